Context: an optimization exercise on an open-source flow, tuned for small area, a short achievable clock period and few clock cycles per item. The choices shown serve that exercise and are no tape-out recipe.
Only simulation tests tie the RTL to the original design; equivalence was not proved.
Runs are listed by start time; runs that overlapped did not see each other's results, and the first one shown may already differ from the original design.
Not every run is shown, and edits may drop behaviour that the tests do not exercise.
Power figures rest on the tool's default switching activity, not on a simulated workload.

--- design/flow/run.sh ---
#!/bin/bash
# synth_recipe.tcl (not shown) runs the flow's synth.tcl, then flattens the netlist and writes it again
# the make line also repeats each setting of config.mk as NAME=value (left out here)
make -C /OpenROAD-flow-scripts/flow DESIGN_CONFIG=/design/flow/config.mk WORK_HOME=/design/flow/orfs CLKGATE_MAP_FILE= SYNTH_SCRIPT=/design/flow/synth_recipe.tcl finish
--- design/flow/config.mk ---
export PLATFORM = sky130hd
export DESIGN_NAME = rational_arithmetic_unit
export DESIGN_NICKNAME = rational_arithmetic_unit
export VERILOG_FILES = /design/flow/design.v
export SDC_FILE = /design/flow/constraint.sdc
export NUM_CORES = 4
export LEC_CHECK = 0
export CAP_MARGIN = 20
export CORE_MARGIN = 2
export CORE_UTILIZATION = 40
export PLACE_DENSITY = 0.6
export SLEW_MARGIN = 20
--- design/flow/constraint.sdc ---
create_clock -name core_clock -period 11.0 [get_ports {i_clk}]
set_input_delay 2.2000 -clock core_clock [delete_from_list [all_inputs] [get_ports {i_clk}]]
set_output_delay 2.2000 -clock core_clock [all_outputs]
set_load 0.01 [all_outputs]
--- design/flow/design.v ---
package rau_pkg;
    localparam int DEF_WIDTH = 32;
    typedef enum logic [2:0] {
        MODE_NORM = 3'd0,
        MODE_ADD  = 3'd1,
        MODE_SUB  = 3'd2,
        MODE_MUL  = 3'd3,
        MODE_DIV  = 3'd4,
        MODE_EQ   = 3'd5,
        MODE_LT   = 3'd6,
        MODE_NONE = 3'd7
    } t_mode;
    typedef enum logic [1:0] {
        ST_OK   = 2'd0,
        ST_ZERO = 2'd1,
        ST_OVF  = 2'd2,
        ST_RSVD = 2'd3
    } t_status;
    typedef struct packed {
        logic [2:0]  mode;
        logic [31:0] a_num;
        logic [31:0] a_den;
        logic [31:0] b_num;
        logic [30:0] b_den;
    } t_in_word;
    typedef struct packed {
        logic [31:0] res_num;
        logic [30:0] res_den;
        logic        truth;
        logic [1:0]  status;
    } t_out_word;
endpackage
module rau_divider (
    input  logic        i_clk,
    input  logic        i_rst_n,
    input  logic        i_start,
    input  logic [63:0] i_dividend,
    input  logic [63:0] i_divisor,
    output logic        o_done,
    output logic [63:0] o_quot,
    output logic [63:0] o_rem
);
    logic [63:0] r_quot;
    logic [64:0] r_rem;
    logic [63:0] r_div;
    logic [6:0]  r_cnt;
    logic        r_busy;
    logic        r_done;
    logic [64:0] w_sh;
    assign w_sh = {r_rem[63:0], r_quot[63]};
    always_ff @(posedge i_clk) begin
        if (!i_rst_n) begin
            r_busy <= 1'b0;
            r_done <= 1'b0;
            r_cnt  <= '0;
        end else begin
            r_done <= 1'b0;
            if (i_start) begin
                r_busy <= 1'b1;
                r_cnt  <= 7'd64;
                r_quot <= i_dividend;
                r_rem  <= '0;
                r_div  <= i_divisor;
            end else if (r_busy) begin
                if (w_sh >= {1'b0, r_div}) begin
                    r_rem <= w_sh - {1'b0, r_div};
                    r_quot <= {r_quot[62:0], 1'b1};
                end else begin
                    r_rem <= w_sh;
                    r_quot <= {r_quot[62:0], 1'b0};
                end
                r_cnt <= r_cnt - 7'd1;
                if (r_cnt == 7'd1) begin
                    r_busy <= 1'b0;
                    r_done <= 1'b1;
                end
            end
        end
    end
    assign o_done = r_done;
    assign o_quot = r_quot;
    assign o_rem  = r_rem[63:0];
endmodule
module rational_arithmetic_unit #(
    parameter int WIDTH = rau_pkg::DEF_WIDTH
) (
    input  logic        i_clk,
    input  logic        i_rst_n,
    input  logic        i_in_valid,
    output logic        o_in_ready,
    input  logic [2:0]  i_in_mode,
    input  logic [31:0] i_in_a_num,
    input  logic [31:0] i_in_a_den,
    input  logic [31:0] i_in_b_num,
    input  logic [30:0] i_in_b_den,
    output logic        o_out_valid,
    input  logic        i_out_ready,
    output logic [31:0] o_out_res_num,
    output logic [30:0] o_out_res_den,
    output logic        o_out_truth,
    output logic [1:0]  o_out_status
);
    typedef enum logic [2:0] {S_IDLE, S_MUL, S_GCD, S_FIN, S_OUT} t_state;
    localparam logic [1:0] K_CONST = 2'd0, K_CMP = 2'd1, K_FRAC = 2'd2;
    t_state      r_state;
    logic [2:0]  r_mode;
    logic [1:0]  r_kind;
    logic [1:0]  r_st;
    logic        r_truth;
    logic        r_neg;       
    logic        r_sa, r_sb;  
    logic        r_two;       
    logic [4:0]  r_cnt;
    logic [63:0] r_x, r_y;
    logic [31:0] r_a, r_b, r_c, r_d;
    logic        r_ab, r_bb, r_cb, r_db;    
    logic [31:0] am_in, ad_in, bm_in, bd_in;
    logic        sa_in, sb_in, zero_in;
    assign am_in = i_in_a_num[31] ? 32'd0 - i_in_a_num : i_in_a_num;
    assign ad_in = i_in_a_den[31] ? 32'd0 - i_in_a_den : i_in_a_den;
    assign bm_in = i_in_b_num[31] ? 32'd0 - i_in_b_num : i_in_b_num;
    assign bd_in = {1'b0, i_in_b_den};
    assign sa_in = i_in_a_num[31] ^ i_in_a_den[31];
    assign sb_in = i_in_b_num[31];
    assign zero_in = (i_in_a_den == 32'd0)
                  || (i_in_mode != rau_pkg::MODE_NORM && i_in_b_den == 31'd0)
                  || (i_in_mode == rau_pkg::MODE_DIV && i_in_b_num == 32'd0);
    logic w_load;
    logic w_zx, w_zy;
    assign w_load = i_in_valid && (r_state == S_IDLE || (r_state == S_OUT && i_out_ready));
    logic        w_dbit, w_cbit;
    logic [63:0] w_t1, w_t2, w_my;
    logic [63:0] w_mx_next, w_my_next;
    logic        w_skip;
    logic [7:0]  w_nib_zero;
    logic [31:0] w_cd;
    assign w_dbit = r_d[r_cnt];
    assign w_cbit = r_c[r_cnt];
    assign w_t1 = !w_dbit ? 64'd0 : r_sa ? 64'd0 - {32'd0, r_a} : {32'd0, r_a};
    assign w_t2 = !(w_cbit && r_two) ? 64'd0 : r_sb ? 64'd0 - {32'd0, r_b} : {32'd0, r_b};
    assign w_my = r_two ? (w_dbit ? {32'd0, r_c} : 64'd0) : (w_cbit ? {32'd0, r_b} : 64'd0);
    assign w_mx_next = {r_x[62:0], 1'b0} + w_t1 + w_t2;
    assign w_my_next = {r_y[62:0], 1'b0} + w_my;
    assign w_cd = r_c | r_d;
    always_comb
        for (int j = 0; j < 8; j++) w_nib_zero[j] = (w_cd[4*j +: 4] == 4'd0);
    assign w_skip = (r_cnt[1:0] == 2'd3) && (r_cnt[4:2] != 3'd0) && w_nib_zero[r_cnt[4:2]]
                 && w_zx && w_zy;
    logic [64:0] w_dxy, w_dyx;
    logic [63:0] w_yop;
    logic        w_negx;
    assign w_zx = (r_x == 64'd0);
    assign w_zy = (r_y == 64'd0);
    assign w_negx = r_x[63];
    assign w_yop = w_negx ? 64'd0 : r_y;
    assign w_dxy = {1'b0, r_x} - {1'b0, r_y};
    assign w_dyx = {1'b0, w_yop} - {1'b0, r_x};
    logic [32:0] w_apb, w_cpd;
    assign w_apb = {1'b0, r_a} + {1'b0, r_b};
    assign w_cpd = {1'b0, r_c} + {1'b0, r_d};
    logic        w_sel;
    logic [31:0] w_mag, w_den, w_num;
    logic        w_magbig, w_denbig, w_ovf;
    assign w_sel    = w_zx;
    assign w_mag    = w_sel ? r_b : r_a;
    assign w_magbig = w_sel ? r_bb : r_ab;
    assign w_den    = w_sel ? r_d : r_c;
    assign w_denbig = w_sel ? r_db : r_cb;
    assign w_ovf = w_denbig || w_den[31] || w_magbig
                || (r_neg ? (w_mag > 32'h8000_0000) : w_mag[31]);
    assign w_num = r_neg ? 32'd0 - w_mag : w_mag;
    assign o_in_ready    = (r_state == S_FIN);
    assign o_out_valid   = (r_state == S_OUT);
    assign o_out_res_num = r_x[31:0];
    assign o_out_res_den = r_y[30:0];
    assign o_out_truth   = r_truth;
    assign o_out_status  = r_st;
    always_ff @(posedge i_clk) begin
        if (!i_rst_n) begin
            r_state <= S_IDLE;
        end else begin
            if (w_load) begin
                r_mode  <= i_in_mode;
                r_st    <= rau_pkg::ST_OK;
                r_truth <= 1'b0;
                r_cnt   <= 5'd31;
                r_x     <= 64'd0;
                r_y     <= 64'd0;
                r_neg   <= 1'b0;
                r_sa    <= sa_in;
                r_sb    <= sb_in ^ (i_in_mode != rau_pkg::MODE_ADD);
                r_two   <= 1'b1;
                r_ab <= 1'b0; r_bb <= 1'b0; r_cb <= 1'b0; r_db <= 1'b0;
                r_a <= am_in; r_b <= bm_in; r_c <= ad_in; r_d <= bd_in;
                r_kind  <= K_FRAC;
                if (i_in_mode == rau_pkg::MODE_NONE) begin
                    r_kind  <= K_CONST;
                    r_state <= S_FIN;
                end else if (zero_in) begin
                    r_kind  <= K_CONST;
                    r_st    <= rau_pkg::ST_ZERO;
                    r_state <= S_FIN;
                end else begin
                    unique case (i_in_mode)
                        rau_pkg::MODE_NORM: begin
                            r_x <= {32'd0, am_in};
                            r_y <= {32'd0, ad_in};
                            r_neg <= sa_in;
                            r_a <= 32'd1; r_b <= 32'd0; r_c <= 32'd0; r_d <= 32'd1;
                            r_state <= S_GCD;
                        end
                        rau_pkg::MODE_MUL: begin
                            r_sa <= 1'b0; r_two <= 1'b0; r_neg <= sa_in ^ sb_in;
                            r_b <= ad_in; r_c <= bd_in; r_d <= bm_in;
                            r_state <= S_MUL;
                        end
                        rau_pkg::MODE_DIV: begin
                            r_sa <= 1'b0; r_two <= 1'b0; r_neg <= sa_in ^ sb_in;
                            r_b <= ad_in; r_c <= bm_in; r_d <= bd_in;
                            r_state <= S_MUL;
                        end
                        rau_pkg::MODE_EQ, rau_pkg::MODE_LT: begin
                            r_kind  <= K_CMP;
                            r_state <= S_MUL;
                        end
                        default: begin
                            r_state <= S_MUL;
                        end
                    endcase
                end
            end else begin
                unique case (r_state)
                    S_IDLE: ;
                    S_MUL: begin
                        if (w_skip) begin
                            r_cnt <= r_cnt - 5'd4;
                        end else begin
                            r_x <= w_mx_next;
                            r_y <= w_my_next;
                            r_cnt <= r_cnt - 5'd1;
                            if (r_cnt == 5'd0) begin
                                r_a <= 32'd1; r_b <= 32'd0; r_c <= 32'd0; r_d <= 32'd1;
                                r_state <= (r_kind == K_CMP) ? S_FIN : S_GCD;
                            end
                        end
                    end
                    S_GCD: begin
                        if (w_negx) begin
                            r_x <= w_dyx[63:0];
                            r_neg <= 1'b1;
                        end else if (w_zx || w_zy) begin
                            r_state <= S_FIN;
                        end else if (!r_x[0] && !r_y[0]) begin
                            r_x <= {1'b0, r_x[63:1]};
                            r_y <= {1'b0, r_y[63:1]};
                        end else if (!r_x[0]) begin
                            r_x <= {1'b0, r_x[63:1]};
                            r_a <= {r_a[30:0], 1'b0}; r_ab <= r_ab | r_a[31];
                            r_c <= {r_c[30:0], 1'b0}; r_cb <= r_cb | r_c[31];
                        end else if (!r_y[0]) begin
                            r_y <= {1'b0, r_y[63:1]};
                            r_b <= {r_b[30:0], 1'b0}; r_bb <= r_bb | r_b[31];
                            r_d <= {r_d[30:0], 1'b0}; r_db <= r_db | r_d[31];
                        end else if (!w_dxy[64]) begin
                            r_x <= w_dxy[64:1];
                            r_b <= w_apb[31:0]; r_bb <= r_ab | r_bb | w_apb[32];
                            r_d <= w_cpd[31:0]; r_db <= r_cb | r_db | w_cpd[32];
                            r_a <= {r_a[30:0], 1'b0}; r_ab <= r_ab | r_a[31];
                            r_c <= {r_c[30:0], 1'b0}; r_cb <= r_cb | r_c[31];
                        end else begin
                            r_y <= w_dyx[64:1];
                            r_a <= w_apb[31:0]; r_ab <= r_ab | r_bb | w_apb[32];
                            r_c <= w_cpd[31:0]; r_cb <= r_cb | r_db | w_cpd[32];
                            r_b <= {r_b[30:0], 1'b0}; r_bb <= r_bb | r_b[31];
                            r_d <= {r_d[30:0], 1'b0}; r_db <= r_db | r_d[31];
                        end
                    end
                    S_FIN: begin
                        r_state <= S_OUT;
                        r_x[31:0] <= 32'd0;
                        r_y[30:0] <= 31'd1;
                        if (r_kind == K_CMP) begin
                            r_truth <= (r_mode == rau_pkg::MODE_EQ) ? w_zx : w_negx;
                        end else if (r_kind == K_FRAC) begin
                            if (w_ovf) r_st <= rau_pkg::ST_OVF;
                            else begin
                                r_x[31:0] <= w_num;
                                r_y[30:0] <= w_den[30:0];
                            end
                        end
                    end
                    S_OUT: if (i_out_ready) r_state <= S_IDLE;
                    default: r_state <= S_IDLE;
                endcase
            end
        end
    end
endmodule
==> impl_metrics.prom, run 1 <==
# TYPE chip_impl_metric gauge
chip_impl_metric{name="synthDominantCellAreaShare",unit="%"} 19.77
chip_impl_info{name="timing.critical_path.max_delay_family",value="simple AND/OR/NAND/NOR gates"} 1
chip_impl_metric{name="worst-slew-pin-transition",unit="ps"} 1221
chip_impl_info{name="outcome",value="complete, no violations"} 1
chip_impl_metric{name="place_congestion",unit=""} 1.041
chip_impl_info{name="post_synth_most_frequent_cells",value="sky130_fd_sc_hd__nor2_1, sky130_fd_sc_hd__nand2_1, sky130_fd_sc_hd__a21oi_1"} 1
chip_impl_metric{name="timing.hold.worst_path_depth",unit=""} 2
chip_impl_metric{name="cts_setup_buffers",unit=""} 0
chip_impl_metric{name="cp_slowest_stage_delay",unit="ps"} 900
chip_impl_metric{name="design.final.nets",unit=""} 5893
chip_impl_metric{name="ant_nets_after_route",unit=""} 0
chip_impl_metric{name="dieWidth",unit="um"} 328.3
chip_impl_metric{name="postCtsHoldBufs",unit=""} 0
chip_impl_info{name="crit_chain",value="inv_1 -> ha_1 -> nor4b_1 -> nand3_1 -> nand3b_1 -> inv_1 -> nand4_1 -> or4_1 -> o311ai_1 -> clkinv_2 -> fa_1 -> ha_1 -> and2_1 -> nand3_1 -> or3_1 -> a2111o_1 -> a311o_1 -> a21oi_1 -> o41ai_1 -> and3_1 -> o41ai_1 -> a31oi_1"} 1
chip_impl_info{name="endpoint_kind",value="flop"} 1
chip_impl_metric{name="antenna_found_initial",unit=""} 9
chip_impl_metric{name="postRouteWirelength",unit="um"} 203800
chip_impl_metric{name="fin_worst_skew",unit="ps"} 48.60
chip_impl_metric{name="rr_worst_depth",unit=""} 22
chip_impl_metric{name="synthesis.yosys.warnings",unit=""} 1
chip_impl_metric{name="grt_start_max_net_pins",unit=""} 128
chip_impl_metric{name="io_pins",unit=""} 202
chip_impl_metric{name="final_critical_period",unit="ps"} 8682
chip_impl_info{name="leading_cell_types_by_total_area_after_synthesis",value="sky130_fd_sc_hd__edfxtp_1, sky130_fd_sc_hd__ha_1, sky130_fd_sc_hd__xnor2_1"} 1
chip_impl_metric{name="portBuffers",unit=""} 201
chip_impl_metric{name="synth_register_bits",unit=""} 280
chip_impl_metric{name="drv_slew",unit=""} 0
chip_impl_metric{name="worstSkewPairLatency",unit="ps"} 630
chip_impl_metric{name="clk_pin_slew_worst_paths",unit="ps"} 60
chip_impl_metric{name="fmax",unit="MHz"} 115.2
chip_impl_info{name="clock_tree_from_tritoncts",value="done"} 1
chip_impl_metric{name="critical_path_peak_fanout",unit=""} 30
chip_impl_metric{name="final-setup-viol-count",unit=""} 0
chip_impl_metric{name="grt_pass1_wl",unit="um"} 290600
chip_impl_metric{name="avgViaCountPerCell",unit=""} 6.595
chip_impl_info{name="worst_setup_path_start_kind",value="flop"} 1
chip_impl_metric{name="syn_to_final_growth",unit="%"} 9.875
chip_impl_metric{name="fraction_of_layout_cells_with_a_size_suffix_above_1",unit="%"} 4.532
chip_impl_metric{name="globalRouteTotalUtil",unit="%"} 36.61
chip_impl_metric{name="remaining_drcs",unit=""} 0
chip_impl_info{name="min-delay-start",value="r_state[1]"} 1
chip_impl_metric{name="postSynth.asyncResetShare",unit="%"} 0
chip_impl_metric{name="drtIter0Drc",unit=""} 6758
chip_impl_info{name="min_to",value="r_state[1]"} 1
chip_impl_info{name="crit-reg2reg-launch",value="r_b[1]"} 1
chip_impl_info{name="yosys_top_cell_by_area",value="sky130_fd_sc_hd__edfxtp_1"} 1
chip_impl_metric{name="cts_max_level",unit=""} 2
chip_impl_metric{name="max_cap_violations",unit=""} 0
chip_impl_metric{name="cell_count_along_the_critical_path",unit=""} 22
chip_impl_info{name="post-synth-top-count-cell",value="sky130_fd_sc_hd__nor2_1"} 1
chip_impl_metric{name="synth_area_per_cell",unit="sq um"} 7.780
chip_impl_metric{name="post_cts_resize_count",unit=""} 0
chip_impl_metric{name="netlist_instances",unit=""} 5407
chip_impl_metric{name="die_height",unit="um"} 328.3
chip_impl_info{name="clk_root_buffer_cell",value="sky130_fd_sc_hd__clkbuf_16"} 1
chip_impl_metric{name="crit_buf_inv",unit=""} 3
chip_impl_info{name="worstSetupPathType",value="reg2reg"} 1
chip_impl_metric{name="fp.dieArea",unit="sq mm"} 0.1078
chip_impl_metric{name="cts-buffers-inserted",unit=""} 40
chip_impl_metric{name="min_period_over_period",unit="%"} 78.92
chip_impl_metric{name="wl_per_cell",unit="um"} 30.11
chip_impl_metric{name="clock_path_buffers",unit=""} 3
chip_impl_metric{name="grt_overflow_total",unit=""} 0
chip_impl_metric{name="detailed_place_hpwl",unit="um"} 162600
chip_impl_metric{name="slew_headroom",unit="%"} 18.41
chip_impl_info{name="critPathSlowestCell",value="sky130_fd_sc_hd__clkinv_2"} 1
chip_impl_metric{name="reg2reg_slack",unit="ps"} 2320
chip_impl_info{name="leading_register_cell_type_out_of_synthesis",value="sky130_fd_sc_hd__edfxtp_1"} 1
chip_impl_metric{name="syn_area",unit="sq mm"} 0.04207
chip_impl_metric{name="rows",unit=""} 118
chip_impl_metric{name="synthesis.nets",unit=""} 5938
chip_impl_metric{name="worst-endpoint-arrival",unit="ps"} 9020
chip_impl_info{name="rsz0062_at_grt",value="false"} 1
chip_impl_metric{name="first_global_vias",unit=""} 41015
chip_impl_metric{name="finalHoldViolations",unit=""} 0
chip_impl_metric{name="initial_core_util",unit="%"} 40.47
chip_impl_metric{name="synth_sequential_area_ratio",unit="%"} 19.92
chip_impl_metric{name="core",unit="sq mm"} 0.1039
chip_impl_metric{name="req_time_crit_path",unit="ps"} 11340
chip_impl_metric{name="num_vias",unit=""} 44631
chip_impl_info{name="reg2reg_to",value="r_x[56]"} 1
chip_impl_metric{name="placement.setup.worst_slack",unit="ps"} 2830
chip_impl_metric{name="final_critical_path_setup_slack",unit="ps"} 2318
chip_impl_metric{name="post_synth_edffs",unit=""} 277
chip_impl_info{name="hold_path_class",value="reg2reg"} 1
chip_impl_metric{name="drtPass1Iterations",unit=""} 8
chip_impl_metric{name="synth_cell_type_count",unit=""} 90
chip_impl_metric{name="numClockSinks",unit=""} 280
chip_impl_metric{name="setup-tns-final",unit="ps"} 0
area by class of cell:
class	instances	area [sq um]
flip-flops and latches	280	8378
repair buffers	291	2738
inverters	322	1210
fillers	10663	57720
clock inverters	16	182.7
clock buffers	48	1041
multi-input cells	4427	30940
well taps	1380	1727
diodes	3	7.507
layer usage:
metal  routed length (um)  global-route usage, %
met1                85900                  52.54
met2                80800                  51.11
met5                   72                      0
met3                27130                  9.799
met4                 9885                  15.56
cells in the final DEF (no fill, tap or decap), drive strengths merged, types with 36 or more instances in the layout:
cell | Yosys | final
mux2i | 136 | 136
o22ai | 113 | 113
a221oi | 37 | 37
clkbuf | 266 | 48
a21o | 160 | 160
nor3 | 94 | 94
o31ai | 69 | 69
o221ai | 48 | 48
nand3 | 114 | 114
a31oi | 57 | 57
nor4 | 63 | 63
or3 | 52 | 52
o21ai | 406 | 406
nand2b | 53 | 53
nand2 | 451 | 451
xor2 | 189 | 189
ha | 329 | 329
o21bai | 47 | 47
o21a | 44 | 44
buf | 112 | 90
inv | 320 | 321
nor2b | 36 | 36
nor2 | 466 | 466
xnor2 | 273 | 273
a22oi | 55 | 55
edfxtp | 277 | 277
and3 | 42 | 42
a211oi | 52 | 52
a21oi | 446 | 446
o211ai | 48 | 48
nand4 | 96 | 96
clkdlybuf4s50 | 0 | 201
fa | 68 | 68
through the flow:
step | hold WS (ps) | utilization [%] | area [sq um] | cells
global route | 560.4 | 44.46 | 46220 | 6765
global placement | 506.6 | 43.27 | 44970 | 6700
detailed placement | 516.7 | 43.27 | 44980 | 6700
finish | 522.8 | 44.47 | 46220 | 6767
floorplan | 475.4 | - | 42070 | 5407
CTS | 523.5 | 44.45 | 46200 | 6764
worst register-to-register path, delay by kind of cell, from the launching register on:
family                   cells  cell delay (ps)
flip-flops                   1              550
adder cells (fa/ha/maj)      3             1380
AND/OR/NAND/NOR              9             2970
buffers and inverters        3             1090
AO/OA/AOI/OAI                7             2390
logic make-up (layout without fill, tap and decap cells):
family                     after synthesis  in the layout  synth area share, %
AOI/OAI and AO/OA                     1820           1820                28.08
and+or+nand+nor                       1577           1577                17.75
buffers and inverters                  700            677                6.871
adders and majority gates              397            397                13.02
muxes                                  171            171                4.744
xor gates and xnor gates               462            462                9.619
other                                    0              3                    0
DFF                                    280            280                19.92
how the worst max path moves through the flow:
stage / slack, ps / to / from
after global placement: 2920 / r_x[56] / r_b[1]
after detailed placement: 2830 / r_x[56] / r_b[1]
after floorplan: 2390 / r_b[0] / i_out_ready
after CTS: 2790 / r_x[56] / r_b[1]
after global routing: 1730 / r_x[56] / r_b[1]
final: 2320 / r_x[56] / r_b[1]
sequential cells by signal, indices dropped and copies added (netlist names), 2 cells and up:
signal,cells
r_a,32
r_b,32
r_c,32
r_cnt,5
r_d,32
r_kind,2
r_mode,3
r_st,2
r_state,3
r_x,64
r_y,64
Testbench counts, summed over its fixed seeds: cycles 133,703, items 2,400.
Power of run 1 is not shown: the default activity estimate is doubtful for this run.
==> inputs of run 2 (changes only) <==
==> design/flow/design.v (replaced) <==
package rau_pkg;
    localparam int DEF_WIDTH = 32;
    typedef enum logic [2:0] {
        MODE_NORM = 3'd0,
        MODE_ADD  = 3'd1,
        MODE_SUB  = 3'd2,
        MODE_MUL  = 3'd3,
        MODE_DIV  = 3'd4,
        MODE_EQ   = 3'd5,
        MODE_LT   = 3'd6,
        MODE_NONE = 3'd7
    } t_mode;
    typedef enum logic [1:0] {
        ST_OK   = 2'd0,
        ST_ZERO = 2'd1,
        ST_OVF  = 2'd2,
        ST_RSVD = 2'd3
    } t_status;
    typedef struct packed {
        logic [2:0]  mode;
        logic [31:0] a_num;
        logic [31:0] a_den;
        logic [31:0] b_num;
        logic [30:0] b_den;
    } t_in_word;
    typedef struct packed {
        logic [31:0] res_num;
        logic [30:0] res_den;
        logic        truth;
        logic [1:0]  status;
    } t_out_word;
endpackage
module rau_add #(
    parameter int W = 64
) (
    input  logic [W-1:0] i_a,
    input  logic [W-1:0] i_b,
    input  logic         i_cin,
    output logic [W-1:0] o_sum,
    output logic         o_cout
);
    logic [W-1:0] p, g, pp, gg;
    always_comb begin
        p = i_a ^ i_b;
        g = i_a & i_b;
        gg = g;
        pp = p;
        gg[0] = g[0] | (p[0] & i_cin);
        for (int d = 1; d < W; d = d * 2)
            for (int i = 2 * d - 1; i < W; i = i + 2 * d) begin
                gg[i] = gg[i] | (pp[i] & gg[i - d]);
                pp[i] = pp[i] & pp[i - d];
            end
        for (int d = W / 4; d >= 1; d = d / 2)
            for (int i = 3 * d - 1; i < W; i = i + 2 * d) begin
                gg[i] = gg[i] | (pp[i] & gg[i - d]);
                pp[i] = pp[i] & pp[i - d];
            end
        o_sum[0] = p[0] ^ i_cin;
        for (int i = 1; i < W; i++) o_sum[i] = p[i] ^ gg[i - 1];
        o_cout = gg[W - 1];
    end
endmodule
module rational_arithmetic_unit #(
    parameter int WIDTH = rau_pkg::DEF_WIDTH
) (
    input  logic        i_clk,
    input  logic        i_rst_n,
    input  logic        i_in_valid,
    output logic        o_in_ready,
    input  logic [2:0]  i_in_mode,
    input  logic [31:0] i_in_a_num,
    input  logic [31:0] i_in_a_den,
    input  logic [31:0] i_in_b_num,
    input  logic [30:0] i_in_b_den,
    output logic        o_out_valid,
    input  logic        i_out_ready,
    output logic [31:0] o_out_res_num,
    output logic [30:0] o_out_res_den,
    output logic        o_out_truth,
    output logic [1:0]  o_out_status
);
    typedef enum logic [2:0] {S_IDLE, S_MUL, S_GCD, S_ACC, S_OUT} t_state;
    t_state      r_state;
    logic        r_eq;        
    logic        r_cmp;       
    logic        r_zero;      
    logic        r_truth;
    logic        r_neg;       
    logic        r_two;       
    logic        r_seen;      
    logic        r_rdy;       
    logic [4:0]  r_cnt;
    logic [63:0] r_x, r_y;
    logic [32:0] r_a, r_b;                  
    logic [31:0] r_c, r_d;                  
    logic        r_ab, r_bb, r_cb, r_db;    
    logic [32:0] na_in, nad_in, nb_in;
    logic [32:0] va_in, vb_in;
    logic [31:0] ad_in, bm_in, bd_in;
    logic        sb_in, zero_in;
    rau_add #(.W(33)) u_na  (.i_a(~{i_in_a_num[31], i_in_a_num}), .i_b(33'd0), .i_cin(1'b1),
                              .o_sum(na_in), .o_cout());
    rau_add #(.W(33)) u_nad (.i_a(~{i_in_a_den[31], i_in_a_den}), .i_b(33'd0), .i_cin(1'b1),
                              .o_sum(nad_in), .o_cout());
    rau_add #(.W(33)) u_nb  (.i_a(~{i_in_b_num[31], i_in_b_num}), .i_b(33'd0), .i_cin(1'b1),
                              .o_sum(nb_in), .o_cout());
    assign va_in = i_in_a_den[31] ? na_in : {i_in_a_num[31], i_in_a_num};
    assign vb_in = (i_in_mode == rau_pkg::MODE_ADD) ? {i_in_b_num[31], i_in_b_num} : nb_in;
    assign ad_in = i_in_a_den[31] ? nad_in[31:0] : i_in_a_den;
    assign bm_in = i_in_b_num[31] ? nb_in[31:0] : i_in_b_num;
    assign bd_in = {1'b0, i_in_b_den};
    assign sb_in = i_in_b_num[31];
    assign zero_in = (i_in_a_den == 32'd0)
                  || (i_in_mode != rau_pkg::MODE_NORM && i_in_b_den == 31'd0)
                  || (i_in_mode == rau_pkg::MODE_DIV && i_in_b_num == 32'd0);
    logic w_load;
    assign w_load = i_in_valid && (r_state == S_IDLE || (r_state == S_OUT && i_out_ready));
    logic        w_ybit, w_dbit;
    logic [63:0] w_t1, w_t2, w_ty;
    logic [63:0] w_mx_next, w_my_next;
    logic        w_skip;
    assign w_ybit  = r_y[63];
    assign w_dbit  = r_d[31];
    assign w_t1 = (w_ybit && r_two) ? {{31{r_a[32]}}, r_a} : 64'd0;
    assign w_t2 = w_dbit ? {{31{r_b[32]}}, r_b} : 64'd0;
    assign w_ty = w_ybit ? {32'd0, r_c} : 64'd0;
    logic [63:0] w_cs_s, w_cs_c, w_x2;
    assign w_x2 = {r_x[62:0], 1'b0};
    assign w_cs_s = w_x2 ^ w_t1 ^ w_t2;
    assign w_cs_c = (w_x2 & w_t1) | (w_x2 & w_t2) | (w_t1 & w_t2);
    rau_add #(.W(64)) u_mx (.i_a(w_cs_s), .i_b({w_cs_c[62:0], 1'b0}), .i_cin(1'b0),
                            .o_sum(w_mx_next), .o_cout());
    rau_add #(.W(64)) u_my (.i_a({r_y[62:0], 1'b0}), .i_b(w_ty), .i_cin(1'b0),
                            .o_sum(w_my_next), .o_cout());
    assign w_skip = !r_seen && (r_cnt[4:2] != 3'd0) && (r_y[63:60] == 4'd0) && (r_d[31:28] == 4'd0);
    logic        w_zx, w_eq, w_negx;
    logic [64:0] w_dxy, w_dyx;
    logic [63:0] w_yop;
    logic        w_cxy, w_cyx;
    assign w_zx   = (r_x == 64'd0);
    assign w_eq   = w_sub_x && (w_dxy[63:0] == 64'd0);    
    assign w_negx = r_x[63];
    assign w_yop  = w_negx ? 64'd0 : r_y;
    rau_add #(.W(64)) u_dxy (.i_a(r_x), .i_b(~r_y), .i_cin(1'b1), .o_sum(w_dxy[63:0]), .o_cout(w_cxy));
    rau_add #(.W(64)) u_dyx (.i_a(w_yop), .i_b(~r_x), .i_cin(1'b1), .o_sum(w_dyx[63:0]), .o_cout(w_cyx));
    assign w_dxy[64] = !w_cxy;
    assign w_dyx[64] = !w_cyx;
    logic [33:0] w_apb;
    logic [32:0] w_cpd;
    logic        w_apb_big;
    rau_add #(.W(34)) u_apb (.i_a({r_a[32], r_a}), .i_b({r_b[32], r_b}), .i_cin(1'b0),
                             .o_sum(w_apb), .o_cout());
    assign w_apb_big = r_ab || r_bb || (w_apb[33] != w_apb[32]);
    rau_add #(.W(32)) u_cpd (.i_a(r_c), .i_b(r_d), .i_cin(1'b0), .o_sum(w_cpd[31:0]), .o_cout(w_cpd[32]));
    logic [63:0] g_x, g_y;
    logic [32:0] g_a, g_b;
    logic [31:0] g_c, g_d;
    logic        g_ab, g_bb, g_cb, g_db;
    logic        w_sub_x, w_sub_y, w_two_x, w_two_y, w_xside, w_both;
    logic [63:0] w_xpre, w_ypre, w_xsh, w_ysh;
    logic [32:0] w_ash, w_bsh;
    logic [31:0] w_csh, w_dsh;
    logic        w_absh, w_bbsh, w_cbsh, w_dbsh;
    assign w_sub_x = r_x[0] && r_y[0] && !w_dxy[64];
    assign w_sub_y = r_x[0] && r_y[0] && w_dxy[64];
    assign w_both  = !r_x[0] && !r_y[0];                  
    assign w_xside = w_sub_x || !r_x[0];
    assign w_two_x = w_sub_x ? !w_dxy[1] : w_both ? (!r_x[1] && !r_y[1]) : !r_x[1];
    assign w_two_y = w_sub_y ? !w_dyx[1] : w_both ? (!r_x[1] && !r_y[1]) : !r_y[1];
    assign w_xpre = w_sub_x ? w_dxy[63:0] : r_x;
    assign w_ypre = w_sub_y ? w_dyx[63:0] : r_y;
    assign w_xsh = w_two_x ? {2'b0, w_xpre[63:2]} : {1'b0, w_xpre[63:1]};
    assign w_ysh = w_two_y ? {2'b0, w_ypre[63:2]} : {1'b0, w_ypre[63:1]};
    assign w_ash  = w_two_x ? {r_a[30:0], 2'b0} : {r_a[31:0], 1'b0};
    assign w_absh = r_ab | (r_a[32] != r_a[31]) | (w_two_x && (r_a[32] != r_a[30]));
    assign w_csh  = w_two_x ? {r_c[29:0], 2'b0} : {r_c[30:0], 1'b0};
    assign w_cbsh = r_cb | r_c[31] | (w_two_x && r_c[30]);
    assign w_bsh  = w_two_y ? {r_b[30:0], 2'b0} : {r_b[31:0], 1'b0};
    assign w_bbsh = r_bb | (r_b[32] != r_b[31]) | (w_two_y && (r_b[32] != r_b[30]));
    assign w_dsh  = w_two_y ? {r_d[29:0], 2'b0} : {r_d[30:0], 1'b0};
    assign w_dbsh = r_db | r_d[31] | (w_two_y && r_d[30]);
    always_comb begin
        g_x = r_x; g_y = r_y;
        g_a = r_a; g_b = r_b; g_c = r_c; g_d = r_d;
        g_ab = r_ab; g_bb = r_bb; g_cb = r_cb; g_db = r_db;
        if (w_negx) begin
            g_x = w_dyx[63:0];
            g_a = r_a[32] ? 33'd1 : '1;
        end else if (w_zx) begin
        end else if (w_both) begin
            g_x = w_xsh;
            g_y = w_ysh;
        end else if (w_xside) begin
            g_x = w_xsh;
            g_a = w_ash; g_ab = w_absh;
            g_c = w_csh; g_cb = w_cbsh;
            if (w_sub_x) begin
                g_b = w_apb[32:0]; g_bb = w_apb_big;
                g_d = w_cpd[31:0]; g_db = r_cb | r_db | w_cpd[32];
            end
        end else begin
            g_y = w_ysh;
            g_b = w_bsh; g_bb = w_bbsh;
            g_d = w_dsh; g_db = w_dbsh;
            if (w_sub_y) begin
                g_a = w_apb[32:0]; g_ab = w_apb_big;
                g_c = w_cpd[31:0]; g_cb = r_cb | r_db | w_cpd[32];
            end
        end
    end
    logic        w_ovf;
    assign w_ovf = r_bb || r_db || r_d[31] || (r_b[32] != r_b[31]);
    assign o_in_ready    = r_rdy;
    assign o_out_valid   = (r_state == S_OUT);
    assign o_out_res_num = w_ovf ? 32'd0 : r_b[31:0];
    assign o_out_res_den = w_ovf ? 31'd1 : r_d[30:0];
    assign o_out_truth   = r_truth;
    assign o_out_status  = w_ovf ? rau_pkg::ST_OVF : r_zero ? rau_pkg::ST_ZERO : rau_pkg::ST_OK;
    always_ff @(posedge i_clk) begin
        if (!i_rst_n) begin
            r_state <= S_IDLE;
            r_rdy   <= 1'b0;
        end else begin
            r_rdy <= w_load;
            if (w_load) begin
                r_eq    <= (i_in_mode == rau_pkg::MODE_EQ);
                r_cmp   <= (i_in_mode == rau_pkg::MODE_EQ || i_in_mode == rau_pkg::MODE_LT);
                r_zero  <= 1'b0;
                r_truth <= 1'b0;
                r_cnt   <= 5'd31;
                r_seen  <= 1'b0;
                r_x     <= 64'd0;
                r_y     <= {bd_in, 32'd0};
                r_neg   <= 1'b0;
                r_two   <= 1'b1;
                r_ab <= 1'b0; r_bb <= 1'b0; r_cb <= 1'b0; r_db <= 1'b0;
                r_a <= va_in; r_b <= vb_in; r_c <= ad_in; r_d <= ad_in;
                r_state <= S_MUL;
                if (i_in_mode == rau_pkg::MODE_NONE || zero_in) begin
                    r_zero <= (i_in_mode != rau_pkg::MODE_NONE);
                    r_cmp  <= 1'b0;
                    r_b <= 33'd0; r_d <= 32'd1;
                    r_state <= S_ACC;
                end else begin
                    unique case (i_in_mode)
                        rau_pkg::MODE_NORM: begin
                            r_x <= {{31{va_in[32]}}, va_in};
                            r_y <= {32'd0, ad_in};
                            r_a <= 33'd1; r_b <= 33'd0; r_c <= 32'd0; r_d <= 32'd1;
                            r_state <= S_GCD;
                        end
                        rau_pkg::MODE_MUL: begin
                            r_two <= 1'b0; r_neg <= sb_in;
                            r_b <= va_in; r_d <= bm_in;
                        end
                        rau_pkg::MODE_DIV: begin
                            r_two <= 1'b0; r_neg <= sb_in;
                            r_b <= va_in; r_d <= bd_in;
                            r_y <= {bm_in, 32'd0};
                        end
                        default: ;  
                    endcase
                end
            end else begin
                unique case (r_state)
                    S_IDLE: ;
                    S_MUL: begin
                        if (w_skip) begin
                            r_cnt <= r_cnt - 5'd4;
                            r_y <= {r_y[59:0], 4'd0};
                            r_d <= {r_d[27:0], 4'd0};
                        end else begin
                            r_x <= w_mx_next;
                            r_y <= w_my_next;
                            r_d <= {r_d[30:0], 1'b0};
                            r_seen <= r_seen | w_ybit | w_dbit;
                            r_cnt <= r_cnt - 5'd1;
                            if (r_cnt == 5'd0) begin
                                r_a <= r_neg ? '1 : 33'd1;
                                r_b <= 33'd0; r_c <= 32'd0; r_d <= 32'd1;
                                r_state <= r_cmp ? S_ACC : S_GCD;
                            end
                        end
                    end
                    S_GCD: begin
                        r_x <= g_x; r_y <= g_y;
                        r_a <= g_a; r_b <= g_b; r_c <= g_c; r_d <= g_d;
                        r_ab <= g_ab; r_bb <= g_bb; r_cb <= g_cb; r_db <= g_db;
                        if (!w_negx && (w_zx || w_eq)) r_state <= S_OUT;
                    end
                    S_ACC: begin
                        if (r_cmp) r_truth <= r_eq ? w_zx : w_negx;
                        r_state <= S_OUT;
                    end
                    S_OUT: if (i_out_ready) r_state <= S_IDLE;
                    default: r_state <= S_IDLE;
                endcase
            end
        end
    end
endmodule
--- a/design/flow/config.mk
+++ b/design/flow/config.mk
@@ -9,4 +9,5 @@
 export CORE_MARGIN = 2
 export CORE_UTILIZATION = 40
 export PLACE_DENSITY = 0.6
+export SETUP_SLACK_MARGIN = 5
 export SLEW_MARGIN = 20
==> impl_metrics.prom, run 2 <==
# TYPE chip_impl_metric gauge
chip_impl_info{name="outcome",value="complete, no violations"} 1
chip_impl_metric{name="synth_sequential_area_ratio",unit="%"} 20.89
chip_impl_info{name="clock_tree_from_tritoncts",value="done"} 1
chip_impl_metric{name="irDropWorstVdd",unit="uV"} 139.4
chip_impl_metric{name="first_global_vias",unit=""} 39116
chip_impl_info{name="commonest_cells_after_routing_fill_and_taps_aside",value="sky130_fd_sc_hd__nand2_1, sky130_fd_sc_hd__nor2_1, sky130_fd_sc_hd__ha_1, sky130_fd_sc_hd__a21oi_1, sky130_fd_sc_hd__o21ai_0"} 1
chip_impl_metric{name="postCtsHoldBufs",unit=""} 0
chip_impl_info{name="critPathSlowestCell",value="sky130_fd_sc_hd__mux2i_1"} 1
chip_impl_metric{name="synth_register_bits",unit=""} 278
chip_impl_metric{name="cts_max_level",unit=""} 2
chip_impl_info{name="leading_register_cell_type_out_of_synthesis",value="sky130_fd_sc_hd__edfxtp_1"} 1
chip_impl_info{name="rsz0062_at_grt",value="false"} 1
chip_impl_info{name="worst_setup_path_start_kind",value="input port"} 1
chip_impl_metric{name="io_pins",unit=""} 202
chip_impl_info{name="endpoint_kind",value="flop"} 1
chip_impl_metric{name="drtIter0Drc",unit=""} 5766
chip_impl_metric{name="place_congestion",unit=""} 1.022
chip_impl_metric{name="worst-endpoint-arrival",unit="ps"} 6230
chip_impl_metric{name="grt_overflow_total",unit=""} 0
chip_impl_metric{name="fin_worst_skew",unit="ps"} 52.65
chip_impl_metric{name="crit_buf_inv",unit=""} 4
chip_impl_metric{name="final_critical_period",unit="ps"} 5889
chip_impl_metric{name="max_cap_violations",unit=""} 0
chip_impl_metric{name="leakagePower",unit="uW"} 0.01916
chip_impl_metric{name="final_core_utilization",unit="%"} 45.64
chip_impl_metric{name="core",unit="sq mm"} 0.09842
chip_impl_info{name="worstSetupPathType",value="in2reg"} 1
chip_impl_metric{name="wl_per_cell",unit="um"} 31.14
chip_impl_metric{name="synthDominantCellAreaShare",unit="%"} 20.69
chip_impl_metric{name="grt_pass1_wl",unit="um"} 276100
chip_impl_metric{name="cp_slowest_stage_delay",unit="ps"} 640
chip_impl_metric{name="synth_area_per_cell",unit="sq um"} 8.256
chip_impl_metric{name="worst-slew-pin-transition",unit="ps"} 1184
chip_impl_metric{name="drtPass1Iterations",unit=""} 9
chip_impl_metric{name="die_height",unit="um"} 319.3
chip_impl_metric{name="power_per_cell_area",unit="mW/mm^2"} 242.3
chip_impl_metric{name="post_synth_edffs",unit=""} 274
chip_impl_metric{name="total_power",unit="uW"} 10880
chip_impl_metric{name="antenna_found_initial",unit=""} 22
chip_impl_metric{name="clock_path_buffers",unit=""} 3
chip_impl_metric{name="portBuffers",unit=""} 201
chip_impl_metric{name="syn_to_final_growth",unit="%"} 12.98
chip_impl_metric{name="initial_core_util",unit="%"} 40.40
chip_impl_metric{name="synthesis.yosys.warnings",unit=""} 5
chip_impl_metric{name="finalHoldViolations",unit=""} 0
chip_impl_metric{name="syn_area",unit="sq mm"} 0.03976
chip_impl_metric{name="netlist_instances",unit=""} 4816
chip_impl_metric{name="fp.dieArea",unit="sq mm"} 0.1019
chip_impl_metric{name="postSynth.asyncResetShare",unit="%"} 0
chip_impl_metric{name="globalRouteTotalUtil",unit="%"} 36.72
chip_impl_metric{name="clk_pin_slew_worst_paths",unit="ps"} 60
chip_impl_info{name="post-synth-top-count-cell",value="sky130_fd_sc_hd__nand2_1"} 1
chip_impl_info{name="clk_root_buffer_cell",value="sky130_fd_sc_hd__clkbuf_16"} 1
chip_impl_metric{name="worstSkewPairLatency",unit="ps"} 660
chip_impl_info{name="crit_chain",value="clkdlybuf4s50_1 -> inv_1 -> ha_1 -> nor3b_2 -> nand4_1 -> buf_4 -> and4b_1 -> nand4_1 -> or3_1 -> inv_1 -> ha_1 -> mux2i_1 -> o21ai_0 -> a221oi_1 -> o22a_1 -> o21ai_0"} 1
chip_impl_metric{name="synthesis.nets",unit=""} 5507
chip_impl_info{name="yosys_top_cell_by_area",value="sky130_fd_sc_hd__edfxtp_1"} 1
chip_impl_metric{name="ant_nets_after_route",unit=""} 0
chip_impl_metric{name="fin_hold_ws",unit="ps"} 620.4
chip_impl_metric{name="postRouteWirelength",unit="um"} 192800
chip_impl_metric{name="slew_headroom",unit="%"} 18.83
chip_impl_metric{name="cts-buffers-inserted",unit=""} 41
chip_impl_metric{name="dieWidth",unit="um"} 319.3
chip_impl_metric{name="setup-tns-final",unit="ps"} 0
chip_impl_metric{name="avgViaCountPerCell",unit=""} 6.730
chip_impl_info{name="layout.cells.most_common",value="sky130_fd_sc_hd__nand2_1"} 1
chip_impl_metric{name="num_vias",unit=""} 41679
chip_impl_metric{name="grt_start_max_net_pins",unit=""} 104
chip_impl_info{name="leading_cell_types_by_total_area_after_synthesis",value="sky130_fd_sc_hd__edfxtp_1, sky130_fd_sc_hd__ha_1, sky130_fd_sc_hd__fa_1"} 1
chip_impl_info{name="timing.critical_path.max_delay_family",value="simple AND/OR/NAND/NOR gates"} 1
chip_impl_metric{name="design.final.nets",unit=""} 5554
chip_impl_info{name="registers_with_the_most_flip_flops",value="r_x (64), r_y (64)"} 1
chip_impl_metric{name="detailed_place_hpwl",unit="um"} 145900
chip_impl_metric{name="rows",unit=""} 115
chip_impl_info{name="hold_path_class",value="reg2reg"} 1
chip_impl_metric{name="drv_slew",unit=""} 0
chip_impl_metric{name="min_period_over_period",unit="%"} 53.54
chip_impl_metric{name="fmax",unit="MHz"} 169.8
chip_impl_metric{name="req_time_crit_path",unit="ps"} 11340
chip_impl_metric{name="fraction_of_layout_cells_with_a_size_suffix_above_1",unit="%"} 6.375
chip_impl_metric{name="synth_cell_type_count",unit=""} 91
chip_impl_metric{name="final-setup-viol-count",unit=""} 0
chip_impl_metric{name="numClockSinks",unit=""} 278
chip_impl_info{name="post_synth_most_frequent_cells",value="sky130_fd_sc_hd__nand2_1, sky130_fd_sc_hd__nor2_1, sky130_fd_sc_hd__a21oi_1"} 1
chip_impl_metric{name="critical_path_peak_fanout",unit=""} 5
chip_impl_metric{name="remaining_drcs",unit=""} 0
run 2: cell types whose count changed in the layout (fill, tap and decap cells not counted), sizes merged, moves of 75 or more:
| cell | before | now |
|---|---|---|
| a21oi | 446 | 357 |
| fa | 68 | 205 |
| xor2 | 189 | 71 |
| and2 | 27 | 102 |
| xnor2 | 273 | 149 |
| o211ai | 48 | 127 |
run 2: final cells by class:
type	instances	area, sq um
inverter	349	1321
sequential	278	8308
tap	1287	1610
timing repair buffer	310	2851
antenna	12	30.03
clock buffer	58	1151
clock inverter	16	187.7
fill	9847	53500
multi-input combinational	3883	29460
run 2: cells by family after synthesis:
group	synth area share (%)
fa+ha+maj	21.40
xor+xnor	4.846
mux	3.474
flops	20.89
simple gates	15.93
compound gates	27.01
buf+inv	6.444
run 2: stage by stage:
| step | cell area [sq um] | worst slack, ps | cells |
|---|---|---|---|
| 2_1_floorplan | 39770 | 5300 | 4816 |
| 5_1_grt | 44890 | 5007 | 6182 |
| 3_5_place_dp | 43010 | 3983 | 6078 |
| 6_report | 44920 | 5111 | 6193 |
| 3_3_place_gp | 42920 | 4056 | 6078 |
| 4_1_cts | 44500 | 4843 | 6161 |
run 2: path summary, 6_finish.rpt:
path | depth (start not counted) | slack [ps] | from | to
min reg2reg | 2 | 620 | r_eq | r_truth
max reg2reg | 20 | 5120 | r_y[18] | r_state[1]
max | 16 | 5110 | i_in_a_num[0] | r_b[28]
min | 2 | 620 | r_eq | r_truth
run 2: worst min-delay path, delay by kind of cell (launching register included):
family | cells | cell delay (ps)
and+or+nand+nor | 1 | 90
muxes | 1 | 80
DFF | 1 | 330
run 2: power breakdown:
part / internal [uW] / switching, uW
sequential: 1570 / 498
combinational: 2710 / 4700
clock: 802 / 602
total: 5080 / 5800
run 2: layer usage:
layer  wire length (um)  GRT usage [%]
met1              73510          47.33
met4              13480          21.32
met5                194              0
met2              80950          53.83
met3              24690          11.63
run 2: repair_timing:
action / in CTS / in global routing
cloned: 1 / 0
setup buffers: 8 / 20
pin swaps: 2 / 8
resized for setup: 21 / 44
setup endpoints to repair: 140 / 193
Testbench counts for the RTL of run 2, summed over its fixed seeds: cycles 106,843, items 2,400.
==> inputs of run 3 (changes only) <==
--- a/design/flow/design.v
+++ b/design/flow/design.v
@@ -94,6 +94,7 @@
     logic [63:0] r_x, r_y;
     logic [32:0] r_a, r_b;                  
     logic [31:0] r_c, r_d;                  
+    logic [31:0] r_e;                       
     logic        r_ab, r_bb, r_cb, r_db;    
     logic [32:0] na_in, nad_in, nb_in;
     logic [32:0] va_in, vb_in;
@@ -114,26 +115,52 @@
     assign zero_in = (i_in_a_den == 32'd0)
                   || (i_in_mode != rau_pkg::MODE_NORM && i_in_b_den == 31'd0)
                   || (i_in_mode == rau_pkg::MODE_DIV && i_in_b_num == 32'd0);
+    logic za_in, zb_in, sa_in, cmp_dec_in, cmp_truth_in;
+    assign za_in = (i_in_a_num == 32'd0);
+    assign zb_in = (i_in_b_num == 32'd0);
+    assign sa_in = i_in_a_num[31] ^ i_in_a_den[31];
+    assign cmp_dec_in = za_in || zb_in || (sa_in != sb_in);
+    assign cmp_truth_in = (i_in_mode == rau_pkg::MODE_EQ) ? (za_in && zb_in)
+                        : za_in ? (!zb_in && !sb_in) : sa_in;
     logic w_load;
     assign w_load = i_in_valid && (r_state == S_IDLE || (r_state == S_OUT && i_out_ready));
-    logic        w_ybit, w_dbit;
+    logic        w_first;
+    assign w_first = r_cnt[4];
+    function automatic logic [64:0] booth(input logic [2:0] bits, input logic first,
+                                          input logic [33:0] m2);
+        logic neg, one, two;
+        logic [63:0] t;
+        if (first) begin
+            neg = 1'b0; one = bits[2]; two = 1'b0;
+        end else begin
+            neg = bits[2];
+            one = bits[1] ^ bits[0];
+            two = (bits[2] & !bits[1] & !bits[0]) | (!bits[2] & bits[1] & bits[0]);
+        end
+        t = one ? {{31{m2[32]}}, m2[32:0]} : two ? {{30{m2[33]}}, m2[32:0], 1'b0} : 64'd0;
+        booth = {neg, t ^ {64{neg}}};
+    endfunction
+    logic [64:0] w_ba, w_bb, w_bc;
     logic [63:0] w_t1, w_t2, w_ty;
+    logic        w_n1, w_n2, w_ny;
     logic [63:0] w_mx_next, w_my_next;
     logic        w_skip;
-    assign w_ybit  = r_y[63];
-    assign w_dbit  = r_d[31];
-    assign w_t1 = (w_ybit && r_two) ? {{31{r_a[32]}}, r_a} : 64'd0;
-    assign w_t2 = w_dbit ? {{31{r_b[32]}}, r_b} : 64'd0;
-    assign w_ty = w_ybit ? {32'd0, r_c} : 64'd0;
-    logic [63:0] w_cs_s, w_cs_c, w_x2;
-    assign w_x2 = {r_x[62:0], 1'b0};
-    assign w_cs_s = w_x2 ^ w_t1 ^ w_t2;
-    assign w_cs_c = (w_x2 & w_t1) | (w_x2 & w_t2) | (w_t1 & w_t2);
+    assign w_ba = booth(r_two ? r_e[31:29] : 3'b000, w_first, {r_a[32], r_a});
+    assign w_bb = booth(r_d[31:29], w_first, {r_b[32], r_b});
+    assign w_bc = booth(r_e[31:29], w_first, {2'b00, r_c});
+    assign {w_n1, w_t1} = w_ba;
+    assign {w_n2, w_t2} = w_bb;
+    assign {w_ny, w_ty} = w_bc;
+    logic [63:0] w_cs_s, w_cs_c, w_x4;
+    assign w_x4 = w_first ? {62'd0, w_n1 & w_n2, w_n1 ^ w_n2}
+                          : {r_x[61:0], w_n1 & w_n2, w_n1 ^ w_n2};
+    assign w_cs_s = w_x4 ^ w_t1 ^ w_t2;
+    assign w_cs_c = (w_x4 & w_t1) | (w_x4 & w_t2) | (w_t1 & w_t2);
     rau_add #(.W(64)) u_mx (.i_a(w_cs_s), .i_b({w_cs_c[62:0], 1'b0}), .i_cin(1'b0),
                             .o_sum(w_mx_next), .o_cout());
-    rau_add #(.W(64)) u_my (.i_a({r_y[62:0], 1'b0}), .i_b(w_ty), .i_cin(1'b0),
+    rau_add #(.W(64)) u_my (.i_a(w_first ? 64'd0 : {r_y[61:0], 2'b00}), .i_b(w_ty), .i_cin(w_ny),
                             .o_sum(w_my_next), .o_cout());
-    assign w_skip = !r_seen && (r_cnt[4:2] != 3'd0) && (r_y[63:60] == 4'd0) && (r_d[31:28] == 4'd0);
+    assign w_skip = !r_seen && (r_cnt[4:1] != 4'd0) && (r_e[31:27] == 5'd0) && (r_d[31:27] == 5'd0);
     logic        w_zx, w_eq, w_negx;
     logic [64:0] w_dxy, w_dyx;
     logic [63:0] w_yop;
@@ -209,6 +236,9 @@
             end
         end
     end
+    logic        w_early;
+    assign w_early = r_ab || r_bb || r_cb || r_db || r_c[31] || r_d[31]
+                  || (r_a[32] != r_a[31]) || (r_b[32] != r_b[31]);
     logic        w_ovf;
     assign w_ovf = r_bb || r_db || r_d[31] || (r_b[32] != r_b[31]);
     assign o_in_ready    = r_rdy;
@@ -228,17 +258,21 @@
                 r_cmp   <= (i_in_mode == rau_pkg::MODE_EQ || i_in_mode == rau_pkg::MODE_LT);
                 r_zero  <= 1'b0;
                 r_truth <= 1'b0;
-                r_cnt   <= 5'd31;
+                r_cnt   <= 5'd16;
                 r_seen  <= 1'b0;
                 r_x     <= 64'd0;
-                r_y     <= {bd_in, 32'd0};
+                r_y     <= 64'd0;
+                r_e     <= bd_in;
                 r_neg   <= 1'b0;
                 r_two   <= 1'b1;
                 r_ab <= 1'b0; r_bb <= 1'b0; r_cb <= 1'b0; r_db <= 1'b0;
                 r_a <= va_in; r_b <= vb_in; r_c <= ad_in; r_d <= ad_in;
                 r_state <= S_MUL;
-                if (i_in_mode == rau_pkg::MODE_NONE || zero_in) begin
-                    r_zero <= (i_in_mode != rau_pkg::MODE_NONE);
+                if (i_in_mode == rau_pkg::MODE_NONE || zero_in
+                    || ((i_in_mode == rau_pkg::MODE_EQ || i_in_mode == rau_pkg::MODE_LT)
+                        && cmp_dec_in)) begin
+                    r_zero <= zero_in && (i_in_mode != rau_pkg::MODE_NONE);
+                    r_truth <= !zero_in && (i_in_mode != rau_pkg::MODE_NONE) && cmp_truth_in;
                     r_cmp  <= 1'b0;
                     r_b <= 33'd0; r_d <= 32'd1;
                     r_state <= S_ACC;
@@ -247,6 +281,7 @@
                         rau_pkg::MODE_NORM: begin
                             r_x <= {{31{va_in[32]}}, va_in};
                             r_y <= {32'd0, ad_in};
+                            r_e <= 32'd0;
                             r_a <= 33'd1; r_b <= 33'd0; r_c <= 32'd0; r_d <= 32'd1;
                             r_state <= S_GCD;
                         end
@@ -257,7 +292,7 @@
                         rau_pkg::MODE_DIV: begin
                             r_two <= 1'b0; r_neg <= sb_in;
                             r_b <= va_in; r_d <= bd_in;
-                            r_y <= {bm_in, 32'd0};
+                            r_e <= bm_in;
                         end
                         default: ;  
                     endcase
@@ -267,14 +302,17 @@
                     S_IDLE: ;
                     S_MUL: begin
                         if (w_skip) begin
-                            r_cnt <= r_cnt - 5'd4;
-                            r_y <= {r_y[59:0], 4'd0};
+                            r_cnt <= w_first ? 5'd13 : r_cnt - 5'd2;
+                            r_e <= {r_e[27:0], 4'd0};
                             r_d <= {r_d[27:0], 4'd0};
                         end else begin
                             r_x <= w_mx_next;
                             r_y <= w_my_next;
-                            r_d <= {r_d[30:0], 1'b0};
-                            r_seen <= r_seen | w_ybit | w_dbit;
+                            if (!w_first) begin
+                                r_e <= {r_e[29:0], 2'd0};
+                                r_d <= {r_d[29:0], 2'd0};
+                            end
+                            r_seen <= 1'b1;
                             r_cnt <= r_cnt - 5'd1;
                             if (r_cnt == 5'd0) begin
                                 r_a <= r_neg ? '1 : 33'd1;
@@ -288,6 +326,12 @@
                         r_a <= g_a; r_b <= g_b; r_c <= g_c; r_d <= g_d;
                         r_ab <= g_ab; r_bb <= g_bb; r_cb <= g_cb; r_db <= g_db;
                         if (!w_negx && (w_zx || w_eq)) r_state <= S_OUT;
+                        if (!w_negx && !w_zx && w_early) begin
+                            r_x <= r_x; r_y <= r_y;
+                            r_a <= r_a; r_b <= r_b; r_c <= r_c; r_d <= r_d;
+                            r_ab <= r_ab; r_bb <= 1'b1; r_cb <= r_cb; r_db <= r_db;
+                            r_state <= S_OUT;
+                        end
                     end
                     S_ACC: begin
                         if (r_cmp) r_truth <= r_eq ? w_zx : w_negx;
--- a/design/flow/config.mk
+++ b/design/flow/config.mk
@@ -5,6 +5,7 @@
 export SDC_FILE = /design/flow/constraint.sdc
 export NUM_CORES = 4
 export LEC_CHECK = 0
+export ABC_AREA = 1
 export CAP_MARGIN = 20
 export CORE_MARGIN = 2
 export CORE_UTILIZATION = 40
==> impl_metrics.prom, run 3 <==
# TYPE chip_impl_metric gauge
chip_impl_metric{name="place_congestion",unit=""} 1.012
chip_impl_metric{name="wl_per_cell",unit="um"} 23.67
chip_impl_metric{name="synthAdderAreaFrac",unit="%"} 21.03
chip_impl_info{name="worst_setup_path_start_kind",value="flop"} 1
chip_impl_metric{name="drv_slew",unit=""} 0
chip_impl_info{name="critPathSlowestCell",value="sky130_fd_sc_hd__inv_2"} 1
chip_impl_metric{name="worst-slew-pin-transition",unit="ps"} 1273
chip_impl_metric{name="reg2reg_slack",unit="ps"} 5180
chip_impl_info{name="registers_with_the_most_flip_flops",value="r_x (64), r_y (64)"} 1
chip_impl_metric{name="antenna_found_initial",unit=""} 1
chip_impl_info{name="crit_chain",value="inv_1 -> ha_1 -> inv_1 -> fa_1 -> nand2_1 -> nand2_1 -> nand3_1 -> nand2_2 -> nand2_2 -> nand2_4 -> nand2_2 -> nand2_4 -> nand2_4 -> nand2_8 -> nand2_8 -> nand2_2 -> buf_4 -> nand2_2 -> inv_2 -> nand2_1 -> nand3_1 -> nand2_1"} 1
chip_impl_info{name="post_synth_most_frequent_cells",value="sky130_fd_sc_hd__nand2_1, sky130_fd_sc_hd__inv_1, sky130_fd_sc_hd__nand3_1"} 1
chip_impl_metric{name="setup-tns-final",unit="ps"} 0
chip_impl_metric{name="synthesis.nets",unit=""} 6810
chip_impl_metric{name="io_pins",unit=""} 202
chip_impl_metric{name="ant_nets_after_route",unit=""} 0
chip_impl_metric{name="req_time_crit_path",unit="ps"} 11410
chip_impl_metric{name="globalRouteTotalUtil",unit="%"} 31.38
chip_impl_metric{name="min_period_over_period",unit="%"} 52.92
chip_impl_info{name="worstSetupPathType",value="reg2reg"} 1
chip_impl_metric{name="synth_compound_gate_area_share",unit="%"} 13.98
chip_impl_info{name="crit-reg2reg-launch",value="r_x[0]"} 1
chip_impl_metric{name="slew_headroom",unit="%"} 14.27
chip_impl_metric{name="grt_use_met1",unit="%"} 40.07
chip_impl_metric{name="grt_pass1_wl",unit="um"} 264900
chip_impl_info{name="outcome",value="complete, no violations"} 1
chip_impl_metric{name="critical_path_peak_fanout",unit=""} 82
chip_impl_metric{name="xor_and_xnor_fraction_of_the_mapped_netlist_area",unit="%"} 6.140
chip_impl_metric{name="final-setup-viol-count",unit=""} 0
chip_impl_metric{name="fin_worst_skew",unit="ps"} 36.37
chip_impl_metric{name="post_synth_edffs",unit=""} 306
chip_impl_metric{name="cts_max_level",unit=""} 2
chip_impl_metric{name="grt_overflow_total",unit=""} 0
chip_impl_metric{name="postRouteWirelength",unit="um"} 179300
chip_impl_metric{name="grt_use_met2",unit="%"} 51.38
chip_impl_metric{name="cts-buffers-inserted",unit=""} 45
chip_impl_info{name="endpoint",value="r_d[11]"} 1
chip_impl_metric{name="rr_worst_depth",unit=""} 22
chip_impl_metric{name="cp_slowest_stage_delay",unit="ps"} 960
chip_impl_metric{name="finalHoldViolations",unit=""} 0
chip_impl_info{name="commonest_cells_after_routing_fill_and_taps_aside",value="sky130_fd_sc_hd__nand2_1, sky130_fd_sc_hd__inv_1, sky130_fd_sc_hd__nand3_1, sky130_fd_sc_hd__nor2_1, sky130_fd_sc_hd__o21ai_0"} 1
chip_impl_metric{name="synth_cell_type_count",unit=""} 66
chip_impl_info{name="leading_cell_types_by_total_area_after_synthesis",value="sky130_fd_sc_hd__edfxtp_1, sky130_fd_sc_hd__nand2_1, sky130_fd_sc_hd__ha_1"} 1
chip_impl_metric{name="max_cap_violations",unit=""} 0
chip_impl_metric{name="detailed_place_hpwl",unit="um"} 134900
chip_impl_metric{name="fill_cells",unit=""} 11049
chip_impl_metric{name="yosys-mux-area-fraction",unit="%"} 0
chip_impl_metric{name="core",unit="sq mm"} 0.1069
chip_impl_metric{name="remaining_drcs",unit=""} 0
chip_impl_info{name="leading_register_cell_type_out_of_synthesis",value="sky130_fd_sc_hd__edfxtp_1"} 1
chip_impl_info{name="reg2reg_to",value="r_d[11]"} 1
chip_impl_metric{name="die_height",unit="um"} 332.2
chip_impl_metric{name="fmax",unit="MHz"} 171.8
chip_impl_metric{name="worstSkewPairLatency",unit="ps"} 670
chip_impl_metric{name="design.final.nets",unit=""} 6864
chip_impl_metric{name="postCtsHoldBufs",unit=""} 0
chip_impl_metric{name="syn_to_final_growth",unit="%"} 12.12
chip_impl_metric{name="final_critical_period",unit="ps"} 5821
chip_impl_metric{name="synth_area_per_cell",unit="sq um"} 7.080
chip_impl_metric{name="syn_area",unit="sq mm"} 0.04308
chip_impl_metric{name="met3_usage",unit="%"} 4.875
chip_impl_metric{name="clock_path_buffers",unit=""} 3
chip_impl_metric{name="fp.dieArea",unit="sq mm"} 0.1103
chip_impl_info{name="rsz0062_at_grt",value="true"} 1
chip_impl_metric{name="postSynth.asyncResetShare",unit="%"} 0
chip_impl_metric{name="dieWidth",unit="um"} 332.2
chip_impl_info{name="hold_path_class",value="reg2reg"} 1
chip_impl_metric{name="worst-endpoint-arrival",unit="ps"} 6230
chip_impl_metric{name="portBuffers",unit=""} 201
chip_impl_info{name="clk_root_buffer_cell",value="sky130_fd_sc_hd__clkbuf_16"} 1
chip_impl_metric{name="synthDominantCellAreaShare",unit="%"} 21.33
chip_impl_info{name="clock_tree_from_tritoncts",value="done"} 1
chip_impl_metric{name="initial_core_util",unit="%"} 40.30
chip_impl_info{name="post-synth-top-count-cell",value="sky130_fd_sc_hd__nand2_1"} 1
chip_impl_metric{name="netlist_instances",unit=""} 6085
chip_impl_metric{name="grt_start_max_net_pins",unit=""} 83
chip_impl_metric{name="first_global_vias",unit=""} 41976
chip_impl_info{name="layout.cells.most_common",value="sky130_fd_sc_hd__nand2_1"} 1
chip_impl_metric{name="synthesis.yosys.warnings",unit=""} 5
chip_impl_metric{name="avgViaCountPerCell",unit=""} 5.777
chip_impl_metric{name="fraction_of_layout_cells_with_a_size_suffix_above_1",unit="%"} 5.119
chip_impl_info{name="synth_comb_area_leader",value="simple AND/OR/NAND/NOR gates"} 1
chip_impl_metric{name="synth-simple-area-share",unit="%"} 28.18
chip_impl_info{name="yosys_top_cell_by_area",value="sky130_fd_sc_hd__edfxtp_1"} 1
chip_impl_info{name="timing.critical_path.max_delay_family",value="simple AND/OR/NAND/NOR gates"} 1
chip_impl_metric{name="num_vias",unit=""} 43775
chip_impl_info{name="endpoint_kind",value="flop"} 1
chip_impl_metric{name="synth_sequential_area_ratio",unit="%"} 21.51
chip_impl_metric{name="rows",unit=""} 120
chip_impl_metric{name="synth_register_bits",unit=""} 310
chip_impl_metric{name="crit_buf_inv",unit=""} 4
chip_impl_metric{name="drtPass1Iterations",unit=""} 6
chip_impl_metric{name="numClockSinks",unit=""} 310
chip_impl_info{name="critical_path.most_common_cell",value="sky130_fd_sc_hd__nand2_2"} 1
chip_impl_info{name="grt_most_used_layer",value="met2"} 1
chip_impl_info{name="worstSetupStartpoint",value="r_x[0]"} 1
chip_impl_metric{name="clk_pin_slew_worst_paths",unit="ps"} 60
chip_impl_metric{name="drtIter0Drc",unit=""} 4782
chip_impl_metric{name="cell_count_along_the_critical_path",unit=""} 22
==> run 3: changes by cell type in the layout (fill, tap and decap cells not counted), moves of 66 or more <==
cell and delta:
sky130_fd_sc_hd__nand2_1 +1152, sky130_fd_sc_hd__nand3_1 +466, sky130_fd_sc_hd__inv_1 +311, sky130_fd_sc_hd__a21oi_1 -150, sky130_fd_sc_hd__xor2_1 +150, sky130_fd_sc_hd__mux2i_1 -119
sky130_fd_sc_hd__nor2_1 +116, sky130_fd_sc_hd__and2_1 -99, sky130_fd_sc_hd__a21o_1 -93, sky130_fd_sc_hd__o21ai_0 +81, sky130_fd_sc_hd__a211oi_1 -66
==> run 3: worst min-delay path by stage <==
| stage | endpoint | from | slack, ps | depth (start not counted) |
|---|---|---|---|---|
| floorplan | r_e[3] | r_e[1] | 540 | 2 |
| global placement | r_e[3] | r_e[1] | 590 | 2 |
| detailed placement | r_state[2] | r_state[1] | 610 | 3 |
| CTS | r_e[3] | r_e[1] | 610 | 2 |
| global route | r_e[3] | r_e[1] | 620 | 2 |
| finish | r_state[2] | r_state[1] | 620 | 3 |
==> run 3: repair_timing <==
action	4_1_cts	5_1_grt
endpoints found under the setup margin	64	78
endpoints found under the hold margin	0	0
resized for setup	29	45
gates cloned	4	5
pin swaps	4	7
setup buffers	10	14
==> run 3: metal layers <==
metal | part of all wire (%) | up-vias
met2 | 46 | 2101
met4 | 5.9 | 2
li1 | - | 20365
met5 | 0.0072 | -
met1 | 40 | 20920
met3 | 8.4 | 387
==> run 3: layout make-up <==
cell class / instances / area [sq um] / area share, %
well taps: 1403 / 1755 / 3.634
flip-flops and latches: 310 / 9269 / 19.19
inverters: 683 / 2574 / 5.328
repair buffers: 308 / 3077 / 6.370
clock buffers: 51 / 1149 / 2.378
diodes: 1 / 2.502 / 0.005181
clock inverters: 30 / 296.5 / 0.6139
multi-input cells: 4791 / 30180 / 62.48
==> run 3: through the flow <==
step	hold WS (ps)	setup slack (ps)	std cells	area (sq um)	utilization, %
finish	616.2	5179	7577	48300	45.18
global route	615.1	4907	7576	48300	45.18
CTS	611.2	5003	7556	47930	44.84
detailed placement	605.7	3688	7461	46190	43.21
global placement	594.0	3778	7461	46190	43.21
floorplan	541.1	5095	6085	43110	-
==> run 3: worst register-to-register path, stage by stage (launching register included) <==
cell                       delay [ps]
sky130_fd_sc_hd__edfxtp_1         510
sky130_fd_sc_hd__inv_1            190
sky130_fd_sc_hd__ha_1             240
sky130_fd_sc_hd__inv_1             60
sky130_fd_sc_hd__fa_1             220
sky130_fd_sc_hd__nand2_1           70
sky130_fd_sc_hd__nand2_1          100
sky130_fd_sc_hd__nand3_1           90
sky130_fd_sc_hd__nand2_2          150
sky130_fd_sc_hd__nand2_2           80
sky130_fd_sc_hd__nand2_4          100
sky130_fd_sc_hd__nand2_2           70
sky130_fd_sc_hd__nand2_4          150
sky130_fd_sc_hd__nand2_4          120
sky130_fd_sc_hd__nand2_8          120
sky130_fd_sc_hd__nand2_8          320
sky130_fd_sc_hd__nand2_2          170
sky130_fd_sc_hd__buf_4            620
sky130_fd_sc_hd__nand2_2          730
sky130_fd_sc_hd__inv_2           1000
sky130_fd_sc_hd__nand2_1          220
sky130_fd_sc_hd__nand3_1          150
sky130_fd_sc_hd__nand2_1           60
==> run 3: kinds of logic (layout without fill, tap and decap cells) <==
kind of cell / after synthesis / after routing
other: 0 / 1
buffers and inverters: 986 / 1072
XOR/XNOR: 302 / 302
flip-flops: 310 / 310
adder cells (fa/ha/maj): 591 / 591
AO/OA/AOI/OAI: 1024 / 1024
AND/OR/NAND/NOR: 2872 / 2874
Testbench counts for the RTL of run 3, summed over its fixed seeds: cycles 65,503, items 2,400.
Power of run 3 is not shown: the default activity estimate is doubtful for this run.
==> inputs of run 4 (changes only) <==
--- a/design/flow/design.v
+++ b/design/flow/design.v
@@ -86,7 +86,7 @@
     logic        r_cmp;       
     logic        r_zero;      
     logic        r_truth;
-    logic        r_neg;       
+    logic        r_fa, r_fb, r_fc;    
     logic        r_two;       
     logic        r_seen;      
     logic        r_rdy;       
@@ -96,20 +96,12 @@
     logic [31:0] r_c, r_d;                  
     logic [31:0] r_e;                       
     logic        r_ab, r_bb, r_cb, r_db;    
-    logic [32:0] na_in, nad_in, nb_in;
-    logic [32:0] va_in, vb_in;
-    logic [31:0] ad_in, bm_in, bd_in;
+    logic [32:0] nad_in;
+    logic [31:0] ad_in, bd_in;
     logic        sb_in, zero_in;
-    rau_add #(.W(33)) u_na  (.i_a(~{i_in_a_num[31], i_in_a_num}), .i_b(33'd0), .i_cin(1'b1),
-                              .o_sum(na_in), .o_cout());
     rau_add #(.W(33)) u_nad (.i_a(~{i_in_a_den[31], i_in_a_den}), .i_b(33'd0), .i_cin(1'b1),
                               .o_sum(nad_in), .o_cout());
-    rau_add #(.W(33)) u_nb  (.i_a(~{i_in_b_num[31], i_in_b_num}), .i_b(33'd0), .i_cin(1'b1),
-                              .o_sum(nb_in), .o_cout());
-    assign va_in = i_in_a_den[31] ? na_in : {i_in_a_num[31], i_in_a_num};
-    assign vb_in = (i_in_mode == rau_pkg::MODE_ADD) ? {i_in_b_num[31], i_in_b_num} : nb_in;
     assign ad_in = i_in_a_den[31] ? nad_in[31:0] : i_in_a_den;
-    assign bm_in = i_in_b_num[31] ? nb_in[31:0] : i_in_b_num;
     assign bd_in = {1'b0, i_in_b_den};
     assign sb_in = i_in_b_num[31];
     assign zero_in = (i_in_a_den == 32'd0)
@@ -124,20 +116,14 @@
                         : za_in ? (!zb_in && !sb_in) : sa_in;
     logic w_load;
     assign w_load = i_in_valid && (r_state == S_IDLE || (r_state == S_OUT && i_out_ready));
-    logic        w_first;
-    assign w_first = r_cnt[4];
-    function automatic logic [64:0] booth(input logic [2:0] bits, input logic first,
-                                          input logic [33:0] m2);
+    function automatic logic [64:0] booth(input logic [2:0] bits, input logic inv,
+                                          input logic [32:0] m);
         logic neg, one, two;
         logic [63:0] t;
-        if (first) begin
-            neg = 1'b0; one = bits[2]; two = 1'b0;
-        end else begin
-            neg = bits[2];
-            one = bits[1] ^ bits[0];
-            two = (bits[2] & !bits[1] & !bits[0]) | (!bits[2] & bits[1] & bits[0]);
-        end
-        t = one ? {{31{m2[32]}}, m2[32:0]} : two ? {{30{m2[33]}}, m2[32:0], 1'b0} : 64'd0;
+        neg = bits[2] ^ inv;
+        one = bits[1] ^ bits[0];
+        two = (bits[2] & !bits[1] & !bits[0]) | (!bits[2] & bits[1] & bits[0]);
+        t = one ? {{31{m[32]}}, m} : two ? {{30{m[32]}}, m, 1'b0} : 64'd0;
         booth = {neg, t ^ {64{neg}}};
     endfunction
     logic [64:0] w_ba, w_bb, w_bc;
@@ -145,22 +131,23 @@
     logic        w_n1, w_n2, w_ny;
     logic [63:0] w_mx_next, w_my_next;
     logic        w_skip;
-    assign w_ba = booth(r_two ? r_e[31:29] : 3'b000, w_first, {r_a[32], r_a});
-    assign w_bb = booth(r_d[31:29], w_first, {r_b[32], r_b});
-    assign w_bc = booth(r_e[31:29], w_first, {2'b00, r_c});
+    assign w_ba = booth(r_two ? r_e[31:29] : 3'b000, r_fa, r_a);
+    assign w_bb = booth(r_d[31:29], r_fb, r_b);
+    assign w_bc = booth(r_e[31:29], r_fc, {r_c[31], r_c});
     assign {w_n1, w_t1} = w_ba;
     assign {w_n2, w_t2} = w_bb;
     assign {w_ny, w_ty} = w_bc;
     logic [63:0] w_cs_s, w_cs_c, w_x4;
-    assign w_x4 = w_first ? {62'd0, w_n1 & w_n2, w_n1 ^ w_n2}
-                          : {r_x[61:0], w_n1 & w_n2, w_n1 ^ w_n2};
+    assign w_x4 = {r_x[61:0], w_n1 & w_n2, w_n1 ^ w_n2};
     assign w_cs_s = w_x4 ^ w_t1 ^ w_t2;
     assign w_cs_c = (w_x4 & w_t1) | (w_x4 & w_t2) | (w_t1 & w_t2);
     rau_add #(.W(64)) u_mx (.i_a(w_cs_s), .i_b({w_cs_c[62:0], 1'b0}), .i_cin(1'b0),
                             .o_sum(w_mx_next), .o_cout());
-    rau_add #(.W(64)) u_my (.i_a(w_first ? 64'd0 : {r_y[61:0], 2'b00}), .i_b(w_ty), .i_cin(w_ny),
+    rau_add #(.W(64)) u_my (.i_a({r_y[61:0], 2'b00}), .i_b(w_ty), .i_cin(w_ny),
                             .o_sum(w_my_next), .o_cout());
-    assign w_skip = !r_seen && (r_cnt[4:1] != 4'd0) && (r_e[31:27] == 5'd0) && (r_d[31:27] == 5'd0);
+    assign w_skip = !r_seen && (r_cnt[3:1] != 3'd0)
+                 && (r_e[31:27] == 5'd0 || r_e[31:27] == 5'h1f)
+                 && (r_d[31:27] == 5'd0 || r_d[31:27] == 5'h1f);
     logic        w_zx, w_eq, w_negx;
     logic [64:0] w_dxy, w_dyx;
     logic [63:0] w_yop;
@@ -184,29 +171,43 @@
     logic [32:0] g_a, g_b;
     logic [31:0] g_c, g_d;
     logic        g_ab, g_bb, g_cb, g_db;
-    logic        w_sub_x, w_sub_y, w_two_x, w_two_y, w_xside, w_both;
-    logic [63:0] w_xpre, w_ypre, w_xsh, w_ysh;
-    logic [32:0] w_ash, w_bsh;
-    logic [31:0] w_csh, w_dsh;
+    logic        w_sub_x, w_sub_y, w_xside, w_both;
+    logic [3:0]  w_vx, w_vy;
+    logic        w_x1, w_x2, w_y1, w_y2;     
+    logic [63:0] w_xpre, w_ypre, w_xsh1, w_ysh1, w_xsh, w_ysh;
+    logic [32:0] w_ash1, w_bsh1, w_ash, w_bsh;
+    logic [31:0] w_csh1, w_dsh1, w_csh, w_dsh;
     logic        w_absh, w_bbsh, w_cbsh, w_dbsh;
     assign w_sub_x = r_x[0] && r_y[0] && !w_dxy[64];
     assign w_sub_y = r_x[0] && r_y[0] && w_dxy[64];
     assign w_both  = !r_x[0] && !r_y[0];                  
     assign w_xside = w_sub_x || !r_x[0];
-    assign w_two_x = w_sub_x ? !w_dxy[1] : w_both ? (!r_x[1] && !r_y[1]) : !r_x[1];
-    assign w_two_y = w_sub_y ? !w_dyx[1] : w_both ? (!r_x[1] && !r_y[1]) : !r_y[1];
+    assign w_vx = w_sub_x ? w_dxy[3:0] : w_both ? (r_x[3:0] | r_y[3:0]) : r_x[3:0];
+    assign w_vy = w_sub_y ? w_dyx[3:0] : w_both ? (r_x[3:0] | r_y[3:0]) : r_y[3:0];
+    assign w_x1 = !w_vx[1] && (w_vx[2] || !w_vx[3]);
+    assign w_x2 = !w_vx[1] && !w_vx[2];
+    assign w_y1 = !w_vy[1] && (w_vy[2] || !w_vy[3]);
+    assign w_y2 = !w_vy[1] && !w_vy[2];
     assign w_xpre = w_sub_x ? w_dxy[63:0] : r_x;
     assign w_ypre = w_sub_y ? w_dyx[63:0] : r_y;
-    assign w_xsh = w_two_x ? {2'b0, w_xpre[63:2]} : {1'b0, w_xpre[63:1]};
-    assign w_ysh = w_two_y ? {2'b0, w_ypre[63:2]} : {1'b0, w_ypre[63:1]};
-    assign w_ash  = w_two_x ? {r_a[30:0], 2'b0} : {r_a[31:0], 1'b0};
-    assign w_absh = r_ab | (r_a[32] != r_a[31]) | (w_two_x && (r_a[32] != r_a[30]));
-    assign w_csh  = w_two_x ? {r_c[29:0], 2'b0} : {r_c[30:0], 1'b0};
-    assign w_cbsh = r_cb | r_c[31] | (w_two_x && r_c[30]);
-    assign w_bsh  = w_two_y ? {r_b[30:0], 2'b0} : {r_b[31:0], 1'b0};
-    assign w_bbsh = r_bb | (r_b[32] != r_b[31]) | (w_two_y && (r_b[32] != r_b[30]));
-    assign w_dsh  = w_two_y ? {r_d[29:0], 2'b0} : {r_d[30:0], 1'b0};
-    assign w_dbsh = r_db | r_d[31] | (w_two_y && r_d[30]);
+    assign w_xsh1 = w_x1 ? {2'b0, w_xpre[63:2]} : {1'b0, w_xpre[63:1]};
+    assign w_ysh1 = w_y1 ? {2'b0, w_ypre[63:2]} : {1'b0, w_ypre[63:1]};
+    assign w_xsh  = w_x2 ? {2'b0, w_xsh1[63:2]} : w_xsh1;
+    assign w_ysh  = w_y2 ? {2'b0, w_ysh1[63:2]} : w_ysh1;
+    assign w_ash1 = w_x1 ? {r_a[30:0], 2'b0} : {r_a[31:0], 1'b0};
+    assign w_ash  = w_x2 ? {w_ash1[30:0], 2'b0} : w_ash1;
+    assign w_absh = r_ab || (r_a[32] != r_a[31]) || (w_x1 && (r_a[32] != r_a[30]))
+                 || (w_x2 && ((w_ash1[32] != w_ash1[31]) || (w_ash1[32] != w_ash1[30])));
+    assign w_csh1 = w_x1 ? {r_c[29:0], 2'b0} : {r_c[30:0], 1'b0};
+    assign w_csh  = w_x2 ? {w_csh1[29:0], 2'b0} : w_csh1;
+    assign w_cbsh = r_cb || r_c[31] || (w_x1 && r_c[30]) || (w_x2 && (w_csh1[31] || w_csh1[30]));
+    assign w_bsh1 = w_y1 ? {r_b[30:0], 2'b0} : {r_b[31:0], 1'b0};
+    assign w_bsh  = w_y2 ? {w_bsh1[30:0], 2'b0} : w_bsh1;
+    assign w_bbsh = r_bb || (r_b[32] != r_b[31]) || (w_y1 && (r_b[32] != r_b[30]))
+                 || (w_y2 && ((w_bsh1[32] != w_bsh1[31]) || (w_bsh1[32] != w_bsh1[30])));
+    assign w_dsh1 = w_y1 ? {r_d[29:0], 2'b0} : {r_d[30:0], 1'b0};
+    assign w_dsh  = w_y2 ? {w_dsh1[29:0], 2'b0} : w_dsh1;
+    assign w_dbsh = r_db || r_d[31] || (w_y1 && r_d[30]) || (w_y2 && (w_dsh1[31] || w_dsh1[30]));
     always_comb begin
         g_x = r_x; g_y = r_y;
         g_a = r_a; g_b = r_b; g_c = r_c; g_d = r_d;
@@ -258,15 +259,17 @@
                 r_cmp   <= (i_in_mode == rau_pkg::MODE_EQ || i_in_mode == rau_pkg::MODE_LT);
                 r_zero  <= 1'b0;
                 r_truth <= 1'b0;
-                r_cnt   <= 5'd16;
+                r_cnt   <= 5'd15;
                 r_seen  <= 1'b0;
                 r_x     <= 64'd0;
                 r_y     <= 64'd0;
-                r_e     <= bd_in;
-                r_neg   <= 1'b0;
                 r_two   <= 1'b1;
                 r_ab <= 1'b0; r_bb <= 1'b0; r_cb <= 1'b0; r_db <= 1'b0;
-                r_a <= va_in; r_b <= vb_in; r_c <= ad_in; r_d <= ad_in;
+                r_a <= {i_in_a_num[31], i_in_a_num}; r_fa <= i_in_a_den[31];
+                r_b <= {i_in_b_num[31], i_in_b_num};
+                r_fb <= i_in_a_den[31] ^ (i_in_mode != rau_pkg::MODE_ADD);
+                r_c <= i_in_a_den; r_fc <= i_in_a_den[31];
+                r_d <= i_in_a_den; r_e <= bd_in;
                 r_state <= S_MUL;
                 if (i_in_mode == rau_pkg::MODE_NONE || zero_in
                     || ((i_in_mode == rau_pkg::MODE_EQ || i_in_mode == rau_pkg::MODE_LT)
@@ -279,22 +282,26 @@
                 end else begin
                     unique case (i_in_mode)
                         rau_pkg::MODE_NORM: begin
-                            r_x <= {{31{va_in[32]}}, va_in};
+                            r_x <= {{32{i_in_a_num[31]}}, i_in_a_num};
                             r_y <= {32'd0, ad_in};
+                            r_a <= i_in_a_den[31] ? '1 : 33'd1;
+                            r_b <= 33'd0; r_c <= 32'd0; r_d <= 32'd1;
                             r_e <= 32'd0;
-                            r_a <= 33'd1; r_b <= 33'd0; r_c <= 32'd0; r_d <= 32'd1;
                             r_state <= S_GCD;
                         end
                         rau_pkg::MODE_MUL: begin
-                            r_two <= 1'b0; r_neg <= sb_in;
-                            r_b <= va_in; r_d <= bm_in;
+                            r_two <= 1'b0;
+                            r_b <= {i_in_a_num[31], i_in_a_num}; r_fb <= i_in_a_den[31];
+                            r_d <= i_in_b_num;
                         end
                         rau_pkg::MODE_DIV: begin
-                            r_two <= 1'b0; r_neg <= sb_in;
-                            r_b <= va_in; r_d <= bd_in;
-                            r_e <= bm_in;
+                            r_two <= 1'b0;
+                            r_b <= {i_in_a_num[31], i_in_a_num};
+                            r_fb <= i_in_a_den[31] ^ i_in_b_num[31];
+                            r_fc <= i_in_a_den[31] ^ i_in_b_num[31];
+                            r_d <= bd_in; r_e <= i_in_b_num;
                         end
-                        default: ;  
+                        default: ;
                     endcase
                 end
             end else begin
@@ -302,20 +309,18 @@
                     S_IDLE: ;
                     S_MUL: begin
                         if (w_skip) begin
-                            r_cnt <= w_first ? 5'd13 : r_cnt - 5'd2;
+                            r_cnt <= r_cnt - 5'd2;
                             r_e <= {r_e[27:0], 4'd0};
                             r_d <= {r_d[27:0], 4'd0};
                         end else begin
                             r_x <= w_mx_next;
                             r_y <= w_my_next;
-                            if (!w_first) begin
-                                r_e <= {r_e[29:0], 2'd0};
-                                r_d <= {r_d[29:0], 2'd0};
-                            end
+                            r_e <= {r_e[29:0], 2'd0};
+                            r_d <= {r_d[29:0], 2'd0};
                             r_seen <= 1'b1;
                             r_cnt <= r_cnt - 5'd1;
                             if (r_cnt == 5'd0) begin
-                                r_a <= r_neg ? '1 : 33'd1;
+                                r_a <= 33'd1;
                                 r_b <= 33'd0; r_c <= 32'd0; r_d <= 32'd1;
                                 r_state <= r_cmp ? S_ACC : S_GCD;
                             end
==> impl_metrics.prom, run 4 <==
# TYPE chip_impl_metric gauge
chip_impl_metric{name="placed_area",unit="sq mm"} 0.04654
chip_impl_metric{name="ant_nets_after_route",unit=""} 0
chip_impl_metric{name="final_core_utilization",unit="%"} 45.42
chip_impl_info{name="layout.cells.most_common",value="sky130_fd_sc_hd__nand2_1"} 1
chip_impl_info{name="clock_tree_from_tritoncts",value="done"} 1
chip_impl_metric{name="synth_area_per_cell",unit="sq um"} 7.096
chip_impl_info{name="registers_with_the_most_flip_flops",value="r_x (64), r_y (64)"} 1
chip_impl_info{name="critPathSlowestCell",value="sky130_fd_sc_hd__o21ai_0"} 1
chip_impl_metric{name="postRouteWirelength",unit="um"} 188200
chip_impl_info{name="reg2reg_to",value="r_x[63]"} 1
chip_impl_info{name="commonest_cells_after_routing_fill_and_taps_aside",value="sky130_fd_sc_hd__nand2_1, sky130_fd_sc_hd__inv_1, sky130_fd_sc_hd__o21ai_0, sky130_fd_sc_hd__nor2_1, sky130_fd_sc_hd__ha_1"} 1
chip_impl_metric{name="post_synth_edffs",unit=""} 308
chip_impl_metric{name="grt_overflow_total",unit=""} 0
chip_impl_metric{name="reg2reg_slack",unit="ps"} 5010
chip_impl_metric{name="io_pins",unit=""} 202
chip_impl_metric{name="slew_headroom",unit="%"} 24.81
chip_impl_info{name="leading_register_cell_type_out_of_synthesis",value="sky130_fd_sc_hd__edfxtp_1"} 1
chip_impl_metric{name="first_global_vias",unit=""} 43326
chip_impl_metric{name="synth_sequential_area_ratio",unit="%"} 21.46
chip_impl_metric{name="worst-slew-pin-transition",unit="ps"} 1125
chip_impl_metric{name="clock_path_buffers",unit=""} 3
chip_impl_metric{name="syn_area",unit="sq mm"} 0.04346
chip_impl_metric{name="initial_core_util",unit="%"} 40.49
chip_impl_info{name="yosys_top_cell_by_area",value="sky130_fd_sc_hd__edfxtp_1"} 1
chip_impl_metric{name="postLayoutCellArea",unit="sq mm"} 0.04876
chip_impl_metric{name="antenna_found_initial",unit=""} 7
chip_impl_info{name="worstSetupPathType",value="reg2reg"} 1
chip_impl_metric{name="drv_slew",unit=""} 0
chip_impl_metric{name="design.final.nets",unit=""} 6833
chip_impl_metric{name="setup-tns-final",unit="ps"} 0
chip_impl_metric{name="cts-buffers-inserted",unit=""} 47
chip_impl_metric{name="clk_pin_slew_worst_paths",unit="ps"} 60
chip_impl_metric{name="final_critical_path_setup_slack",unit="ps"} 5008
chip_impl_metric{name="wl_per_cell",unit="um"} 24.83
chip_impl_metric{name="dieWidth",unit="um"} 333.6
chip_impl_metric{name="postCtsHoldBufs",unit=""} 0
chip_impl_metric{name="place_congestion",unit=""} 1.006
chip_impl_metric{name="req_time_crit_path",unit="ps"} 11370
chip_impl_metric{name="final-setup-viol-count",unit=""} 0
chip_impl_info{name="clk_root_buffer_cell",value="sky130_fd_sc_hd__clkbuf_16"} 1
chip_impl_metric{name="min_period_over_period",unit="%"} 54.48
chip_impl_metric{name="worstSkewPairLatency",unit="ps"} 670
chip_impl_metric{name="num_vias",unit=""} 45648
chip_impl_metric{name="portBuffers",unit=""} 201
chip_impl_metric{name="globalRouteTotalUtil",unit="%"} 32.36
chip_impl_metric{name="remaining_drcs",unit=""} 0
chip_impl_metric{name="worst-endpoint-arrival",unit="ps"} 6370
chip_impl_metric{name="netlist_instances",unit=""} 6125
chip_impl_metric{name="die_height",unit="um"} 333.6
chip_impl_metric{name="avgViaCountPerCell",unit=""} 6.021
chip_impl_metric{name="finalHoldViolations",unit=""} 0
chip_impl_info{name="crit-reg2reg-launch",value="r_e[30]"} 1
chip_impl_metric{name="drtIter0Drc",unit=""} 5192
chip_impl_metric{name="cp_slowest_stage_delay",unit="ps"} 550
chip_impl_info{name="critical_path.most_common_cell",value="sky130_fd_sc_hd__nand2_1"} 1
chip_impl_metric{name="placement.setup.worst_slack",unit="ps"} 3068
chip_impl_metric{name="timing.hold.worst_path_depth",unit=""} 2
chip_impl_metric{name="critical_path_peak_fanout",unit=""} 16
chip_impl_metric{name="postSynth.asyncResetShare",unit="%"} 0
chip_impl_metric{name="synthesis.nets",unit=""} 6821
chip_impl_metric{name="fin_worst_skew",unit="ps"} 31.88
chip_impl_info{name="rsz0062_at_grt",value="true"} 1
chip_impl_metric{name="rows",unit=""} 120
chip_impl_metric{name="fmax",unit="MHz"} 166.9
chip_impl_metric{name="fp.dieArea",unit="sq mm"} 0.1113
chip_impl_info{name="post-synth-top-count-cell",value="sky130_fd_sc_hd__nand2_1"} 1
chip_impl_metric{name="syn_to_final_growth",unit="%"} 12.19
chip_impl_metric{name="grt_pass1_wl",unit="um"} 274300
chip_impl_info{name="outcome",value="complete, no violations"} 1
chip_impl_metric{name="synthesis.yosys.warnings",unit=""} 5
chip_impl_metric{name="detailed_place_hpwl",unit="um"} 138800
chip_impl_info{name="worst_setup_path_start_kind",value="flop"} 1
chip_impl_metric{name="cts_max_level",unit=""} 2
chip_impl_info{name="endpoint_kind",value="flop"} 1
chip_impl_metric{name="final_critical_period",unit="ps"} 5992
chip_impl_metric{name="synth_cell_type_count",unit=""} 64
chip_impl_metric{name="synthDominantCellAreaShare",unit="%"} 21.28
chip_impl_metric{name="rr_worst_depth",unit=""} 29
chip_impl_info{name="leading_cell_types_by_total_area_after_synthesis",value="sky130_fd_sc_hd__edfxtp_1, sky130_fd_sc_hd__nand2_1, sky130_fd_sc_hd__fa_1"} 1
chip_impl_metric{name="drtPass1Iterations",unit=""} 6
chip_impl_metric{name="synth_register_bits",unit=""} 312
chip_impl_metric{name="fraction_of_layout_cells_with_a_size_suffix_above_1",unit="%"} 4.696
chip_impl_metric{name="max_cap_violations",unit=""} 0
chip_impl_info{name="post_synth_most_frequent_cells",value="sky130_fd_sc_hd__nand2_1, sky130_fd_sc_hd__inv_1, sky130_fd_sc_hd__o21ai_0"} 1
chip_impl_metric{name="core",unit="sq mm"} 0.1074
chip_impl_info{name="min-delay-start",value="r_cnt[0]"} 1
chip_impl_metric{name="grt_start_max_net_pins",unit=""} 127
chip_impl_metric{name="numClockSinks",unit=""} 312
chip_impl_info{name="min_to",value="r_cnt[0]"} 1
chip_impl_info{name="hold_path_class",value="reg2reg"} 1
-- run 4: through the flow --
step                cells  hold slack (ps)
finish               7581            585.9
global route         7579            608.2
CTS                  7548            586.4
detailed placement   7455            571.3
global placement     7454            561.2
floorplan            6125            541.1
-- run 4: repair_timing --
| item | CTS | global route |
|---|---|---|
| setup endpoints to repair | 181 | 252 |
| setup buffers | 4 | 22 |
| cloned | 1 | 8 |
| resized for setup | 22 | 76 |
| hold endpoints to repair | 0 | 0 |
| pin swaps | 4 | 13 |
-- run 4: worst max-delay path by stage --
| stage | startpoint | end | slack (ps) | cells past startpoint |
|---|---|---|---|---|
| floorplan | r_d[30] | r_x[63] | 5010 | 33 |
| global placement | r_d[30] | r_x[63] | 3180 | 32 |
| detailed placement | r_e[31] | r_x[63] | 3070 | 34 |
| CTS | r_e[30] | r_x[63] | 4680 | 33 |
| global route | r_e[30] | r_x[63] | 4690 | 35 |
| finish | r_e[30] | r_x[63] | 5010 | 29 |
-- run 4: cells by family (layout without fill, tap and decap cells) --
kind of cell             after synthesis  count (layout)  synth area share [%]
AND/OR/NAND/NOR                     2515            2522                 24.14
multiplexers                           3               3               0.06909
other                                  0               2                     0
XOR/XNOR                             275             275                 5.542
flip-flops                           312             312                 21.46
AO/OA/AOI/OAI                       1413            1413                 19.34
adder cells (fa/ha/maj)              562             562                 20.01
buffers and inverters               1045            1089                 9.431
-- run 4: final cells by class --
class | count | area, sq um
Antenna cell | 2 | 5.005
Clock buffer | 59 | 1242
Clock inverter | 29 | 222.7
Fill cell | 10905 | 58590
Inverter | 708 | 2680
Multi-Input combinational cell | 4775 | 30620
Sequential cell | 312 | 9329
Tap cell | 1403 | 1755
Timing Repair Buffer | 293 | 2903
-- run 4: critical path: cells and delay by family, from the launching register on --
kind	cells	cell delay, ps
AO/OA/AOI/OAI	6	1290
adder cells (fa/ha/maj)	3	1240
AND/OR/NAND/NOR	15	1870
buffers and inverters	2	180
XOR/XNOR	3	610
flip-flops	1	500
-- run 4: metal layers --
metal  global-route usage (%)  wire length (um)  vias to the layer above
met3                    5.192             18740                      530
met1                    41.67             73220                    21680
li1                         -                 -                    20868
met2                    51.48             83980                     2560
met4                    18.55             12220                       10
met5                        0                65                        -
Testbench counts for the RTL of run 4, summed over its fixed seeds: cycles 57,410, items 2,400.
Power of run 4 is not shown: default switching activity piles up to over one toggle a cycle in this logic, so the estimate is an artifact.
==> inputs of run 5 (changes only) <==
--- a/design/flow/design.v
+++ b/design/flow/design.v
@@ -31,7 +31,8 @@
     } t_out_word;
 endpackage
 module rau_add #(
-    parameter int W = 64
+    parameter int W = 64,
+    parameter bit FAST = 1'b0    
 ) (
     input  logic [W-1:0] i_a,
     input  logic [W-1:0] i_b,
@@ -46,16 +47,24 @@
         gg = g;
         pp = p;
         gg[0] = g[0] | (p[0] & i_cin);
+        if (FAST) begin
+            for (int d = 1; d < W; d = d * 2)
+                for (int i = W - 1; i >= d; i--) begin
+                    gg[i] = gg[i] | (pp[i] & gg[i - d]);
+                    pp[i] = pp[i] & pp[i - d];
+                end
+        end else begin
         for (int d = 1; d < W; d = d * 2)
             for (int i = 2 * d - 1; i < W; i = i + 2 * d) begin
                 gg[i] = gg[i] | (pp[i] & gg[i - d]);
                 pp[i] = pp[i] & pp[i - d];
             end
-        for (int d = W / 4; d >= 1; d = d / 2)
+        for (int d = 32; d >= 1; d = d / 2)   
             for (int i = 3 * d - 1; i < W; i = i + 2 * d) begin
                 gg[i] = gg[i] | (pp[i] & gg[i - d]);
                 pp[i] = pp[i] & pp[i - d];
             end
+        end
         o_sum[0] = p[0] ^ i_cin;
         for (int i = 1; i < W; i++) o_sum[i] = p[i] ^ gg[i - 1];
         o_cout = gg[W - 1];
@@ -137,14 +146,30 @@
     assign {w_n1, w_t1} = w_ba;
     assign {w_n2, w_t2} = w_bb;
     assign {w_ny, w_ty} = w_bc;
-    logic [63:0] w_cs_s, w_cs_c, w_x4;
-    assign w_x4 = {r_x[61:0], w_n1 & w_n2, w_n1 ^ w_n2};
-    assign w_cs_s = w_x4 ^ w_t1 ^ w_t2;
-    assign w_cs_c = (w_x4 & w_t1) | (w_x4 & w_t2) | (w_t1 & w_t2);
-    rau_add #(.W(64)) u_mx (.i_a(w_cs_s), .i_b({w_cs_c[62:0], 1'b0}), .i_cin(1'b0),
-                            .o_sum(w_mx_next), .o_cout());
-    rau_add #(.W(64)) u_my (.i_a({r_y[61:0], 2'b00}), .i_b(w_ty), .i_cin(w_ny),
-                            .o_sum(w_my_next), .o_cout());
+    logic [33:0] w_l1, w_l2, w_cs_s, w_cs_c, w_x4lo;
+    logic [35:0] w_xlo;
+    logic [29:0] w_xhi, w_xhi_m1, w_xhi_p1;
+    assign w_x4lo = {r_x[31:0], w_n1 & w_n2, w_n1 ^ w_n2};
+    assign w_l1 = {~w_t1[33], w_t1[32:0]};
+    assign w_l2 = {~w_t2[33], w_t2[32:0]};
+    assign w_cs_s = w_x4lo ^ w_l1 ^ w_l2;
+    assign w_cs_c = (w_x4lo & w_l1) | (w_x4lo & w_l2) | (w_l1 & w_l2);
+    rau_add #(.W(36), .FAST(1'b1)) u_mxlo (.i_a({2'b00, w_cs_s}), .i_b({1'b0, w_cs_c, 1'b0}),
+                                           .i_cin(1'b0), .o_sum(w_xlo), .o_cout());
+    assign w_xhi = r_x[61:32];
+    rau_add #(.W(30)) u_xhm (.i_a(w_xhi), .i_b('1), .i_cin(1'b0), .o_sum(w_xhi_m1), .o_cout());
+    rau_add #(.W(30)) u_xhp (.i_a(w_xhi), .i_b('0), .i_cin(1'b1), .o_sum(w_xhi_p1), .o_cout());
+    assign w_mx_next = {w_xlo[35] ? w_xhi_p1 : w_xlo[34] ? w_xhi : w_xhi_m1, w_xlo[33:0]};
+    logic [34:0] w_ly;
+    logic [35:0] w_ylo;
+    logic [29:0] w_yhi, w_yhi_m1, w_yhi_p1;
+    assign w_ly = {~w_ty[33], w_ty[33:0]};
+    rau_add #(.W(36), .FAST(1'b1)) u_mylo (.i_a({2'b00, r_y[31:0], 2'b00}), .i_b({1'b0, w_ly}),
+                                           .i_cin(w_ny), .o_sum(w_ylo), .o_cout());
+    assign w_yhi = r_y[61:32];
+    rau_add #(.W(30)) u_yhm (.i_a(w_yhi), .i_b('1), .i_cin(1'b0), .o_sum(w_yhi_m1), .o_cout());
+    rau_add #(.W(30)) u_yhp (.i_a(w_yhi), .i_b('0), .i_cin(1'b1), .o_sum(w_yhi_p1), .o_cout());
+    assign w_my_next = {w_ylo[35] ? w_yhi_p1 : w_ylo[34] ? w_yhi : w_yhi_m1, w_ylo[33:0]};
     assign w_skip = !r_seen && (r_cnt[3:1] != 3'd0)
                  && (r_e[31:27] == 5'd0 || r_e[31:27] == 5'h1f)
                  && (r_d[31:27] == 5'd0 || r_d[31:27] == 5'h1f);
--- a/design/flow/config.mk
+++ b/design/flow/config.mk
@@ -8,7 +8,7 @@
 export ABC_AREA = 1
 export CAP_MARGIN = 20
 export CORE_MARGIN = 2
-export CORE_UTILIZATION = 40
-export PLACE_DENSITY = 0.6
+export CORE_UTILIZATION = 55
+export PLACE_DENSITY = 0.75
 export SETUP_SLACK_MARGIN = 5
 export SLEW_MARGIN = 20
==> impl_metrics.prom, run 5 <==
# TYPE chip_impl_metric gauge
chip_impl_metric{name="synth-simple-area-share",unit="%"} 26.85
chip_impl_metric{name="detailed_place_hpwl",unit="um"} 142400
chip_impl_info{name="clock_tree_from_tritoncts",value="done"} 1
chip_impl_metric{name="synth_area_per_cell",unit="sq um"} 6.783
chip_impl_metric{name="fp.dieArea",unit="sq mm"} 0.08160
chip_impl_info{name="endpoint_kind",value="flop"} 1
chip_impl_metric{name="drv_slew",unit=""} 0
chip_impl_metric{name="numClockSinks",unit=""} 312
chip_impl_metric{name="die_height",unit="um"} 285.7
chip_impl_metric{name="ant_nets_after_route",unit=""} 0
chip_impl_metric{name="num_vias",unit=""} 49229
chip_impl_metric{name="postCtsHoldBufs",unit=""} 0
chip_impl_metric{name="rows",unit=""} 103
chip_impl_metric{name="wl_per_cell",unit="um"} 25.56
chip_impl_info{name="post_synth_most_frequent_cells",value="sky130_fd_sc_hd__nand2_1, sky130_fd_sc_hd__inv_1, sky130_fd_sc_hd__o21ai_0"} 1
chip_impl_metric{name="clock_path_buffers",unit=""} 3
chip_impl_info{name="commonest_cells_after_routing_fill_and_taps_aside",value="sky130_fd_sc_hd__nand2_1, sky130_fd_sc_hd__inv_1, sky130_fd_sc_hd__o21ai_0, sky130_fd_sc_hd__nor2_1, sky130_fd_sc_hd__nand3_1"} 1
chip_impl_metric{name="finalHoldViolations",unit=""} 0
chip_impl_metric{name="worst-endpoint-arrival",unit="ps"} 6220
chip_impl_metric{name="portBuffers",unit=""} 201
chip_impl_info{name="rsz0062_at_grt",value="false"} 1
chip_impl_metric{name="netlist_instances",unit=""} 6433
chip_impl_metric{name="critical_path_peak_fanout",unit=""} 55
chip_impl_metric{name="avgViaCountPerCell",unit=""} 6.561
chip_impl_metric{name="finalNonFillerCells",unit=""} 7503
chip_impl_metric{name="place_congestion",unit=""} 1.083
chip_impl_metric{name="postLayoutCellArea",unit="sq mm"} 0.04766
chip_impl_metric{name="synth_cell_type_count",unit=""} 70
chip_impl_info{name="post-synth-top-count-cell",value="sky130_fd_sc_hd__nand2_1"} 1
chip_impl_metric{name="synth_register_bits",unit=""} 312
chip_impl_info{name="synth_comb_area_leader",value="simple AND/OR/NAND/NOR gates"} 1
chip_impl_info{name="yosys_top_cell_by_area",value="sky130_fd_sc_hd__edfxtp_1"} 1
chip_impl_metric{name="final_critical_period",unit="ps"} 5873
chip_impl_metric{name="first_global_vias",unit=""} 45834
chip_impl_metric{name="final-setup-viol-count",unit=""} 0
chip_impl_metric{name="worstSkewPairLatency",unit="ps"} 640
chip_impl_metric{name="slew_headroom",unit="%"} 21.47
chip_impl_metric{name="synth_sequential_area_ratio",unit="%"} 21.38
chip_impl_info{name="leading_register_cell_type_out_of_synthesis",value="sky130_fd_sc_hd__edfxtp_1"} 1
chip_impl_metric{name="post_synth_edffs",unit=""} 308
chip_impl_metric{name="core",unit="sq mm"} 0.07874
chip_impl_info{name="reg2reg_to",value="r_y[49]"} 1
chip_impl_metric{name="fmax",unit="MHz"} 170.3
chip_impl_metric{name="postRouteWirelength",unit="um"} 191700
chip_impl_info{name="outcome",value="complete, no violations"} 1
chip_impl_metric{name="max_cap_violations",unit=""} 0
chip_impl_info{name="worstSetupPathType",value="reg2reg"} 1
chip_impl_metric{name="syn_area",unit="sq mm"} 0.04363
chip_impl_metric{name="postSynth.asyncResetShare",unit="%"} 0
chip_impl_metric{name="rr_worst_depth",unit=""} 22
chip_impl_metric{name="reg2reg_slack",unit="ps"} 5130
chip_impl_metric{name="fin_hold_ws",unit="ps"} 569.6
chip_impl_metric{name="synthesis.yosys.warnings",unit=""} 7
chip_impl_info{name="endpoint",value="r_y[49]"} 1
chip_impl_metric{name="design.final.nets",unit=""} 7032
chip_impl_metric{name="synth_compound_gate_area_share",unit="%"} 20.11
chip_impl_metric{name="yosys-mux-area-fraction",unit="%"} 0.5964
chip_impl_info{name="layout.cells.most_common",value="sky130_fd_sc_hd__nand2_1"} 1
chip_impl_metric{name="grt_pass1_wl",unit="um"} 282200
chip_impl_metric{name="fraction_of_layout_cells_with_a_size_suffix_above_1",unit="%"} 4.278
chip_impl_metric{name="placed_cells",unit=""} 7418
chip_impl_info{name="crit-reg2reg-launch",value="r_e[29]"} 1
chip_impl_info{name="hold_path_class",value="reg2reg"} 1
chip_impl_metric{name="globalRouteTotalUtil",unit="%"} 45.30
chip_impl_metric{name="fin_worst_skew",unit="ps"} 40.61
chip_impl_metric{name="cts-buffers-inserted",unit=""} 44
chip_impl_metric{name="req_time_crit_path",unit="ps"} 11350
chip_impl_metric{name="timing.hold.worst_path_depth",unit=""} 2
chip_impl_metric{name="initial_core_util",unit="%"} 55.41
chip_impl_metric{name="drtIter0Drc",unit=""} 8007
chip_impl_info{name="clk_root_buffer_cell",value="sky130_fd_sc_hd__clkbuf_16"} 1
chip_impl_info{name="leading_cell_types_by_total_area_after_synthesis",value="sky130_fd_sc_hd__edfxtp_1, sky130_fd_sc_hd__nand2_1, sky130_fd_sc_hd__ha_1"} 1
chip_impl_metric{name="synthAdderAreaFrac",unit="%"} 15.98
chip_impl_info{name="worstSetupStartpoint",value="r_e[29]"} 1
chip_impl_metric{name="drtPass1Iterations",unit=""} 12
chip_impl_metric{name="io_pins",unit=""} 202
chip_impl_metric{name="fill_cells",unit=""} 7497
chip_impl_metric{name="synthesis.nets",unit=""} 7045
chip_impl_metric{name="placed_area",unit="sq mm"} 0.04614
chip_impl_metric{name="cts_setup_buffers",unit=""} 0
chip_impl_metric{name="synthDominantCellAreaShare",unit="%"} 21.20
chip_impl_metric{name="dieWidth",unit="um"} 285.7
chip_impl_metric{name="setup-tns-final",unit="ps"} 0
chip_impl_metric{name="syn_to_final_growth",unit="%"} 9.225
chip_impl_metric{name="xor_and_xnor_fraction_of_the_mapped_netlist_area",unit="%"} 5.520
chip_impl_info{name="registers_with_the_most_flip_flops",value="r_x (64), r_y (64)"} 1
chip_impl_metric{name="cts_max_level",unit=""} 2
chip_impl_metric{name="worst-slew-pin-transition",unit="ps"} 1174
chip_impl_info{name="worst_setup_path_start_kind",value="flop"} 1
chip_impl_metric{name="remaining_drcs",unit=""} 0
chip_impl_metric{name="antenna_found_initial",unit=""} 7
chip_impl_metric{name="grt_start_max_net_pins",unit=""} 127
chip_impl_metric{name="min_period_over_period",unit="%"} 53.40
chip_impl_metric{name="grt_overflow_total",unit=""} 0
chip_impl_metric{name="clk_pin_slew_worst_paths",unit="ps"} 60
run 5: cell types whose count changed after synthesis, moves of 21 or more:
| cell | change |
|---|---|
| sky130_fd_sc_hd__nand3_1 | +70 |
| sky130_fd_sc_hd__nand2_1 | +123 |
| sky130_fd_sc_hd__or2_2 | +25 |
| sky130_fd_sc_hd__o21ai_1 | +48 |
| sky130_fd_sc_hd__nor2_1 | +36 |
| sky130_fd_sc_hd__nor3_1 | +21 |
| sky130_fd_sc_hd__a21oi_1 | +108 |
| sky130_fd_sc_hd__fa_1 | -90 |
| sky130_fd_sc_hd__o21ai_0 | -101 |
| sky130_fd_sc_hd__o2111ai_1 | -47 |
| sky130_fd_sc_hd__mux2i_1 | +23 |
| sky130_fd_sc_hd__o22ai_1 | +73 |
run 5: timing repair:
| item | in CTS | in global routing |
|---|---|---|
| hold endpoints to repair | 0 | 0 |
| gates resized for setup | 12 | 41 |
| gates cloned | 2 | 3 |
| pin swaps | 1 | 2 |
| endpoints found under the setup margin | 78 | 267 |
run 5: cells by family after synthesis:
logic type                 after synthesis
DFF                                    312
muxes                                   26
AOI/OAI and AO/OA                     1497
buffers and inverters                 1059
xor gates and xnor gates               275
adders and majority gates              478
and+or+nand+nor                       2786
run 5: final cells by class:
class	instances	area, sq um	share of cell area [%]
diodes	1	2.502	0.005251
repair buffers	262	2561	5.374
clock inverters	23	158.9	0.3334
repair inverters	1	5.005	0.01050
inverters	733	2793	5.860
flip-flops and latches	312	9329	19.57
multi-input cells	5066	30350	63.69
clock buffers	55	1142	2.397
well taps	1050	1314	2.757
run 5: routing by layer:
metal	vias to the layer above	share of wire [%]	GRT usage, %
met4	16	9.1	32.19
met3	1000	13	12.42
met2	3869	42	68.30
met5	-	0.12	0.9302
met1	22464	36	55.90
li1	21880	-	-
run 5: how the worst min path moves through the flow:
stage	startpoint	end	slack [ps]
2_1_floorplan	r_e[0]	r_e[2]	540
3_3_place_gp	r_e[1]	r_e[3]	560
3_5_place_dp	r_e[17]	r_e[21]	560
4_1_cts	r_e[17]	r_e[21]	570
5_1_grt	r_e[12]	r_e[16]	620
6_report	r_e[17]	r_e[21]	570
run 5: per-stage QoR:
stage | setup slack, ps | util (%)
final | 5127 | 60.53
after global routing | 4998 | 60.52
after CTS | 4983 | 60.33
after detailed placement | 3879 | 58.60
after global placement | 3942 | 58.60
after floorplan | 5817 | -
run 5: critical path, cell delays in order (launching register included):
cell and delay, ps:
sky130_fd_sc_hd__edfxtp_1 420, sky130_fd_sc_hd__inv_1 90, sky130_fd_sc_hd__ha_1 460, sky130_fd_sc_hd__inv_1 170, sky130_fd_sc_hd__buf_4 300, sky130_fd_sc_hd__nand2_1 140, sky130_fd_sc_hd__nand2_1 130, sky130_fd_sc_hd__xnor2_1 460
sky130_fd_sc_hd__inv_1 180, sky130_fd_sc_hd__ha_1 400, sky130_fd_sc_hd__nand2_1 90, sky130_fd_sc_hd__nor2_1 150, sky130_fd_sc_hd__nand2_1 130, sky130_fd_sc_hd__nor4_1 380, sky130_fd_sc_hd__nand3_1 230, sky130_fd_sc_hd__nand4_1 140
sky130_fd_sc_hd__nand2_1 310, sky130_fd_sc_hd__inv_1 130, sky130_fd_sc_hd__buf_4 400, sky130_fd_sc_hd__nand3_1 140, sky130_fd_sc_hd__nand2_1 100, sky130_fd_sc_hd__xor2_1 470, sky130_fd_sc_hd__o21bai_1 110
Testbench counts for the RTL of run 5, summed over its fixed seeds: cycles 57,410, items 2,400.
Power of run 5 is left out for the same reason.
==> inputs of run 6 (changes only) <==
==> design/flow/flow/run.sh (new file) <==
#!/bin/bash
set -euo pipefail
bash standard.sh SETUP_SLACK_MARGIN=6 finish > flow_make.log 2>&1
==> design/flow/standard.sh (new file) <==
#!/bin/bash
# synth_recipe.tcl (not shown) runs the flow's synth.tcl, then flattens the netlist and writes it again
# the make line also repeats each setting of config.mk as NAME=value (left out here)
make -C /OpenROAD-flow-scripts/flow DESIGN_CONFIG=/design/flow/config.mk WORK_HOME=/design/flow/orfs CLKGATE_MAP_FILE= SYNTH_SCRIPT=/design/flow/synth_recipe.tcl "${@:-finish}"
--- a/design/flow/config.mk
+++ b/design/flow/config.mk
@@ -10,5 +10,4 @@
 export CORE_MARGIN = 2
 export CORE_UTILIZATION = 55
 export PLACE_DENSITY = 0.75
-export SETUP_SLACK_MARGIN = 5
 export SLEW_MARGIN = 20
removed: design/flow/run.sh
==> impl_metrics.prom, run 6 <==
# TYPE chip_impl_metric gauge
chip_impl_metric{name="postRouteWirelength",unit="um"} 202100
chip_impl_metric{name="worst-slew-pin-transition",unit="ps"} 1340
chip_impl_metric{name="clk_pin_slew_worst_paths",unit="ps"} 60
chip_impl_metric{name="worstSkewPairLatency",unit="ps"} 620
chip_impl_metric{name="critical_path_peak_fanout",unit=""} 3
chip_impl_info{name="commonest_cells_after_routing_fill_and_taps_aside",value="sky130_fd_sc_hd__nand2_1, sky130_fd_sc_hd__inv_1, sky130_fd_sc_hd__o21ai_0, sky130_fd_sc_hd__nor2_1, sky130_fd_sc_hd__nand3_1"} 1
chip_impl_metric{name="design.final.nets",unit=""} 7154
chip_impl_info{name="post_synth_most_frequent_cells",value="sky130_fd_sc_hd__nand2_1, sky130_fd_sc_hd__inv_1, sky130_fd_sc_hd__o21ai_0"} 1
chip_impl_info{name="clock_tree_from_tritoncts",value="done"} 1
chip_impl_metric{name="place_congestion",unit=""} 1.118
chip_impl_metric{name="grt_pass1_wl",unit="um"} 290000
chip_impl_metric{name="worst-endpoint-arrival",unit="ps"} 5590
chip_impl_metric{name="synth_register_bits",unit=""} 312
chip_impl_info{name="crit-reg2reg-launch",value="r_y[23]"} 1
chip_impl_metric{name="synth_area_per_cell",unit="sq um"} 6.783
chip_impl_info{name="leading_register_cell_type_out_of_synthesis",value="sky130_fd_sc_hd__edfxtp_1"} 1
chip_impl_metric{name="postSynth.asyncResetShare",unit="%"} 0
chip_impl_metric{name="grt_overflow_total",unit=""} 0
chip_impl_metric{name="cts-buffers-inserted",unit=""} 43
chip_impl_metric{name="detailed_place_hpwl",unit="um"} 140900
chip_impl_metric{name="final-setup-viol-count",unit=""} 0
chip_impl_metric{name="numClockSinks",unit=""} 312
chip_impl_metric{name="fmax",unit="MHz"} 196.9
chip_impl_metric{name="final_critical_period",unit="ps"} 5078
chip_impl_metric{name="fp.dieArea",unit="sq mm"} 0.08160
chip_impl_metric{name="netlist_instances",unit=""} 6433
chip_impl_metric{name="synth_sequential_area_ratio",unit="%"} 21.38
chip_impl_metric{name="die_height",unit="um"} 285.7
chip_impl_metric{name="remaining_drcs",unit=""} 0
chip_impl_metric{name="max_cap_violations",unit=""} 0
chip_impl_metric{name="cts_max_level",unit=""} 2
chip_impl_info{name="registers_with_the_most_flip_flops",value="r_x (64), r_y (64)"} 1
chip_impl_info{name="outcome",value="complete, no violations"} 1
chip_impl_metric{name="multiInputGateArea",unit="sq mm"} 0.03138
chip_impl_metric{name="synthesis.yosys.warnings",unit=""} 7
chip_impl_info{name="min-delay-start",value="r_e[17]"} 1
chip_impl_metric{name="slew_headroom",unit="%"} 10.36
chip_impl_info{name="leading_cell_types_by_total_area_after_synthesis",value="sky130_fd_sc_hd__edfxtp_1, sky130_fd_sc_hd__nand2_1, sky130_fd_sc_hd__ha_1"} 1
chip_impl_metric{name="initial_core_util",unit="%"} 55.41
chip_impl_info{name="worstSetupPathType",value="reg2reg"} 1
chip_impl_metric{name="finalHoldViolations",unit=""} 0
chip_impl_info{name="post-synth-top-count-cell",value="sky130_fd_sc_hd__nand2_1"} 1
chip_impl_metric{name="placed_area",unit="sq mm"} 0.04614
chip_impl_info{name="yosys_top_cell_by_area",value="sky130_fd_sc_hd__edfxtp_1"} 1
chip_impl_metric{name="drtIter0Drc",unit=""} 8684
chip_impl_metric{name="placed_cells",unit=""} 7418
chip_impl_metric{name="synthesis.nets",unit=""} 7045
chip_impl_metric{name="fill_cells",unit=""} 7241
chip_impl_metric{name="ant_nets_after_route",unit=""} 0
chip_impl_metric{name="synth_cell_type_count",unit=""} 70
chip_impl_info{name="rsz0062_at_grt",value="true"} 1
chip_impl_metric{name="portBuffers",unit=""} 201
chip_impl_metric{name="clock_path_buffers",unit=""} 3
chip_impl_metric{name="post_synth_edffs",unit=""} 308
chip_impl_info{name="layout.cells.most_common",value="sky130_fd_sc_hd__nand2_1"} 1
chip_impl_metric{name="drv_slew",unit=""} 0
chip_impl_metric{name="postLayoutCellArea",unit="sq mm"} 0.05008
chip_impl_metric{name="core",unit="sq mm"} 0.07874
chip_impl_metric{name="globalRouteTotalUtil",unit="%"} 46.81
chip_impl_metric{name="setup-tns-final",unit="ps"} 0
chip_impl_metric{name="grt_start_max_net_pins",unit=""} 156
chip_impl_info{name="clk_root_buffer_cell",value="sky130_fd_sc_hd__clkbuf_16"} 1
chip_impl_metric{name="first_global_vias",unit=""} 46688
chip_impl_metric{name="synthDominantCellAreaShare",unit="%"} 21.20
chip_impl_metric{name="syn_to_final_growth",unit="%"} 14.76
chip_impl_info{name="endpoint_kind",value="flop"} 1
chip_impl_metric{name="finalNonFillerCells",unit=""} 7627
chip_impl_metric{name="num_vias",unit=""} 50516
chip_impl_info{name="worst_setup_path_start_kind",value="flop"} 1
chip_impl_metric{name="rows",unit=""} 103
chip_impl_metric{name="min_period_over_period",unit="%"} 46.16
chip_impl_metric{name="avgViaCountPerCell",unit=""} 6.623
chip_impl_metric{name="antenna_found_initial",unit=""} 10
chip_impl_metric{name="dieWidth",unit="um"} 285.7
chip_impl_metric{name="wl_per_cell",unit="um"} 26.50
chip_impl_info{name="hold_path_class",value="reg2reg"} 1
chip_impl_metric{name="req_time_crit_path",unit="ps"} 11510
chip_impl_info{name="worstSetupStartpoint",value="r_y[23]"} 1
chip_impl_metric{name="drtPass1Iterations",unit=""} 9
chip_impl_metric{name="fraction_of_layout_cells_with_a_size_suffix_above_1",unit="%"} 8.382
chip_impl_metric{name="io_pins",unit=""} 202
chip_impl_metric{name="ff_latch_area",unit="sq mm"} 0.009329
chip_impl_metric{name="fin_worst_skew",unit="ps"} 22.92
chip_impl_metric{name="syn_area",unit="sq mm"} 0.04363
run 6: path summary, 6_finish.rpt:
check	endpoint	slack (ps)	cells past startpoint
worst max register to register	r_state[1]	5920	23
worst min-delay path	r_e[21]	580	2
worst max-delay path	r_state[1]	5920	23
worst min register to register	r_e[21]	580	2
run 6: worst max-delay path, stage by stage, from the launching register on:
cell                         delay (ps)
sky130_fd_sc_hd__edfxtp_1           440
sky130_fd_sc_hd__clkinvlp_4         340
sky130_fd_sc_hd__ha_4               400
sky130_fd_sc_hd__nand2_1            100
sky130_fd_sc_hd__nor2_4             170
sky130_fd_sc_hd__nand2_1            100
sky130_fd_sc_hd__nor2_2             110
sky130_fd_sc_hd__nand2_2             70
sky130_fd_sc_hd__nand2_4            110
sky130_fd_sc_hd__clkinvlp_4         130
sky130_fd_sc_hd__buf_4              160
sky130_fd_sc_hd__buf_12             120
sky130_fd_sc_hd__o21bai_2           160
sky130_fd_sc_hd__a31oi_1            150
sky130_fd_sc_hd__fa_2               370
sky130_fd_sc_hd__xnor2_1            160
sky130_fd_sc_hd__nor4_2             610
sky130_fd_sc_hd__nand4_1            380
sky130_fd_sc_hd__o31ai_4            400
sky130_fd_sc_hd__nand2_1            100
sky130_fd_sc_hd__nand3_2            160
sky130_fd_sc_hd__o21ai_0            120
sky130_fd_sc_hd__nand2_1             70
sky130_fd_sc_hd__inv_1               40
run 6: repair_timing:
| action | 4_1_cts | 5_1_grt |
|---|---|---|
| hold buffers | 0 | 0 |
| setup buffers | 41 | 65 |
| gates cloned | 11 | 12 |
| setup endpoints to repair | 405 | 487 |
| pin swaps | 29 | 44 |
| resized for setup | 164 | 216 |
run 6: layout make-up:
| cell class | count | area share (%) |
|---|---|---|
| antenna | 3 | 0.01499 |
| clock buffer | 55 | 2.239 |
| clock inverter | 22 | 0.2773 |
| inverter | 733 | 5.752 |
| multi-input combinational | 5071 | 62.67 |
| sequential | 312 | 18.63 |
| tap | 1050 | 2.623 |
| timing repair buffer | 378 | 7.751 |
| timing repair inverter | 3 | 0.04747 |
run 6: per-layer routing:
metal	GRT usage (%)	up-vias	wire length, um
li1	-	22109	-
met1	56.72	22918	68250
met2	70.16	4295	83650
met3	14.08	1182	30080
met4	35.10	12	20080
met5	0	-	84
run 6: cell families (layout without fill, tap and decap cells):
group / after synthesis / count (layout) / share of synthesized area [%]
xor gates and xnor gates: 275 / 275 / 5.520
adders and majority gates: 478 / 478 / 15.98
muxes: 26 / 26 / 0.5964
AOI/OAI and AO/OA: 1497 / 1497 / 20.11
DFF: 312 / 312 / 21.38
buffers and inverters: 1059 / 1191 / 9.572
other: 0 / 3 / 0
and+or+nand+nor: 2786 / 2795 / 26.85
run 6: through the flow:
| step | worst slack (ps) | utilization [%] | hold WS [ps] |
|---|---|---|---|
| 2_1_floorplan | 6051 | - | 541.1 |
| 3_3_place_gp | 3860 | 58.57 | 561.4 |
| 3_5_place_dp | 3747 | 58.60 | 567.2 |
| 4_1_cts | 5981 | 61.60 | 583.2 |
| 5_1_grt | 5881 | 63.59 | 609.0 |
| 6_report | 5922 | 63.60 | 582.0 |
Power of run 6 is left out for the same reason.

-- what the ideal ports hide --
How much do the figures lean on ideal ports? The routed layouts below were timed once more, with nothing changed but the port constraints.
Step 1: set_driving_cell puts a clkbuf_16 on i_clk and a buf_2 on each other input, an assumption about the parent block.
Step 2 adds t to the input delays and takes it off the output delays; t is the mean of the earliest and latest rising clock arrival at the registers after step 1. Input paths then give back, and output paths get back, about the clock's delay inside the block.
Three values: ideal, step 1, step 2; two values: the first two.
| run | shift t [ns] | setup slack, ns | worst setup path after step 2 | slew at the worst register clock pin (ns) |
|---|---|---|---|---|
| run 1 | 0.674 | 2.318 / 2.318 / 2.318 | register to register | 0.06 / 0.06 |
| run 2 | 0.704 | 5.111 / 5.118 / 4.447 | input to register | 0.07 / 0.07 |
| run 3 | 0.735 | 5.179 / 5.161 / 4.530 | input to register | 0.07 / 0.07 |
| run 4 | 0.730 | 5.008 / 5.008 / 4.527 | input to register | 0.07 / 0.07 |
| run 5 | 0.695 | 5.127 / 5.127 / 4.557 | input to register | 0.07 / 0.07 |
| run 6 | 0.680 | 5.922 / 5.922 / 5.408 | input to register | 0.07 / 0.07 |
After both steps every run listed still meets setup and hold. The setup slack of run 2, which loses most, moves by +0.007 ns with the drivers and by -0.664 ns with both steps.
